This is an optimization exercise on Yosys and OpenROAD, whose aim is small area, a short achievable clock period and few clock cycles per item, not a production implementation.
Function was checked by simulation only, so behaviour that the tests miss may differ from the original.
The runs stand in the order in which they began. Some may have run side by side, so a run need not build on the results above it, and the first need not be the original design.
The series may have gaps, and a smaller design here may also do less where the tests do not look.

**run.sh**
```bash
#!/bin/bash
# synth_recipe.tcl (not shown) runs the flow's synth.tcl, then flattens the netlist and writes it again
# the make line also repeats each setting of config.mk as NAME=value (left out here)
make -C /OpenROAD-flow-scripts/flow DESIGN_CONFIG=/design/flow/config.mk WORK_HOME=/design/flow/orfs CLKGATE_MAP_FILE= SYNTH_SCRIPT=/design/flow/synth_recipe.tcl finish
```
**config.mk**
```make
export PLATFORM = sky130hd
export DESIGN_NAME = rectangle_overlay_pixel_lookup_top
export DESIGN_NICKNAME = rectangle_overlay_pixel_lookup_top
export VERILOG_FILES = /design/flow/design.v
export SDC_FILE = /design/flow/constraint.sdc
export NUM_CORES = 4
export LEC_CHECK = 0
export CAP_MARGIN = 20
export CORE_MARGIN = 2
export CORE_UTILIZATION = 40
export SLEW_MARGIN = 20
```
**constraint.sdc**
```tcl
create_clock -name core_clock -period 6.0 [get_ports {i_clk}]
set_input_delay 1.2000 -clock core_clock [delete_from_list [all_inputs] [get_ports {i_clk}]]
set_output_delay 1.2000 -clock core_clock [all_outputs]
set_load 0.01 [all_outputs]
```
**design.v**
```verilog
package rop_pkg;
    localparam int MAX_RECTS = 128;
    localparam int IDX_W     = $clog2(MAX_RECTS);
    localparam int CNT_W     = $clog2(MAX_RECTS + 1);
    localparam int COL_W   = 7;
    localparam int ROW_W   = 5;
    localparam int GLYPH_W = 8;
    localparam int S_DATA_W = 48;
    localparam int M_DATA_W = 8;
    localparam int RECT_W   = 2*COL_W + 2*ROW_W + GLYPH_W;
    localparam logic               ACT_LOAD   = 1'b0;
    localparam logic               ACT_QUERY  = 1'b1;
    localparam logic [GLYPH_W-1:0] SPACE_CHAR = 8'd32;
    typedef struct packed {
        logic [GLYPH_W-1:0] glyph;
        logic [ROW_W-1:0]   bottom_row;
        logic [COL_W-1:0]   right_col;
        logic [ROW_W-1:0]   top_row;
        logic [COL_W-1:0]   left_col;
    } t_rect;
    typedef struct packed {
        logic             we;
        logic [IDX_W-1:0] waddr;
        t_rect            wdata;
        logic [IDX_W-1:0] raddr;
    } t_ram_req;
endpackage
module rop_table_ram (
    input  logic              i_clk,
    input  rop_pkg::t_ram_req i_req,
    output rop_pkg::t_rect    o_rd_data
);
    logic [rop_pkg::RECT_W-1:0] r_mem [0:rop_pkg::MAX_RECTS-1];
    logic [rop_pkg::RECT_W-1:0] r_rd_data;
    always_ff @(posedge i_clk) begin
        if (i_req.we) begin
            r_mem[i_req.waddr] <= i_req.wdata;
        end
    end
    always_ff @(posedge i_clk) begin
        r_rd_data <= r_mem[i_req.raddr];
    end
    assign o_rd_data = r_rd_data;
endmodule
module rop_ctrl (
    input  logic                          i_clk,
    input  logic                          i_rst_n,
    input  logic                          i_s_tvalid,
    output logic                          o_s_tready,
    input  logic                          i_action,
    input  rop_pkg::t_rect                i_rect,
    input  logic [rop_pkg::ROW_W-1:0]     i_query_row,
    input  logic [rop_pkg::COL_W-1:0]     i_query_col,
    output logic                          o_m_tvalid,
    input  logic                          i_m_tready,
    output logic [rop_pkg::GLYPH_W-1:0]   o_cell_char,
    output logic                          o_covered,
    output rop_pkg::t_ram_req             o_req,
    input  rop_pkg::t_rect                i_rd_data
);
    localparam logic [1:0] ST_IDLE   = 2'd0;
    localparam logic [1:0] ST_SEARCH = 2'd1;
    localparam logic [1:0] ST_DONE   = 2'd2;
    logic [1:0]         r_state, n_state;
    logic [rop_pkg::CNT_W-1:0]   r_count, n_count;
    logic [rop_pkg::CNT_W-1:0]   r_idx, n_idx;
    logic [rop_pkg::ROW_W-1:0]   r_row, n_row;
    logic [rop_pkg::COL_W-1:0]   r_col, n_col;
    logic [rop_pkg::GLYPH_W-1:0] r_char, n_char;
    logic               r_hit, n_hit;
    logic               r_m_valid, n_m_valid;
    logic [rop_pkg::GLYPH_W-1:0] r_out_char, n_out_char;
    logic               r_out_cov, n_out_cov;
    logic               w_accept;
    logic               w_cover;
    assign o_s_tready = (r_state == ST_IDLE);
    assign w_accept   = i_s_tvalid && o_s_tready;
    assign w_cover = (i_rd_data.left_col <= r_col) && (i_rd_data.right_col >= r_col) &&
                     (i_rd_data.top_row <= r_row) && (i_rd_data.bottom_row >= r_row);
    always_comb begin
        n_state    = r_state;
        n_count    = r_count;
        n_idx      = r_idx;
        n_row      = r_row;
        n_col      = r_col;
        n_char     = r_char;
        n_hit      = r_hit;
        n_m_valid  = r_m_valid && !i_m_tready;
        n_out_char = r_out_char;
        n_out_cov  = r_out_cov;
        o_req.we    = 1'b0;
        o_req.waddr = r_count[rop_pkg::IDX_W-1:0];
        o_req.wdata = i_rect;
        case (r_state)
            ST_IDLE: begin
                if (w_accept) begin
                    if (i_action == rop_pkg::ACT_LOAD) begin
                        if (r_count != rop_pkg::CNT_W'(rop_pkg::MAX_RECTS)) begin
                            o_req.we = 1'b1;
                            n_count  = r_count + 1'b1;
                        end
                    end else begin
                        n_row  = i_query_row;
                        n_col  = i_query_col;
                        n_char = rop_pkg::SPACE_CHAR;
                        n_hit  = 1'b0;
                        if (r_count == '0) begin
                            n_state = ST_DONE;
                        end else begin
                            n_idx   = r_count - 1'b1;
                            n_state = ST_SEARCH;
                        end
                    end
                end
            end
            ST_SEARCH: begin
                if (w_cover) begin
                    n_char  = i_rd_data.glyph;
                    n_hit   = 1'b1;
                    n_state = ST_DONE;
                end else if (r_idx == '0) begin
                    n_state = ST_DONE;
                end else begin
                    n_idx = r_idx - 1'b1;
                end
            end
            ST_DONE: begin
                if (!r_m_valid || i_m_tready) begin
                    n_m_valid  = 1'b1;
                    n_out_char = r_char;
                    n_out_cov  = r_hit;
                    n_state    = ST_IDLE;
                end
            end
            default: begin
                n_state = ST_IDLE;
            end
        endcase
        o_req.raddr = n_idx[rop_pkg::IDX_W-1:0];
    end
    always_ff @(posedge i_clk) begin
        if (!i_rst_n) begin
            r_state   <= ST_IDLE;
            r_count   <= '0;
            r_m_valid <= 1'b0;
        end else begin
            r_state   <= n_state;
            r_count   <= n_count;
            r_m_valid <= n_m_valid;
        end
    end
    always_ff @(posedge i_clk) begin
        r_idx      <= n_idx;
        r_row      <= n_row;
        r_col      <= n_col;
        r_char     <= n_char;
        r_hit      <= n_hit;
        r_out_char <= n_out_char;
        r_out_cov  <= n_out_cov;
    end
    assign o_m_tvalid  = r_m_valid;
    assign o_cell_char = r_out_char;
    assign o_covered   = r_out_cov;
endmodule
module rectangle_overlay_pixel_lookup_top (
    input  logic                           i_clk,
    input  logic                           i_rst_n,
    input  logic                           i_s_tvalid,
    output logic                           o_s_tready,
    input  logic [rop_pkg::S_DATA_W-1:0]   i_s_tdata,
    input  logic [0:0]                     i_s_tuser,
    output logic                           o_m_tvalid,
    input  logic                           i_m_tready,
    output logic [rop_pkg::M_DATA_W-1:0]   o_m_tdata,
    output logic [0:0]                     o_m_tuser
);
    rop_pkg::t_rect              w_rect;
    rop_pkg::t_rect              w_rd_data;
    rop_pkg::t_ram_req           w_req;
    logic [rop_pkg::ROW_W-1:0]   w_query_row;
    logic [rop_pkg::COL_W-1:0]   w_query_col;
    logic               w_covered;
    assign w_rect.left_col   = i_s_tdata[6:0];
    assign w_rect.top_row    = i_s_tdata[11:7];
    assign w_rect.right_col  = i_s_tdata[18:12];
    assign w_rect.bottom_row = i_s_tdata[23:19];
    assign w_rect.glyph      = i_s_tdata[31:24];
    assign w_query_row       = i_s_tdata[36:32];
    assign w_query_col       = i_s_tdata[43:37];
    rop_ctrl u_ctrl (
        .i_clk       (i_clk),
        .i_rst_n     (i_rst_n),
        .i_s_tvalid  (i_s_tvalid),
        .o_s_tready  (o_s_tready),
        .i_action    (i_s_tuser[0]),
        .i_rect      (w_rect),
        .i_query_row (w_query_row),
        .i_query_col (w_query_col),
        .o_m_tvalid  (o_m_tvalid),
        .i_m_tready  (i_m_tready),
        .o_cell_char (o_m_tdata),
        .o_covered   (w_covered),
        .o_req       (w_req),
        .i_rd_data   (w_rd_data)
    );
    rop_table_ram u_ram (
        .i_clk     (i_clk),
        .i_req     (w_req),
        .o_rd_data (w_rd_data)
    );
    assign o_m_tuser[0] = w_covered;
endmodule
```
==> summary.txt, run 1 <==
- Run status: no timing/DRC/antenna violations
- Min-Delay Endpoint: u_ctrl.r_out_char[1]
- Hold path cells: 0
- Total iterations of the first detailed-routing run: 6
- Slew margin rel.: 20.70%
- Die Wd: 638.9 µm
- Top Ports: 64
- Initial Util: 40.10%
- Yosys warns: 2
- Sequential element share of the synthesized area: 77.49%
- Post-synthesis register bit count: 4177
- Synth Cell Area: 0.1612 mm²
- GP Congestion: 0.8987
- Sum of negative setup slack: 0 ns
- Post-synth EDFFs: 4127
- Total Nets Final: 11060
- Reg-to-reg setup timing slack: 0.39 ns
- Count of buffers inserted at the top-level ports: 59
- Worst slew pin tran: 1.179 ns
- Dpl cells: 15840
- Number of H-tree levels: 5
- Max Cap Violations: 0
- CTS max path bufs: 4
- Core Util, Final: 46.29%
- Final Max Slew Viols: 0
- Share of cells above drive strength 1: 12.02%
- Reg2reg end: u_ram.r_rd_data[24]
- Cell variety after synth: 66
- Vias in the first global route: 91930
- Area Overhead vs Synth: 15.43%
- Hold Crit Start: u_ctrl.r_char[1]
- Via count: 96090
- Routed wire per std cell: 28.96 µm
- Main synth FF type: edfxtp_1
- CP Class: reg -> reg
- Top cell type by total area after synthesis: edfxtp_1
- Largest net degree at the start of global routing: 155
- Worst R2R Path Depth: 16
- DP Wirelength: 281.4 mm
- TritonCTS Buffers: 426
- TritonCTS Sinks: 4177
- Post-Route WL: 481.5 mm
- Crit path cell chain: inv_1 -> ha_1 -> nand2b_1 -> nor3_1 -> nor2_1 -> nand2_1 -> o211ai_1 -> a2bb2oi_4 -> buf_12 -> buf_4 -> buf_12 -> nand2_1 -> and3_1 -> a2111oi_0 -> a31oi_1 -> nor4_1
- CP Data Arrival Time: 6.49 ns
- Unrepaired setup endpoints after global routing: false
- Number of vias per cell: 5.779
- Post-CTS Setup Repair Bufs: 0
- Cell Rows: 233
- Mapped Nets: 10660
- CTS tree: built
- CTS Hold Bufs: 0
- Clock Latency Late Sink: 0.98 ns
- First-pass GRT wire length: 675.3 mm
- Tot GR Track Use: 22.94%
- Asr flop ratio synth: 0%
- Total Die Area: 0.4081 mm²
- Commonest non-fill, non-tap cell in the layout: edfxtp_1
- Worst setup EP type: register
- Synth top area share: 76.87%
- Worst reg2reg startpoint: u_ctrl.r_count[0]
- Clk_skew: 0.08386 ns
- Synth top area cells: edfxtp_1 (77%), mux2i_1 (5.4%), nand2_1 (5.3%)
- Final period util: 93.53%
- Setup-failing EPs final: 0
- CTS root buf: clkbuf_16
- Fmax: 0.1782 GHz
- Detailed Route Iter0 Violations: 13520
- Residual DRC count: 0
- Post-route minimum period: 5.612 ns
- Crit start category: register
- Worst-path clk slew: 0.06 ns
- Initial antenna violation count: 33
- Final hold vios: 0
- Crit Path Max Fanout: 48
- CP max-delay cell: a2111oi_0
- Crit path largest cell delay: 0.94 ns
- Core Footprint: 0.4020 mm²
- Antenna-violating nets left: 0
- Syn Area/Cell: 15.24 µm²
- Post-Layout Cell Count: 16630
- Global route overflow: 0
- # resized after CTS: 0
- Synth Instances: 10580
- Commonest non-fill, non-tap cells in the layout: edfxtp_1 (4127), nand2_1 (2279), mux2i_1 (869)
- Die Height: 638.9 µm
- HP Class: reg -> reg
- Critical Path RT: 6.88 ns
==> sequential cells by signal (all words and copies together), names as in the netlist <==
| signal | cells |
|---|---|
| u_ctrl.r_row | 5 |
| u_ram.r_mem | 4096 |
| u_ram.r_rd_data | 32 |
| u_ctrl.r_out_cov | 1 |
| u_ctrl.r_state | 2 |
| u_ctrl.r_count | 8 |
| u_ctrl.r_hit | 1 |
| u_ctrl.r_m_valid | 1 |
| u_ctrl.r_idx | 8 |
| u_ctrl.r_col | 7 |
| u_ctrl.r_out_char | 8 |
| u_ctrl.r_char | 8 |
==> layer usage <==
metal  track usage (%)  wire [µm]  vias to the layer above
li1                  -          -                    41230
met2             36.68     224700                     4743
met1             31.77     194400                    49310
met4             7.881      17130                       18
met5            0.5317        398                        -
met3             3.841      44860                      794
==> per-stage QoR <==
stage	hold slack, ns	area, µm²	setup slack (ns)
6_report	0.4178	186100	0.3881
3_3_place_gp	0.4040	172300	0.04173
2_1_floorplan	0.4003	161200	1.654
3_5_place_dp	0.4045	172300	-0.1184
5_1_grt	0.4295	186100	0.1419
4_1_cts	0.4192	186100	0.3770
==> synth_stat cells (all sizes together) (4+ instances only) <==
cell type and number:
a2111oi 48, a211oi 14, a21oi 10, a221oi 6, a22o 104, a22oi 287
a311oi 30, a31oi 104, a32o 5, a32oi 31, and2 51, and3 169
buf 279, clkbuf 371, dfxtp 50, edfxtp 4127, ha 29, inv 27
mux2i 869, nand2 2280, nand2b 7, nand3 622, nand4 487, nor2 296
nor2b 8, nor3 13, nor4 54, o2111ai 50, o211ai 5, o21ai 11
o22ai 7, o31a 67, o31ai 13, or3 4, xnor2 11
==> worst max-delay path, delay by kind of cell (launching register included) <==
family	cells	cell delay, ns
fa+ha+maj	1	0.27
buf+inv	4	0.96
flops	1	0.58
compound gates	4	2.23
simple gates	7	1.39
==> how the worst max path moves through the flow <==
stage / start / endpoint / slack [ns]
floorplan: i_s_tuser[0] / u_ram.r_mem[39][0] / 1.65
global placement: i_s_tvalid / u_ram.r_rd_data[24] / 0.04
detailed placement: i_s_tvalid / u_ram.r_rd_data[24] / -0.12
CTS: u_ctrl.r_count[0] / u_ram.r_rd_data[24] / 0.38
global route: u_ctrl.r_count[0] / u_ram.r_rd_data[29] / 0.14
finish: u_ctrl.r_count[0] / u_ram.r_rd_data[24] / 0.39
==> layout make-up <==
class / count / area (µm²)
inverters: 27 / 111.4
diodes: 13 / 32.53
well taps: 5287 / 6615
fillers: 34010 / 215900
multi-input cells: 5724 / 34530
repair buffers: 620 / 6061
clock inverters: 257 / 2561
clock buffers: 523 / 11250
flip-flops and latches: 4177 / 124900
==> cells by family (layout without fill, tap and decap cells) <==
| family | after synthesis | after routing | synth area share (%) |
|---|---|---|---|
| other | 0 | 13 | 0 |
| DFF | 4177 | 4177 | 77.49 |
| and+or+nand+nor | 4002 | 4002 | 11.07 |
| buffers and inverters | 677 | 1427 | 1.773 |
| AOI/OAI and AO/OA | 810 | 810 | 3.971 |
| muxes | 869 | 869 | 5.395 |
| xor gates and xnor gates | 14 | 14 | 0.07606 |
| adders and majority gates | 29 | 29 | 0.2251 |
Testbench counts, summed over its fixed seeds: cycles 57,558, queries 1,600.
Power of run 1 is not shown: the default activity estimate is doubtful for this run.
==> inputs of run 2 (changes only) <==
==> design.v (replaced) <==
package rop_pkg;
    localparam int MAX_RECTS = 128;
    localparam int IDX_W     = $clog2(MAX_RECTS);
    localparam int CNT_W     = $clog2(MAX_RECTS + 1);
    localparam int COL_W   = 7;
    localparam int ROW_W   = 5;
    localparam int GLYPH_W = 8;
    localparam int S_DATA_W = 48;
    localparam int M_DATA_W = 8;
    localparam int RECT_W   = 2*COL_W + 2*ROW_W + GLYPH_W;
    localparam int OUT_DEPTH = 4;
    localparam logic [GLYPH_W-1:0] SPACE_CHAR = 8'd32;
endpackage
module rop_table_ram (
    input  logic                                       i_clk,
    input  logic                                       i_shift,
    input  logic [rop_pkg::RECT_W-1:0]                 i_rect,
    input  logic [rop_pkg::CNT_W-1:0]                  i_count,
    input  logic [rop_pkg::ROW_W-1:0]                  i_row,
    input  logic [rop_pkg::COL_W-1:0]                  i_col,
    output logic [rop_pkg::MAX_RECTS-1:0]              o_cover,
    output logic [rop_pkg::MAX_RECTS*rop_pkg::GLYPH_W-1:0] o_glyphs
);
    logic [rop_pkg::RECT_W-1:0] r_mem [0:rop_pkg::MAX_RECTS-1];
    always_ff @(posedge i_clk) begin
        if (i_shift) begin
            r_mem[0] <= i_rect;
            for (int i = 1; i < rop_pkg::MAX_RECTS; i++) r_mem[i] <= r_mem[i-1];
        end
    end
    always_comb begin
        for (int i = 0; i < rop_pkg::MAX_RECTS; i++) begin
            o_cover[i] = (r_mem[i][6:0] <= i_col) && (r_mem[i][18:12] >= i_col) &&
                         (r_mem[i][11:7] <= i_row) && (r_mem[i][23:19] >= i_row) &&
                         (rop_pkg::CNT_W'(i) < i_count);
            o_glyphs[i*rop_pkg::GLYPH_W +: rop_pkg::GLYPH_W] = r_mem[i][31:24];
        end
    end
endmodule
module rop_ctrl (
    input  logic [rop_pkg::MAX_RECTS-1:0]                  i_cover,
    input  logic [rop_pkg::MAX_RECTS*rop_pkg::GLYPH_W-1:0] i_glyphs,
    output logic                                           o_hit,
    output logic [rop_pkg::GLYPH_W-1:0]                    o_glyph
);
    localparam int N = rop_pkg::MAX_RECTS;
    logic [N-1:0] w_before;    
    logic [N-1:0] w_sel;
    logic [rop_pkg::GLYPH_W-1:0] w_or;
    always_comb begin
        w_before[0] = 1'b0;
        for (int i = 1; i < N; i++) w_before[i] = w_before[i-1] | i_cover[i-1];
        w_sel = i_cover & ~w_before;
        w_or  = '0;
        for (int i = 0; i < N; i++)
            w_or = w_or | ({rop_pkg::GLYPH_W{w_sel[i]}} & i_glyphs[i*rop_pkg::GLYPH_W +: rop_pkg::GLYPH_W]);
    end
    assign o_hit   = |i_cover;
    assign o_glyph = o_hit ? w_or : rop_pkg::SPACE_CHAR;
endmodule
module rectangle_overlay_pixel_lookup_top (
    input  logic                           i_clk,
    input  logic                           i_rst_n,
    input  logic                           i_s_tvalid,
    output logic                           o_s_tready,
    input  logic [rop_pkg::S_DATA_W-1:0]   i_s_tdata,
    input  logic [0:0]                     i_s_tuser,
    output logic                           o_m_tvalid,
    input  logic                           i_m_tready,
    output logic [rop_pkg::M_DATA_W-1:0]   o_m_tdata,
    output logic [0:0]                     o_m_tuser
);
    localparam int D = rop_pkg::OUT_DEPTH;
    localparam int N = rop_pkg::MAX_RECTS;
    logic                         r_ready;
    logic [rop_pkg::CNT_W-1:0]    r_count;
    logic [$clog2(D+1)-1:0]       r_out;
    logic                         r_ld, r_q, r_cv;
    logic [43:0]                  r_d;
    logic [N-1:0]                 r_cov;
    logic [D-1:0]                 r_qv;
    logic [8:0]                   r_qd [0:D-1];
    logic                         w_fire, w_qfire, w_lfire, w_take;
    logic [N-1:0]                 w_cover;
    logic [N*rop_pkg::GLYPH_W-1:0] w_glyphs;
    logic                         w_hit;
    logic [7:0]                   w_glyph;
    logic [$clog2(D+1)-1:0]       w_out;
    assign w_fire  = i_s_tvalid && r_ready;
    assign w_qfire = w_fire && i_s_tuser[0];
    assign w_lfire = w_fire && !i_s_tuser[0] && !r_count[rop_pkg::CNT_W-1];
    assign w_take  = r_qv[0] && i_m_tready;
    assign w_out   = r_out + w_qfire - w_take;
    rop_table_ram u_tab (
        .i_clk    (i_clk),
        .i_shift  (r_ld),
        .i_rect   (r_d[31:0]),
        .i_count  (r_count),
        .i_row    (r_d[36:32]),
        .i_col    (r_d[43:37]),
        .o_cover  (w_cover),
        .o_glyphs (w_glyphs)
    );
    rop_ctrl u_sel (
        .i_cover  (r_cov),
        .i_glyphs (w_glyphs),
        .o_hit    (w_hit),
        .o_glyph  (w_glyph)
    );
    always_ff @(posedge i_clk) begin
        r_d   <= i_s_tdata[43:0];
        r_cov <= w_cover;
        if (!i_rst_n) begin
            r_ready <= 1'b1;
            r_count <= '0;
            r_out   <= '0;
            r_ld    <= 1'b0;
            r_q     <= 1'b0;
            r_cv    <= 1'b0;
        end else begin
            r_ready <= (w_out < D);
            r_count <= r_count + w_lfire;
            r_out   <= w_out;
            r_ld    <= w_lfire;
            r_q     <= w_qfire;
            r_cv    <= r_q;
        end
    end
    logic [D:0]  w_sv;
    logic [8:0]  w_sd [0:D];
    always_comb begin
        for (int k = 0; k < D; k++) begin
            w_sv[k] = w_take ? ((k + 1 < D) ? r_qv[(k+1)%D] : 1'b0) : r_qv[k];
            w_sd[k] = w_take ? r_qd[(k+1)%D] : r_qd[k];
        end
        w_sv[D] = 1'b0;
        w_sd[D] = '0;
    end
    always_ff @(posedge i_clk) begin
        for (int k = 0; k < D; k++) begin
            if (r_cv && !w_sv[k] && (k == 0 || w_sv[(k+D-1)%D]))
                r_qd[k] <= {w_hit, w_glyph};
            else
                r_qd[k] <= w_sd[k];
        end
        if (!i_rst_n) begin
            r_qv <= '0;
        end else begin
            for (int k = 0; k < D; k++)
                r_qv[k] <= w_sv[k] || (r_cv && (k == 0 || w_sv[(k+D-1)%D]));
        end
    end
    assign o_s_tready = r_ready;
    assign o_m_tvalid = r_qv[0];
    assign o_m_tdata  = r_qd[0][7:0];
    assign o_m_tuser  = r_qd[0][8];
endmodule
==> run 2 against run 1 <==
Net effect:
- still clean
- non-clock buffer count decreased by 237
- sequential share of layout area decreased by 12 points
- clock skew shrank 0.017 ns
- first-iteration DRC count decreased by 15%
- flip-flop and latch count up 146
- die area is 27% higher
- global-route usage shrank 3.2 points
- largest cell class unchanged
==> summary.txt, run 2 <==
- Post-Route WL: 525.5 mm
- Global route overflow: 0
- Setup-failing EPs final: 0
- Final Max Slew Viols: 0
- Post-route minimum period: 4.982 ns
- Tot GR Track Use: 19.73%
- Total Nets Final: 17800
- Count of buffers inserted at the top-level ports: 59
- TritonCTS Buffers: 454
- GP Congestion: 0.9635
- Unrepaired setup endpoints after global routing: false
- CP Data Arrival Time: 5.81 ns
- Most common cell in the synthesized netlist: edfxtp_1
- Mapped Nets: 17130
- CTS Hold Bufs: 0
- CP max-delay cell: nor4_1
- Cell variety after synth: 90
- Post-CTS Setup Repair Bufs: 0
- Crit path largest cell delay: 1.04 ns
- Sum of negative setup slack: 0 ns
- Worst slew pin tran: 1.282 ns
- Synth cell count leaders: edfxtp_1 (4132), ha_1 (3076), a21o_1 (783), a21oi_1 (783), o21ai_0 (616)
- First-pass GRT wire length: 781.2 mm
- Routed wire per std cell: 24.03 µm
- Crit start category: register
- Top Ports: 64
- Die Wd: 721.3 µm
- Top cell family by delay on the critical path: simple AND/OR/NAND/NOR gates
- Final hold vios: 0
- Slew margin rel.: 12.31%
- Synth Cell Area: 0.2058 mm²
- DP Wirelength: 368.5 mm
- Crit path buffers/inverters: 2
- Biggest regs: u_tab.r_mem: 4096 flops, r_cov: 128 flops, r_d: 44 flops
- Area Overhead vs Synth: 13.34%
- Total Die Area: 0.5203 mm²
- Top cell type by total area after synthesis: edfxtp_1
- Sequential element share of the synthesized area: 62.15%
- Synth top area share: 60.29%
- Register with the most flip-flops: u_tab.r_mem
- Residual DRC count: 0
- Post-synth EDFFs: 4132
- Largest net degree at the start of global routing: 184
- Vias in the first global route: 119200
- HP Class: reg -> reg
- Commonest non-fill, non-tap cell in the layout: edfxtp_1
- Initial antenna violation count: 39
- Yosys warns: 6
- Synth top area cells: edfxtp_1 (60%), ha_1 (19%), a21o_1 (2.9%)
- Detailed Route Iter0 Violations: 11480
- Critical Path RT: 6.83 ns
- Crit path cell chain: or4_1 -> nor4_4 -> nand2_1 -> buf_4 -> nor4_1 -> a222oi_1 -> nand3_1 -> nor4_1 -> buf_4 -> a31oi_1
- Antenna-violating nets left: 0
- Hold Crit Start: r_d[21]
- Synth Instances: 14000
- Number of vias per cell: 5.494
- # resized after CTS: 0
- Run status: no timing/DRC/antenna violations
- Asr flop ratio synth: 0%
- Clk_skew: 0.06691 ns
- Post-synthesis register bit count: 4323
- Fmax: 0.2007 GHz
- Main synth FF type: edfxtp_1
- Initial Util: 40.14%
- Final period util: 83.03%
- CTS root buf: clkbuf_16
- Worst setup EP type: register
- Start point of the critical path: r_cov[8]
- Clock Latency Late Sink: 1.04 ns
- Via count: 120200
- Syn Area/Cell: 14.70 µm²
- Worst-path clk slew: 0.07 ns
- Max reg flops: 4096
- Max Cap Violations: 0
- CTS max path bufs: 4
- Die Height: 721.3 µm
- Cell Rows: 263
- TritonCTS Sinks: 4323
- CTS tree: built
- Number of H-tree levels: 5
- Crit Path Max Fanout: 16
- Worst reg2reg startpoint: r_cov[8]
- Share of cells above drive strength 1: 7.575%
- Core Footprint: 0.5127 mm²
- Commonest non-fill, non-tap cells in the layout: edfxtp_1 (4132), ha_1 (3076), a21o_1 (783)
- CP Class: reg -> reg
- Total iterations of the first detailed-routing run: 6
run 2: routing by layer:
layer	up-vias	global-route usage, %	wire length (µm)
met5	-	0	104
met4	18	6.177	17810
met3	885	2.957	30940
met2	3162	32.61	247100
met1	59530	26.80	229500
li1	56570	-	-
run 2: logic make-up (layout without fill, tap and decap cells):
kind of cell	after synthesis	in the layout	share of synthesized area [%]
other	0	51	0
and+or+nand+nor	2563	2563	7.245
muxes	4	4	0.02188
xor gates and xnor gates	5	5	0.02128
AOI/OAI and AO/OA	3292	3292	10.49
adders and majority gates	3077	3077	18.71
DFF	4323	4323	62.15
buffers and inverters	733	1799	1.365
run 2: worst paths after layout:
check | end | slack [ns] | depth (start not counted)
max reg2reg | r_qd[3][2] | 1.02 | 10
max | r_qd[3][2] | 1.02 | 10
min | u_tab.r_mem[0][21] | 0.40 | 0
min reg2reg | u_tab.r_mem[0][21] | 0.40 | 0
run 2: metrics by stage:
step	utilization, %	std cells	instance area, µm²	hold WS (ns)	setup WS (ns)
2_1_floorplan	-	14000	205800	0.3855	-22.94
3_3_place_gp	42.49	20970	217900	0.3854	1.430
3_5_place_dp	42.51	20970	218000	0.3887	1.340
4_1_cts	45.47	21820	233100	0.4015	1.254
5_1_grt	45.49	21850	233200	0.4008	0.8852
6_report	45.50	21870	233300	0.3989	1.018
run 2: final cells by class:
class | instances | area [µm²]
sequential | 4323 | 127900
inverter | 564 | 2192
clock buffer | 569 | 12240
multi-input combinational | 8941 | 75590
timing repair buffer | 383 | 3827
clock inverter | 283 | 2925
fill | 44680 | 279400
antenna | 51 | 127.6
tap | 6757 | 8454
Testbench counts for the RTL of run 2, summed over its fixed seeds: cycles 2,534, queries 1,600.
Power of run 2 is not shown: the default activity estimate is doubtful for this run.
==> inputs of run 3 (changes only) <==
--- a/design.v
+++ b/design.v
@@ -10,3 +10,3 @@
     localparam int RECT_W   = 2*COL_W + 2*ROW_W + GLYPH_W;
-    localparam int OUT_DEPTH = 4;
+    localparam int OUT_DEPTH = 3;
     localparam logic [GLYPH_W-1:0] SPACE_CHAR = 8'd32;
@@ -14,9 +14,9 @@
 module rop_table_ram (
-    input  logic                                       i_clk,
-    input  logic                                       i_shift,
-    input  logic [rop_pkg::RECT_W-1:0]                 i_rect,
-    input  logic [rop_pkg::CNT_W-1:0]                  i_count,
-    input  logic [rop_pkg::ROW_W-1:0]                  i_row,
-    input  logic [rop_pkg::COL_W-1:0]                  i_col,
-    output logic [rop_pkg::MAX_RECTS-1:0]              o_cover,
+    input  logic                                           i_clk,
+    input  logic                                           i_shift,
+    input  logic [rop_pkg::RECT_W-1:0]                     i_rect,
+    input  logic [rop_pkg::CNT_W-1:0]                      i_count,
+    input  logic [rop_pkg::ROW_W-1:0]                      i_row,
+    input  logic [rop_pkg::COL_W-1:0]                      i_col,
+    output logic [rop_pkg::MAX_RECTS-1:0]                  o_cover,
     output logic [rop_pkg::MAX_RECTS*rop_pkg::GLYPH_W-1:0] o_glyphs
@@ -24,5 +24,11 @@
     logic [rop_pkg::RECT_W-1:0] r_mem [0:rop_pkg::MAX_RECTS-1];
+    function automatic logic ge_inv(input logic [6:0] x, input logic [6:0] ny, input int w);
+        logic c;
+        c = 1'b1;
+        for (int b = 0; b < w; b++) c = (x[b] & ny[b]) | (x[b] & c) | (ny[b] & c);
+        ge_inv = c;
+    endfunction
     always_ff @(posedge i_clk) begin
         if (i_shift) begin
-            r_mem[0] <= i_rect;
+            r_mem[0] <= {i_rect[31:12], ~i_rect[11:0]};
             for (int i = 1; i < rop_pkg::MAX_RECTS; i++) r_mem[i] <= r_mem[i-1];
@@ -32,4 +38,5 @@
         for (int i = 0; i < rop_pkg::MAX_RECTS; i++) begin
-            o_cover[i] = (r_mem[i][6:0] <= i_col) && (r_mem[i][18:12] >= i_col) &&
-                         (r_mem[i][11:7] <= i_row) && (r_mem[i][23:19] >= i_row) &&
+            o_cover[i] = ge_inv(i_col, r_mem[i][6:0], 7) && ge_inv(r_mem[i][18:12], ~i_col, 7) &&
+                         ge_inv({2'b0, i_row}, {2'b0, r_mem[i][11:7]}, 5) &&
+                         ge_inv({2'b0, r_mem[i][23:19]}, {2'b0, ~i_row}, 5) &&
                          (rop_pkg::CNT_W'(i) < i_count);
@@ -45,15 +52,32 @@
 );
-    localparam int N = rop_pkg::MAX_RECTS;
-    logic [N-1:0] w_before;    
-    logic [N-1:0] w_sel;
-    logic [rop_pkg::GLYPH_W-1:0] w_or;
+    localparam int N  = rop_pkg::MAX_RECTS;
+    localparam int G  = 8;
+    localparam int NG = N / G;
+    localparam int GW = rop_pkg::GLYPH_W;
+    logic [NG-1:0]    w_ghit;
+    logic [GW-1:0]    w_gglyph [0:NG-1];
+    logic [NG-1:0]    w_gsel;
+    logic [GW-1:0]    w_or;
     always_comb begin
-        w_before[0] = 1'b0;
-        for (int i = 1; i < N; i++) w_before[i] = w_before[i-1] | i_cover[i-1];
-        w_sel = i_cover & ~w_before;
-        w_or  = '0;
-        for (int i = 0; i < N; i++)
-            w_or = w_or | ({rop_pkg::GLYPH_W{w_sel[i]}} & i_glyphs[i*rop_pkg::GLYPH_W +: rop_pkg::GLYPH_W]);
+        for (int g = 0; g < NG; g++) begin
+            logic pre;
+            pre = 1'b0;
+            w_gglyph[g] = '0;
+            for (int j = 0; j < G; j++) begin
+                if (i_cover[g*G+j] && !pre) w_gglyph[g] = w_gglyph[g] | i_glyphs[(g*G+j)*GW +: GW];
+                pre = pre | i_cover[g*G+j];
+            end
+            w_ghit[g] = pre;
+        end
+        for (int g = 0; g < NG; g++) begin
+            logic pre;
+            pre = 1'b0;
+            for (int h = 0; h < g; h++) pre = pre | w_ghit[h];
+            w_gsel[g] = w_ghit[g] & ~pre;
+        end
+        w_or = '0;
+        for (int g = 0; g < NG; g++)
+            w_or = w_or | ({GW{w_gsel[g]}} & w_gglyph[g]);
     end
-    assign o_hit   = |i_cover;
+    assign o_hit   = |w_ghit;
     assign o_glyph = o_hit ? w_or : rop_pkg::SPACE_CHAR;
@@ -77,4 +101,3 @@
     logic [$clog2(D+1)-1:0]       r_out;
-    logic                         r_ld, r_q, r_cv;
-    logic [43:0]                  r_d;
+    logic                         r_cv;
     logic [N-1:0]                 r_cov;
@@ -95,7 +118,7 @@
         .i_clk    (i_clk),
-        .i_shift  (r_ld),
-        .i_rect   (r_d[31:0]),
+        .i_shift  (w_lfire),
+        .i_rect   (i_s_tdata[31:0]),
         .i_count  (r_count),
-        .i_row    (r_d[36:32]),
-        .i_col    (r_d[43:37]),
+        .i_row    (i_s_tdata[36:32]),
+        .i_col    (i_s_tdata[43:37]),
         .o_cover  (w_cover),
@@ -110,3 +133,2 @@
     always_ff @(posedge i_clk) begin
-        r_d   <= i_s_tdata[43:0];
         r_cov <= w_cover;
@@ -116,4 +138,2 @@
             r_out   <= '0;
-            r_ld    <= 1'b0;
-            r_q     <= 1'b0;
             r_cv    <= 1'b0;
@@ -123,5 +143,3 @@
             r_out   <= w_out;
-            r_ld    <= w_lfire;
-            r_q     <= w_qfire;
-            r_cv    <= r_q;
+            r_cv    <= w_qfire;
         end
==> run 3 against run 2 <==
Net effect:
- global-route usage fell by 0.60 points
- largest cell class unchanged
- final area is 17% lower
- critical path depth down 2
- area after synthesis down 17%
- highest routed layer unchanged
- still clean on timing, DRC and antenna
- via count shrank 15%
==> summary.txt, run 3 <==
- Worst slew pin tran: 1.210 ns
- Core Footprint: 0.4276 mm²
- Syn Area/Cell: 15.39 µm²
- Tot GR Track Use: 19.14%
- Cell Rows: 240
- Mapped Nets: 11220
- Hold Crit Start: u_tab.r_mem[69][28]
- Post-CTS Setup Repair Bufs: 0
- Crit Path Max Fanout: 17
- Asr flop ratio synth: 0%
- Worst-path clk slew: 0.06 ns
- CP Class: reg -> reg
- CTS max path bufs: 4
- CTS Hold Bufs: 0
- Final hold vios: 0
- Post-synthesis register bit count: 4266
- Critical Path RT: 6.69 ns
- Share of cells above drive strength 1: 10.34%
- GP Congestion: 0.8467
- # resized after CTS: 0
- Total Nets Final: 11310
- Max Cap Violations: 0
- Yosys warns: 7
- Run status: no timing/DRC/antenna violations
- Total iterations of the first detailed-routing run: 8
- DP Wirelength: 280.3 mm
- Worst setup EP type: register
- Worst reg2reg startpoint: r_cov[32]
- Crit start category: register
- Final period util: 75.67%
- Number of vias per cell: 5.865
- Top cell type by total area after synthesis: edfxtp_1
- Routed wire per std cell: 24.94 µm
- Synth top area cells: edfxtp_1 (72%), maj3_1 (5.5%), o21ai_0 (2.1%)
- Residual DRC count: 0
- Commonest non-fill, non-tap cell in the layout: edfxtp_1
- TritonCTS Buffers: 438
- Post-route minimum period: 4.540 ns
- Worst R2R Path Depth: 8
- First-pass GRT wire length: 634.1 mm
- Main synth FF type: edfxtp_1
- Setup-failing EPs final: 0
- Detailed Route Iter0 Violations: 12160
- Slew margin rel.: 19.23%
- Clock Latency Late Sink: 1.00 ns
- Fmax: 0.2203 GHz
- Sum of negative setup slack: 0 ns
- Placed Area: 0.1797 mm²
- Via count: 101600
- CTS tree: built
- Synth Instances: 11170
- Biggest regs: u_tab.r_mem: 4096 flops, r_cov: 128 flops, r_qd: 27 flops
- Post-route design area: 0.1935 mm²
- TritonCTS Sinks: 4266
- CP Data Arrival Time: 5.23 ns
- Area Overhead vs Synth: 12.66%
- Global route overflow: 0
- Total Die Area: 0.4348 mm²
- Commonest non-fill, non-tap cells in the layout: edfxtp_1 (4123), maj3_1 (951), o21ai_0 (706)
- Number of H-tree levels: 5
- Start point of the critical path: r_cov[32]
- Register with the most flip-flops: u_tab.r_mem
- Die Height: 659.4 µm
- Unrepaired setup endpoints after global routing: false
- Hold path cells: 0
- Post-Route WL: 432.3 mm
- Final Max Slew Viols: 0
- Clk_skew: 0.05537 ns
- Synth Cell Area: 0.1718 mm²
- Min-Delay Endpoint: u_tab.r_mem[70][28]
- Reg2reg end: r_qd[1][5]
- Top Ports: 64
- Initial antenna violation count: 40
- CTS root buf: clkbuf_16
- Synth cell count leaders: edfxtp_1 (4123), maj3_1 (951), o21ai_0 (708), nand2_1 (643), a21oi_1 (539)
- Count of buffers inserted at the top-level ports: 59
- Post-synth EDFFs: 4123
- Antenna-violating nets left: 0
- Most common cell in the synthesized netlist: edfxtp_1
- Max reg flops: 4096
- Vias in the first global route: 97550
- Synth top area share: 72.06%
- Die Wd: 659.4 µm
- Reg-to-reg setup timing slack: 1.46 ns
- Largest net degree at the start of global routing: 191
- Initial Util: 40.18%
- HP Class: reg -> reg
- Sequential element share of the synthesized area: 73.73%
- Cell variety after synth: 92
-- run 3: cell count changes after synthesis, sizes merged, moves of 367 or more --
| cell | change |
|---|---|
| nand2 | +377 |
| maj3 | +1175 |
| clkbuf | +367 |
| a21o | -740 |
| ha | -3072 |
| nor2b | -392 |
| inv | -493 |
| o21a | -399 |
-- run 3: layout make-up --
class                   count  area, µm²
flip-flops and latches   4266     126700
clock inverters           198       1695
fillers                 36940     234100
well taps                5687       7116
clock buffers             620      12140
repair buffers            299       3044
diodes                     15      37.54
multi-input cells        6173      42510
inverters                  74      330.3
-- run 3: kinds of logic (layout without fill, tap and decap cells) --
group | after synthesis | count (layout) | share of synthesized area (%)
xor+xnor | 5 | 5 | 0.02549
flops | 4266 | 4266 | 73.73
buf+inv | 727 | 1191 | 1.666
other cells | 0 | 15 | 0
compound gates | 2831 | 2831 | 10.92
fa+ha+maj | 1179 | 1179 | 7.038
mux | 132 | 132 | 0.7851
simple gates | 2026 | 2026 | 5.837
-- run 3: worst max-delay path, cell delays in order (launching register included) --
cell       delay [ns]
dfxtp_1          0.81
nor4_2           0.17
and2_0           0.39
a221o_1          0.44
o211ai_1         0.37
nand4_1          0.44
a221oi_1         0.85
o2111ai_2        0.40
mux2_2           0.38
-- run 3: worst max-delay path by stage --
stage,end
global placement,r_cov[97]
detailed placement,r_cov[124]
global route,r_qd[1][0]
CTS,r_qd[1][5]
floorplan,r_count[0]
finish,r_qd[1][5]
-- run 3: routing by layer --
layer | up-vias | global-route usage (%) | part of all wire, %
met5 | - | 0 | 0.019
met2 | 4053 | 28.92 | 45
li1 | 44830 | - | -
met4 | 12 | 5.456 | 2.8
met3 | 608 | 4.201 | 8.7
met1 | 52150 | 27.77 | 44
-- run 3: metrics by stage --
step / hold WS (ns) / setup slack, ns / instances / util [%]
6_report: 0.4224 / 1.460 / 17330 / 45.26
5_1_grt: 0.4318 / 1.496 / 17320 / 45.25
3_3_place_gp: 0.4209 / 0.3412 / 16500 / 42.00
2_1_floorplan: 0.4168 / -98.52 / 11170 / -
3_5_place_dp: 0.4221 / 1.399 / 16500 / 42.01
4_1_cts: 0.4191 / 1.463 / 17320 / 45.25
Testbench counts for the RTL of run 3, summed over its fixed seeds: cycles 2,526, queries 1,600.
Power of run 3 is not shown: the default activity estimate is doubtful for this run.
==> inputs of run 4 (changes only) <==
--- a/config.mk
+++ b/config.mk
@@ -10,2 +10,5 @@
 export CORE_UTILIZATION = 40
+export CTS_CLUSTER_DIAMETER = 100
+export CTS_CLUSTER_SIZE = 30
+export SETUP_SLACK_MARGIN = 2.5
 export SLEW_MARGIN = 20
==> run 4 against run 3 <==
Net effect:
- register-to-register slack better by 1.0 ns
- clock-buffer cell count down 347
- clock skew up 0.010 ns
- worst hold slack worse by 0.0079 ns
- critical endpoint is now r_cov[92]
- critical path type unchanged
- non-clock buffer count up 16
- sequential share of layout area up 2.8 points
- critical path depth unchanged
==> summary.txt, run 4 <==
- Residual DRC count: 0
- Count of buffers inserted at the top-level ports: 59
- Min-Delay Endpoint: u_tab.r_mem[97][12]
- Worst R2R Path Depth: 8
- Vias in the first global route: 94690
- Max Cap Violations: 0
- DP Wirelength: 280.3 mm
- Final hold vios: 0
- Post-synthesis register bit count: 4266
- Core Util, Final: 43.46%
- Hold path cells: 0
- Reg-to-reg setup timing slack: 2.46 ns
- Slew margin rel.: 22.28%
- CTS max path bufs: 4
- Initial Util: 40.18%
- Synth Instances: 11170
- GP Congestion: 0.8467
- Via count: 99680
- DP Worst Slack: 1.399 ns
- CTS Hold Bufs: 0
- Most common cell in the synthesized netlist: edfxtp_1
- Mapped Nets: 11220
- Detailed Route Iter0 Violations: 12650
- Commonest non-fill, non-tap cell in the layout: edfxtp_1
- Register with the most flip-flops: u_tab.r_mem
- Synth cell count leaders: edfxtp_1 (4123), maj3_1 (951), o21ai_0 (708), nand2_1 (643), a21oi_1 (539)
- Max reg flops: 4096
- Number of H-tree levels: 4
- Area Overhead vs Synth: 8.162%
- First-pass GRT wire length: 623.0 mm
- Worst-path clk slew: 0.11 ns
- HP Class: reg -> reg
- Reg2reg end: r_cov[92]
- Routed wire per std cell: 25.26 µm
- Post-route minimum period: 3.539 ns
- Cell variety after synth: 92
- Share of cells above drive strength 1: 8.248%
- Synth top area share: 72.06%
- Global route overflow: 0
- Initial antenna violation count: 41
- Asr flop ratio synth: 0%
- Total Nets Final: 11060
- Setup-failing EPs final: 0
- Biggest regs: u_tab.r_mem: 4096 flops, r_cov: 128 flops, r_qd: 27 flops
- Final Max Slew Viols: 0
- Post-Route WL: 425.4 mm
- Worst slew pin tran: 1.164 ns
- Clock Latency Late Sink: 0.97 ns
- Top cell type by total area after synthesis: edfxtp_1
- Commonest non-fill, non-tap cells in the layout: edfxtp_1 (4123), maj3_1 (951), o21ai_0 (698)
- Worst setup EP type: register
- Die Wd: 659.4 µm
- Critical Path RT: 6.75 ns
- Number of vias per cell: 5.918
- Tot GR Track Use: 18.82%
- Antenna-violating nets left: 0
- Top Ports: 64
- Yosys warns: 7
- Synth top area cells: edfxtp_1 (72%), maj3_1 (5.5%), o21ai_0 (2.1%)
- Core Footprint: 0.4276 mm²
- TritonCTS Buffers: 173
- CP Class: reg -> reg
- TritonCTS Sinks: 4266
- Total iterations of the first detailed-routing run: 7
- Final period util: 58.98%
- Crit start category: register
- Synth Cell Area: 0.1718 mm²
- CTS root buf: clkbuf_16
- CTS tree: built
- Cell Rows: 240
- Fill count: 37580
- CP Data Arrival Time: 4.29 ns
- Die Height: 659.4 µm
- Setup ws final: 2.461 ns
- Largest net degree at the start of global routing: 191
- Clk_skew: 0.06566 ns
- Post-synth EDFFs: 4123
- Sum of negative setup slack: 0 ns
- Hold Crit Start: u_tab.r_mem[96][12]
- Worst reg2reg startpoint: r_count[0]
- Unrepaired setup endpoints after global routing: false
- Run status: no timing/DRC/antenna violations
- Crit Path Max Fanout: 8
- Syn Area/Cell: 15.39 µm²
- Main synth FF type: edfxtp_1
- Fmax: 0.2826 GHz
- Sequential element share of the synthesized area: 73.73%
- Total Die Area: 0.4348 mm²
[run 4: per-layer routing]
metal	GRT usage, %	part of all wire, %
met2	28.84	45
met4	4.810	2.7
met1	27.60	44
met5	0	0.018
met3	3.542	8.3
[run 4: how the worst max path moves through the flow]
stage                     slack [ns]          to           from  cells after the start
after floorplan               -98.52  r_count[0]   i_s_tuser[0]                      3
after global placement          0.34   r_cov[97]  i_s_tdata[39]                      8
after detailed placement        1.40  r_cov[124]  i_s_tdata[38]                     10
after CTS                       2.49  r_qd[0][7]       r_cov[1]                      9
after global routing            2.50  r_qd[1][5]      r_cov[32]                      8
final                           2.46   r_cov[92]     r_count[0]                      8
[run 4: area by class of cell]
class | instances | area [µm²] | area share, %
Antenna cell | 26 | 65.06 | 0.03501
Clock buffer | 273 | 4862 | 2.617
Clock inverter | 29 | 495.5 | 0.2666
Inverter | 74 | 330.3 | 0.1778
Multi-Input combinational cell | 6173 | 42990 | 23.13
Sequential cell | 4266 | 126800 | 68.22
Tap cell | 5687 | 7116 | 3.829
Timing Repair Buffer | 315 | 3196 | 1.720
[run 4: logic make-up (layout without fill, tap and decap cells)]
logic type | after synthesis | in the layout | synth area share (%)
compound gates | 2831 | 2831 | 10.92
simple gates | 2026 | 2026 | 5.837
flops | 4266 | 4266 | 73.73
buf+inv | 727 | 691 | 1.666
xor+xnor | 5 | 5 | 0.02549
fa+ha+maj | 1179 | 1179 | 7.038
mux | 132 | 132 | 0.7851
other cells | 0 | 26 | 0
[run 4: stage by stage]
step,instances,hold slack (ns),cell area (µm²)
after floorplan,11170,0.4168,171800
after global placement,16500,0.4209,179600
after detailed placement,16500,0.4221,179700
after CTS,16820,0.4136,185600
after global routing,16820,0.4249,185800
final,16840,0.4145,185800
[run 4: critical path, cell delays in order, from the launching register on]
cell and delay (ns):
dfxtp_1 0.32, buf_4 0.20, nor2_1 0.26, nor2b_2 0.44, buf_4 0.30, nand2_1 0.55
a21oi_1 0.33, nand3_1 0.11, nor3_2 0.80
[run 4: repair_timing]
item / in CTS / in global routing
setup buffers: 14 / 2
pin swaps: 11 / 5
endpoints found under the setup margin: 42 / 43
gates resized for setup: 120 / 41
hold endpoints to repair: 0 / 0
Power of run 4 is not shown: the default activity estimate is doubtful for this run.
==> inputs of run 5 (changes only) <==
--- a/design.v
+++ b/design.v
@@ -10,3 +10,3 @@
     localparam int RECT_W   = 2*COL_W + 2*ROW_W + GLYPH_W;
-    localparam int OUT_DEPTH = 3;
+    localparam int OUT_DEPTH = 5;
     localparam logic [GLYPH_W-1:0] SPACE_CHAR = 8'd32;
@@ -19,3 +19,5 @@
     input  logic [rop_pkg::ROW_W-1:0]                      i_row,
+    input  logic [rop_pkg::ROW_W-1:0]                      i_nrow,
     input  logic [rop_pkg::COL_W-1:0]                      i_col,
+    input  logic [rop_pkg::COL_W-1:0]                      i_ncol,
     output logic [rop_pkg::MAX_RECTS-1:0]                  o_cover,
@@ -38,5 +40,5 @@
         for (int i = 0; i < rop_pkg::MAX_RECTS; i++) begin
-            o_cover[i] = ge_inv(i_col, r_mem[i][6:0], 7) && ge_inv(r_mem[i][18:12], ~i_col, 7) &&
+            o_cover[i] = ge_inv(i_col, r_mem[i][6:0], 7) && ge_inv(r_mem[i][18:12], i_ncol, 7) &&
                          ge_inv({2'b0, i_row}, {2'b0, r_mem[i][11:7]}, 5) &&
-                         ge_inv({2'b0, r_mem[i][23:19]}, {2'b0, ~i_row}, 5) &&
+                         ge_inv({2'b0, r_mem[i][23:19]}, {2'b0, i_nrow}, 5) &&
                          (rop_pkg::CNT_W'(i) < i_count);
@@ -46,39 +48,51 @@
 endmodule
-module rop_ctrl (
-    input  logic [rop_pkg::MAX_RECTS-1:0]                  i_cover,
-    input  logic [rop_pkg::MAX_RECTS*rop_pkg::GLYPH_W-1:0] i_glyphs,
-    output logic                                           o_hit,
-    output logic [rop_pkg::GLYPH_W-1:0]                    o_glyph
-);
-    localparam int N  = rop_pkg::MAX_RECTS;
-    localparam int G  = 8;
-    localparam int NG = N / G;
+module rop_group_sel #(
+    parameter int N = 128,
+    parameter int G = 16
+) (
+    input  logic [N-1:0]                   i_cover,
+    input  logic [N*rop_pkg::GLYPH_W-1:0]  i_glyphs,
+    output logic [N/G-1:0]                 o_hit,
+    output logic [N/G*rop_pkg::GLYPH_W-1:0] o_glyph
+);
     localparam int GW = rop_pkg::GLYPH_W;
-    logic [NG-1:0]    w_ghit;
-    logic [GW-1:0]    w_gglyph [0:NG-1];
-    logic [NG-1:0]    w_gsel;
-    logic [GW-1:0]    w_or;
-    always_comb begin
-        for (int g = 0; g < NG; g++) begin
-            logic pre;
-            pre = 1'b0;
-            w_gglyph[g] = '0;
-            for (int j = 0; j < G; j++) begin
-                if (i_cover[g*G+j] && !pre) w_gglyph[g] = w_gglyph[g] | i_glyphs[(g*G+j)*GW +: GW];
-                pre = pre | i_cover[g*G+j];
-            end
-            w_ghit[g] = pre;
-        end
-        for (int g = 0; g < NG; g++) begin
-            logic pre;
-            pre = 1'b0;
-            for (int h = 0; h < g; h++) pre = pre | w_ghit[h];
-            w_gsel[g] = w_ghit[g] & ~pre;
-        end
-        w_or = '0;
-        for (int g = 0; g < NG; g++)
-            w_or = w_or | ({GW{w_gsel[g]}} & w_gglyph[g]);
-    end
-    assign o_hit   = |w_ghit;
-    assign o_glyph = o_hit ? w_or : rop_pkg::SPACE_CHAR;
+    always_comb begin
+        for (int g = 0; g < N/G; g++) begin
+            logic [G-1:0] c, p, sel;
+            logic [GW-1:0] o;
+            c = i_cover[g*G +: G];
+            p = c;
+            for (int s = 1; s < G; s = s * 2)
+                for (int j = G - 1; j >= s; j--) p[j] = p[j] | p[j-s];
+            sel = c & ~{p[G-2:0], 1'b0};
+            o = '0;
+            for (int j = 0; j < G; j++)
+                o = o | ({GW{sel[j]}} & i_glyphs[(g*G+j)*GW +: GW]);
+            o_glyph[g*GW +: GW] = o;
+            o_hit[g] = p[G-1];
+        end
+    end
+endmodule
+module rop_final_sel #(
+    parameter int NG = 8
+) (
+    input  logic [NG-1:0]                 i_hit,
+    input  logic [NG*rop_pkg::GLYPH_W-1:0] i_glyph,
+    output logic                          o_hit,
+    output logic [rop_pkg::GLYPH_W-1:0]   o_glyph
+);
+    localparam int GW = rop_pkg::GLYPH_W;
+    logic [NG-1:0] p, sel;
+    logic [GW-1:0] o;
+    always_comb begin
+        p = i_hit;
+        for (int s = 1; s < NG; s = s * 2)
+            for (int j = NG - 1; j >= s; j--) p[j] = p[j] | p[j-s];
+        sel = i_hit & ~{p[NG-2:0], 1'b0};
+        o = '0;
+        for (int j = 0; j < NG; j++)
+            o = o | ({GW{sel[j]}} & i_glyph[j*GW +: GW]);
+    end
+    assign o_hit   = p[NG-1];
+    assign o_glyph = p[NG-1] ? o : rop_pkg::SPACE_CHAR;
 endmodule
@@ -96,4 +110,7 @@
 );
-    localparam int D = rop_pkg::OUT_DEPTH;
-    localparam int N = rop_pkg::MAX_RECTS;
+    localparam int D  = rop_pkg::OUT_DEPTH;
+    localparam int N  = rop_pkg::MAX_RECTS;
+    localparam int G  = 16;
+    localparam int NG = N / G;
+    localparam int GW = rop_pkg::GLYPH_W;
     logic                         r_ready;
@@ -101,4 +118,9 @@
     logic [$clog2(D+1)-1:0]       r_out;
-    logic                         r_cv;
+    logic                         r_ld, r_q, r_cv, r_gv;
+    logic [31:0]                  r_rect;
+    logic [rop_pkg::ROW_W-1:0]    r_row, r_nrow;
+    logic [rop_pkg::COL_W-1:0]    r_col, r_ncol;
     logic [N-1:0]                 r_cov;
+    logic [NG-1:0]                r_ghit;
+    logic [NG*GW-1:0]             r_gglyph;
     logic [D-1:0]                 r_qv;
@@ -107,5 +129,7 @@
     logic [N-1:0]                 w_cover;
-    logic [N*rop_pkg::GLYPH_W-1:0] w_glyphs;
+    logic [N*GW-1:0]              w_glyphs;
+    logic [NG-1:0]                w_ghit;
+    logic [NG*GW-1:0]             w_gglyph;
     logic                         w_hit;
-    logic [7:0]                   w_glyph;
+    logic [GW-1:0]                w_glyph;
     logic [$clog2(D+1)-1:0]       w_out;
@@ -118,7 +142,9 @@
         .i_clk    (i_clk),
-        .i_shift  (w_lfire),
-        .i_rect   (i_s_tdata[31:0]),
+        .i_shift  (r_ld),
+        .i_rect   (r_rect),
         .i_count  (r_count),
-        .i_row    (i_s_tdata[36:32]),
-        .i_col    (i_s_tdata[43:37]),
+        .i_row    (r_row),
+        .i_nrow   (r_nrow),
+        .i_col    (r_col),
+        .i_ncol   (r_ncol),
         .o_cover  (w_cover),
@@ -126,5 +152,11 @@
     );
-    rop_ctrl u_sel (
+    rop_group_sel #(.N(N), .G(G)) u_gsel (
         .i_cover  (r_cov),
         .i_glyphs (w_glyphs),
+        .o_hit    (w_ghit),
+        .o_glyph  (w_gglyph)
+    );
+    rop_final_sel #(.NG(NG)) u_fsel (
+        .i_hit    (r_ghit),
+        .i_glyph  (r_gglyph),
         .o_hit    (w_hit),
@@ -133,3 +165,10 @@
     always_ff @(posedge i_clk) begin
-        r_cov <= w_cover;
+        r_rect   <= i_s_tdata[31:0];
+        r_row    <= i_s_tdata[36:32];
+        r_nrow   <= ~i_s_tdata[36:32];
+        r_col    <= i_s_tdata[43:37];
+        r_ncol   <= ~i_s_tdata[43:37];
+        r_cov    <= w_cover;
+        r_ghit   <= w_ghit;
+        r_gglyph <= w_gglyph;
         if (!i_rst_n) begin
@@ -138,3 +177,6 @@
             r_out   <= '0;
+            r_ld    <= 1'b0;
+            r_q     <= 1'b0;
             r_cv    <= 1'b0;
+            r_gv    <= 1'b0;
         end else begin
@@ -143,3 +185,6 @@
             r_out   <= w_out;
-            r_cv    <= w_qfire;
+            r_ld    <= w_lfire;
+            r_q     <= w_qfire;
+            r_cv    <= r_q;
+            r_gv    <= r_cv;
         end
@@ -158,3 +203,3 @@
         for (int k = 0; k < D; k++) begin
-            if (r_cv && !w_sv[k] && (k == 0 || w_sv[(k+D-1)%D]))
+            if (r_gv && !w_sv[k] && (k == 0 || w_sv[(k+D-1)%D]))
                 r_qd[k] <= {w_hit, w_glyph};
@@ -167,3 +212,3 @@
             for (int k = 0; k < D; k++)
-                r_qv[k] <= w_sv[k] || (r_cv && (k == 0 || w_sv[(k+D-1)%D]));
+                r_qv[k] <= w_sv[k] || (r_gv && (k == 0 || w_sv[(k+D-1)%D]));
         end
--- a/config.mk
+++ b/config.mk
@@ -12,3 +12,3 @@
 export CTS_CLUSTER_SIZE = 30
-export SETUP_SLACK_MARGIN = 2.5
+export SETUP_SLACK_MARGIN = 3.0
 export SLEW_MARGIN = 20
==> run 5 against run 4 <==
Net effect:
- synthesized cell count up 6.1%
- clock-buffer cell count rose by 23
- fmax increased by 14%
- highest routed layer unchanged
- wire length rose by 16%
- die area up 2.5%
- still clean on timing, DRC and antenna
- via count is 13% higher
- global-route usage is 2.2 points higher
- worst hold slack improved by 0.0048 ns
==> summary.txt, run 5 <==
- GP Congestion: 0.8945
- Antenna-violating nets left: 0
- Max reg flops: 4096
- Critical Path RT: 6.85 ns
- CTS tree: built
- Number of vias per cell: 6.364
- Commonest non-fill, non-tap cells in the layout: edfxtp_1 (4141), nand2_1 (1124), a22oi_1 (797)
- Synth top area cells: edfxtp_1 (71%), a22oi_1 (3.4%), dfxtp_1 (3.1%)
- Sum of negative setup slack: 0 ns
- Share of cells above drive strength 1: 7.541%
- Tot GR Track Use: 21.00%
- Crit path largest cell delay: 0.53 ns
- Post-route minimum period: 3.117 ns
- Worst-path clk slew: 0.12 ns
- Placed Area: 0.1840 mm²
- HP Class: reg -> reg
- Top cell type by total area after synthesis: edfxtp_1
- Crit path cell chain: buf_4 -> or3_1 -> nand2_2 -> a2111oi_0 -> nand4_1 -> nor4_1
- Clock Latency Late Sink: 0.98 ns
- Unrepaired setup endpoints after global routing: true
- Asr flop ratio synth: 0%
- Main synth FF type: edfxtp_1
- Top cell family by delay on the critical path: simple AND/OR/NAND/NOR gates
- Register with the most flip-flops: u_tab.r_mem
- Met1 usage: 30.36%
- Fmax: 0.3209 GHz
- Detailed Route Iter0 Violations: 16650
- Post-synthesis register bit count: 4418
- First-pass GRT wire length: 712.6 mm
- Commonest non-fill, non-tap cell in the layout: edfxtp_1
- Final hold vios: 0
- Grt met3 use: 2.756%
- Initial Util: 40.20%
- Area Overhead vs Synth: 8.092%
- TritonCTS Sinks: 4418
- DP Wirelength: 323.4 mm
- Vias in the first global route: 104800
- Setup-failing EPs final: 0
- CTS Hold Bufs: 0
- Count of buffers inserted at the top-level ports: 59
- Synth top area share: 70.60%
- Die Wd: 667.6 µm
- Core Footprint: 0.4381 mm²
- CP Class: reg -> reg
- Post-route design area: 0.1904 mm²
- Synth cell count leaders: edfxtp_1 (4141), nand2_1 (1127), a22oi_1 (797), o22ai_1 (675), clkbuf_1 (593)
- CTS root buf: clkbuf_16
- Slew margin rel.: 21.44%
- Synth Instances: 11850
- Die Height: 667.6 µm
- Mapped Nets: 11910
- Via count: 112200
- Worst setup EP type: register
- Max Cap Violations: 0
- Yosys warns: 7
- CTS max path bufs: 4
- Worst slew pin tran: 1.178 ns
- Run status: no timing/DRC/antenna violations
- Initial antenna violation count: 42
- Sequential element share of the synthesized area: 73.75%
- Post-Layout Cell Count: 17630
- Most common cell in the synthesized netlist: edfxtp_1
- Dpl cells: 17220
- Crit path buffers/inverters: 1
- Post-synth EDFFs: 4141
- Cell Rows: 243
- Final Max Slew Viols: 0
- Global route overflow: 0
- Synth Cell Area: 0.1761 mm²
- Biggest regs: u_tab.r_mem: 4096 flops, r_cov: 128 flops, r_gglyph: 64 flops
- GRT busiest layer: met2
- TritonCTS Buffers: 177
- Cell variety after synth: 86
- Syn Area/Cell: 14.87 µm²
- Final period util: 51.94%
- Total iterations of the first detailed-routing run: 10
- Fill count: 38490
- Top Ports: 64
- Crit Path Max Fanout: 24
- Crit start category: register
- Residual DRC count: 0
- Clk_skew: 0.09547 ns
- Total Die Area: 0.4457 mm²
- Met2 Track Usage GR: 32.43%
- Total Nets Final: 11630
- Post-Route WL: 492.1 mm
- CP max-delay cell: or3_1
- CP Data Arrival Time: 3.97 ns
- Routed wire per std cell: 27.92 µm
- Largest net degree at the start of global routing: 195
- Number of H-tree levels: 4
-- run 5: cell count changes after synthesis, moves of 150 or more --
cell / previous run / this run
a21oi_1: 539 / 264
a22oi_1: 259 / 797
a31oi_1: 228 / 77
maj3_1: 951 / 47
maj3_2: 224 / 0
nand2_1: 643 / 1127
nand2b_1: 344 / 26
nor2_1: 377 / 184
o21a_1: 1 / 166
o21ai_0: 708 / 510
o221a_2: 2 / 152
o22ai_1: 19 / 675
-- run 5: metrics by stage --
step                util, %  worst slack [ns]  hold WS (ns)
finish                43.45             2.883        0.4193
global route          43.45             2.928        0.4269
CTS                   43.37             2.977        0.4108
detailed placement    41.99             1.851        0.3905
global placement      41.97             1.315        0.3915
floorplan                 -            -22.94        0.3855
-- run 5: cell families after synthesis --
logic type	count (synthesis)	synth area share [%]
adders and majority gates	52	0.3069
xor gates and xnor gates	7	0.03481
AOI/OAI and AO/OA	4170	17.44
and+or+nand+nor	2213	6.143
muxes	28	0.1776
buffers and inverters	960	2.148
DFF	4418	73.75
-- run 5: cell type report --
| class | instances | area [µm²] | area share [%] |
|---|---|---|---|
| flip-flops and latches | 4418 | 130000 | 68.28 |
| multi-input cells | 6471 | 42810 | 22.48 |
| clock buffers | 296 | 5001 | 2.627 |
| diodes | 24 | 60.06 | 0.03155 |
| inverters | 105 | 394.1 | 0.2070 |
| clock inverters | 29 | 464.2 | 0.2438 |
| repair buffers | 403 | 4304 | 2.261 |
| well taps | 5880 | 7357 | 3.864 |
-- run 5: layer usage --
metal,wire [µm],vias to the layer above
met5,41,-
met3,41070,643
met4,20550,6
li1,-,48350
met1,208700,57780
met2,221800,5382
-- run 5: final timing paths --
| check | start | to | slack, ns | cells after the start |
|---|---|---|---|---|
| max | r_count[2] | r_cov[72] | 2.88 | 6 |
| min | r_rect[26] | u_tab.r_mem[0][26] | 0.42 | 0 |
| max reg2reg | r_count[2] | r_cov[72] | 2.88 | 6 |
| min reg2reg | r_rect[26] | u_tab.r_mem[0][26] | 0.42 | 0 |
-- run 5: what timing repair did --
item | 4_1_cts | 5_1_grt
pin swaps | 7 | 6
gates resized for setup | 37 | 16
endpoints found under the setup margin | 161 | 53
setup buffers | 41 | 17
cloned | 1 | 0
Testbench counts for the RTL of run 5, summed over its fixed seeds: cycles 2,542, queries 1,600.
Power of run 5 is not shown: the default activity estimate is doubtful for this run.
==> inputs of run 6 (changes only) <==
--- a/config.mk
+++ b/config.mk
@@ -9,6 +9,6 @@
 export CORE_MARGIN = 2
-export CORE_UTILIZATION = 40
+export CORE_UTILIZATION = 55
 export CTS_CLUSTER_DIAMETER = 100
-export CTS_CLUSTER_SIZE = 30
-export SETUP_SLACK_MARGIN = 3.0
+export CTS_CLUSTER_SIZE = 24
+export SETUP_SLACK_MARGIN = 3.2
 export SLEW_MARGIN = 20
==> run 6 against run 5 <==
Net effect:
- still clean
- clock-buffer cell count rose by 75
- critical path depth unchanged
- first-iteration DRC count rose by 3.0%
- sequential share of layout area is 0.46 points higher
- die area down 27%
- non-clock buffer count grew 24
- register-to-register slack better by 0.20 ns
- highest routed layer unchanged
==> summary.txt, run 6 <==
- Die Height: 569.9 µm
- Final period util: 48.54%
- Final hold vios: 0
- Residual DRC count: 0
- Routed wire per std cell: 31.11 µm
- Vias in the first global route: 105000
- Critical path depth in cells: 6
- TritonCTS Sinks: 4418
- Crit path cell chain: buf_4 -> or3_4 -> nor2_4 -> a2111oi_0 -> nand4_1 -> nor4_2
- CTS Hold Bufs: 0
- Syn Area/Cell: 14.87 µm²
- Max Cap Violations: 0
- Worst-path clk slew: 0.10 ns
- Tot GR Track Use: 29.64%
- Most common cell in the synthesized netlist: edfxtp_1
- Cell Rows: 207
- CP Data Arrival Time: 3.68 ns
- Synth top area share: 70.60%
- Slew margin rel.: 18.40%
- CTS root buf: clkbuf_16
- Global route overflow: 0
- Crit path buffers/inverters: 1
- CP Class: reg -> reg
- Largest net degree at the start of global routing: 175
- Unrepaired setup endpoints after global routing: true
- Worst R2R Path Depth: 6
- CTS tree: built
- Commonest non-fill, non-tap cells in the layout: edfxtp_1 (4141), nand2_1 (1122), a22oi_1 (797)
- Synth top area cells: edfxtp_1 (71%), a22oi_1 (3.4%), dfxtp_1 (3.1%)
- CP max-delay cell: dfxtp_4
- Synth Instances: 11850
- Top cell type by total area after synthesis: edfxtp_1
- Commonest non-fill, non-tap cell in the layout: edfxtp_1
- Register with the most flip-flops: u_tab.r_mem
- Initial antenna violation count: 43
- Fmax: 0.3433 GHz
- Core Footprint: 0.3183 mm²
- First-pass GRT wire length: 717.8 mm
- CTS max path bufs: 4
- Die Wd: 569.9 µm
- Asr flop ratio synth: 0%
- Total Die Area: 0.3248 mm²
- TritonCTS Buffers: 207
- Worst slew pin tran: 1.224 ns
- Total iterations of the first detailed-routing run: 10
- Post-Route WL: 498.0 mm
- Total Nets Final: 11690
- Hold path cells: 0
- Area Overhead vs Synth: 7.378%
- Antenna-violating nets left: 0
- Sum of negative setup slack: 0 ns
- Yosys warns: 7
- Run status: no timing/DRC/antenna violations
- Number of H-tree levels: 4
- Crit start category: register
- Worst setup EP type: register
- Crit Path Max Fanout: 18
- Final Max Slew Viols: 0
- Setup-failing EPs final: 0
- Top cell family by delay on the critical path: simple AND/OR/NAND/NOR gates
- Share of cells above drive strength 1: 7.976%
- Biggest regs: u_tab.r_mem: 4096 flops, r_cov: 128 flops, r_gglyph: 64 flops
- Clock Latency Late Sink: 0.93 ns
- DP Wirelength: 320.5 mm
- Crit path largest cell delay: 0.54 ns
- GP Congestion: 0.8768
- Main synth FF type: edfxtp_1
- Post-synth EDFFs: 4141
- Post-route minimum period: 2.913 ns
- Top Ports: 64
- Synth Cell Area: 0.1761 mm²
- Detailed Route Iter0 Violations: 17160
- Synth cell count leaders: edfxtp_1 (4141), nand2_1 (1127), a22oi_1 (797), o22ai_1 (675), clkbuf_1 (593)
- Post-synthesis register bit count: 4418
- Number of vias per cell: 7.069
- Sequential element share of the synthesized area: 73.75%
- HP Class: reg -> reg
- Critical Path RT: 6.77 ns
- Clk_skew: 0.04102 ns
- Mapped Nets: 11910
- Cell variety after synth: 86
- Initial Util: 55.33%
- Max reg flops: 4096
- Count of buffers inserted at the top-level ports: 59
- Via count: 113100
run 6: cells by family after synthesis:
group | synth area share [%]
fa+ha+maj | 0.3069
simple gates | 6.143
flops | 73.75
buf+inv | 2.148
compound gates | 17.44
mux | 0.1776
xor+xnor | 0.03481
run 6: final cells by class:
cell class              instances  area [µm²]
diodes                         26       65.06
clock buffers                 371        5933
clock inverters                 6       68.82
fillers                     24190      129200
inverters                     105       394.1
multi-input cells            6471       42830
flip-flops and latches       4418      130000
well taps                    4180        5230
repair buffers                427        4599
run 6: stage by stage:
| stage | instances | worst slack [ns] | hold WS, ns | instance area, µm² | util [%] |
|---|---|---|---|---|---|
| final | 16000 | 3.088 | 0.4088 | 189100 | 59.42 |
| after global routing | 15990 | 3.050 | 0.4221 | 189100 | 59.40 |
| after CTS | 15950 | 3.043 | 0.4110 | 188500 | 59.23 |
| after detailed placement | 15510 | 1.850 | 0.3887 | 181700 | 57.07 |
| after global placement | 15510 | 1.948 | 0.3862 | 181600 | 57.06 |
| after floorplan | 11850 | -22.94 | 0.3855 | 176100 | - |
run 6: path summary, 6_finish.rpt:
| path | from | endpoint | slack (ns) |
|---|---|---|---|
| worst max-delay path | r_count[3] | r_cov[32] | 3.09 |
| worst min-delay path | r_rect[15] | u_tab.r_mem[0][15] | 0.41 |
| worst max register to register | r_count[3] | r_cov[32] | 3.09 |
| worst min register to register | r_rect[15] | u_tab.r_mem[0][15] | 0.41 |
run 6: what timing repair did:
item | CTS | global route
resized for setup | 104 | 34
setup buffers | 52 | 30
pin swaps | 11 | 5
setup endpoints to repair | 166 | 91
gates cloned | 2 | 2
run 6: layer usage:
metal  vias up  track usage (%)  share of wire [%]
met5         -                0             0.0082
met3       676            5.305                9.8
li1      48480                -                  -
met1     58280            44.67                 42
met4         6            10.43                3.7
met2      5683            43.48                 44
Power of run 6 is not shown: the default activity estimate is doubtful for this run.
==> inputs of run 7 (changes only) <==
--- a/design.v
+++ b/design.v
@@ -17,3 +17,5 @@
     input  logic [rop_pkg::RECT_W-1:0]                     i_rect,
-    input  logic [rop_pkg::CNT_W-1:0]                      i_count,
+    input  logic [7:0]                                     i_vgt,
+    input  logic [7:0]                                     i_veq,
+    input  logic [15:0]                                    i_vlo,
     input  logic [rop_pkg::ROW_W-1:0]                      i_row,
@@ -43,3 +45,3 @@
                          ge_inv({2'b0, r_mem[i][23:19]}, {2'b0, i_nrow}, 5) &&
-                         (rop_pkg::CNT_W'(i) < i_count);
+                         (i_vgt[i/16] || (i_veq[i/16] && i_vlo[i%16]));
             o_glyphs[i*rop_pkg::GLYPH_W +: rop_pkg::GLYPH_W] = r_mem[i][31:24];
@@ -123,2 +125,5 @@
     logic [N-1:0]                 r_cov;
+    logic [7:0]                   r_vgt, r_veq;
+    logic [15:0]                  r_vlo;
+    logic [rop_pkg::CNT_W-1:0]    w_count;
     logic [NG-1:0]                r_ghit;
@@ -140,2 +145,3 @@
     assign w_out   = r_out + w_qfire - w_take;
+    assign w_count = i_rst_n ? r_count + w_lfire : '0;
     rop_table_ram u_tab (
@@ -144,3 +150,5 @@
         .i_rect   (r_rect),
-        .i_count  (r_count),
+        .i_vgt    (r_vgt),
+        .i_veq    (r_veq),
+        .i_vlo    (r_vlo),
         .i_row    (r_row),
@@ -173,5 +181,10 @@
         r_gglyph <= w_gglyph;
+        r_count  <= w_count;
+        for (int k = 0; k < 8; k++) begin
+            r_vgt[k] <= (w_count[7:4] > 4'(k));
+            r_veq[k] <= (w_count[7:4] == 4'(k));
+        end
+        for (int j = 0; j < 16; j++) r_vlo[j] <= (w_count[3:0] > 4'(j));
         if (!i_rst_n) begin
             r_ready <= 1'b1;
-            r_count <= '0;
             r_out   <= '0;
@@ -183,3 +196,2 @@
             r_ready <= (w_out < D);
-            r_count <= r_count + w_lfire;
             r_out   <= w_out;
--- a/config.mk
+++ b/config.mk
@@ -9,6 +9,6 @@
 export CORE_MARGIN = 2
-export CORE_UTILIZATION = 55
+export CORE_UTILIZATION = 40
 export CTS_CLUSTER_DIAMETER = 100
 export CTS_CLUSTER_SIZE = 24
-export SETUP_SLACK_MARGIN = 3.2
+export SETUP_SLACK_MARGIN = 3.5
 export SLEW_MARGIN = 20
==> run 7 against run 6 <==
Net effect:
- clock-buffer cell count fell by 1
- fmax is 3.5% higher
- final cell count increased by 14%
- clock skew up 0.026 ns
- synthesized cell count increased by 3.8%
- final area grew 3.9%
- non-clock buffer count up 30
- sequential share of layout area is 2.3 points lower
- still clean on timing, DRC and antenna
- critical path depth is 5 lower
==> summary.txt, run 7 <==
- Post-route minimum period: 2.815 ns
- Slew margin rel.: 28.09%
- Total Nets Final: 12120
- Main synth FF type: edfxtp_1
- Critical Path RT: 4.80 ns
- Top cell family by delay on the critical path: flip-flops
- HP Class: reg -> reg
- Number of vias per cell: 6.261
- Met1 WL: 210.2 mm
- Yosys warns: 7
- Post-Route WL: 485.5 mm
- Die Height: 674.7 µm
- Number of H-tree levels: 4
- Synth top area share: 69.11%
- Synth Cell Area: 0.1799 mm²
- GP Congestion: 0.8185
- Top layer in use: met5
- Top cell type by total area after synthesis: edfxtp_1
- Multi-input gate area: 0.04617 mm²
- CTS tree: built
- DP Wirelength: 301.7 mm
- Commonest non-fill, non-tap cells in the layout: edfxtp_1 (4141), nand2_1 (824), o22ai_1 (628)
- Die Wd: 674.7 µm
- Tot GR Track Use: 20.43%
- Asr flop ratio synth: 0%
- Largest net degree at the start of global routing: 188
- Clk_skew: 0.06668 ns
- Vias in the first global route: 104400
- Met3 WL: 39.51 mm
- TritonCTS Buffers: 211
- First-pass GRT wire length: 705.3 mm
- Biggest regs: u_tab.r_mem: 4096 flops, r_cov: 128 flops, r_gglyph: 64 flops
- Register Area: 0.1306 mm²
- Setup-failing EPs final: 0
- Most common cell in the synthesized netlist: edfxtp_1
- CP max-delay cell: edfxtp_1
- Final hold vios: 0
- Final Max Slew Viols: 0
- Initial Util: 40.12%
- Synth top area cells: edfxtp_1 (69%), dfxtp_1 (3.4%), a22oi_1 (2.5%)
- Worst-path clk slew: 0.10 ns
- Core Footprint: 0.4485 mm²
- Run status: no timing/DRC/antenna violations
- Antenna-violating nets left: 0
- CP Class: reg -> out
- TritonCTS Sinks: 4448
- Sequential element share of the synthesized area: 72.53%
- CP Data Arrival Time: 1.62 ns
- Syn Area/Cell: 14.62 µm²
- Via count: 113900
- Fmax: 0.3552 GHz
- Crit start category: register
- Crit path buffers/inverters: 1
- CTS Hold Bufs: 0
- Count of buffers inserted at the top-level ports: 59
- Final period util: 46.92%
- Cell variety after synth: 74
- Post-synthesis register bit count: 4448
- Crit path cell chain: buf_2
- Max Cap Violations: 0
- Sum of negative setup slack: 0 ns
- CTS root buf: clkbuf_16
- Crit path largest cell delay: 0.46 ns
- Post-synth EDFFs: 4141
- Commonest non-fill, non-tap cell in the layout: edfxtp_1
- Cell Rows: 246
- Initial antenna violation count: 28
- Total Die Area: 0.4552 mm²
- Unrepaired setup endpoints after global routing: true
- Area Overhead vs Synth: 9.213%
- Total iterations of the first detailed-routing run: 10
- Worst slew pin tran: 1.079 ns
- Clock Latency Late Sink: 0.99 ns
- Worst setup EP type: primary output
- Register with the most flip-flops: u_tab.r_mem
- Share of cells above drive strength 1: 8.093%
- Top Ports: 64
- Max reg flops: 4096
- Crit Path Max Fanout: 2
- Met2 routed WL: 214.8 mm
- Mapped Nets: 12360
- Fill count: 39350
- Detailed Route Iter0 Violations: 15470
- Synth Instances: 12300
- Routed wire per std cell: 26.69 µm
- CTS max path bufs: 4
- Residual DRC count: 0
- Global route overflow: 0
- Synth cell count leaders: edfxtp_1 (4141), nand2_1 (829), clkbuf_1 (796), o22ai_1 (628), a22oi_1 (611)
[run 7: cell count changes after synthesis, sizes merged, moves of 88 or more]
cell    before  now
o211a        7  119
o22a        20  121
a22oi      797  611
a211oi     113  291
o211ai     129  236
nand3      257  383
a211o       32  120
a21oi      264  421
nand2     1127  829
nor4b       25  142
o31a         0  120
o221ai     221   48
clkbuf     594  798
buf        261  121
[run 7: stage by stage]
stage / instance area, µm² / utilization (%) / hold slack [ns] / cells / worst slack, ns
2_1_floorplan: 179900 / - / 0.3855 / 12300 / -22.94
3_3_place_gp: 187400 / 41.78 / 0.3905 / 17650 / 1.351
3_5_place_dp: 187400 / 41.79 / 0.3887 / 17650 / 1.356
4_1_cts: 195900 / 43.69 / 0.4091 / 18160 / 3.079
5_1_grt: 196500 / 43.82 / 0.4129 / 18190 / 3.107
6_report: 196500 / 43.82 / 0.4107 / 18190 / 3.185
[run 7: per-layer routing]
| layer | up-vias | global-route usage [%] |
|---|---|---|
| li1 | 50510 | - |
| met1 | 58060 | 29.78 |
| met2 | 4660 | 31.03 |
| met3 | 660 | 3.103 |
| met4 | 18 | 7.395 |
| met5 | - | 0 |
[run 7: final cells by class]
cell class	instances	share of cell area, %
Tap cell	5952	3.790
Clock buffer	370	3.023
Sequential cell	4448	66.49
Antenna cell	7	0.008914
Multi-Input combinational cell	6789	23.49
Clock inverter	17	0.1172
Timing Repair Buffer	457	2.783
Inverter	152	0.2993
[run 7: timing repair]
action | in CTS | in global routing
gates cloned | 7 | 2
pin swaps | 22 | 14
setup endpoints to repair | 1174 | 254
resized for setup | 232 | 63
setup buffers | 118 | 21
[run 7: kinds of logic after synthesis]
logic type / after synthesis / synth area share, %
adders and majority gates: 9 / 0.06120
AOI/OAI and AO/OA: 4620 / 19.04
xor gates and xnor gates: 6 / 0.02921
DFF: 4448 / 72.53
and+or+nand+nor: 2116 / 5.857
buffers and inverters: 1071 / 2.275
muxes: 34 / 0.2121
[run 7: final timing paths]
check                   from                  to  slack [ns]  cells after the start
hold reg to reg   r_rect[13]  u_tab.r_mem[0][13]        0.41                      0
hold / removal    r_rect[13]  u_tab.r_mem[0][13]        0.41                      0
setup reg to reg   r_nrow[2]            r_cov[2]        3.51                      6
setup / recovery  r_qd[0][1]        o_m_tdata[1]        3.18                      1
Testbench counts for the RTL of run 7, summed over its fixed seeds: cycles 2,542, queries 1,600.
Power of run 7 is not shown: the default activity estimate is doubtful for this run.
==> inputs of run 8 (changes only) <==
--- a/design.v
+++ b/design.v
@@ -114,3 +114,3 @@
     localparam int N  = rop_pkg::MAX_RECTS;
-    localparam int G  = 16;
+    localparam int G  = 32;
     localparam int NG = N / G;
@@ -214,11 +214,12 @@
     always_ff @(posedge i_clk) begin
-        for (int k = 0; k < D; k++) begin
-            if (r_gv && !w_sv[k] && (k == 0 || w_sv[(k+D-1)%D]))
-                r_qd[k] <= {w_hit, w_glyph};
-            else
-                r_qd[k] <= w_sd[k];
-        end
         if (!i_rst_n) begin
-            r_qv <= '0;
+            r_qv    <= '0;
+            r_qd[0] <= '0;
         end else begin
+            for (int k = 0; k < D; k++) begin
+                if (r_gv && !w_sv[k] && (k == 0 || w_sv[(k+D-1)%D]))
+                    r_qd[k] <= {w_hit, w_glyph};
+                else
+                    r_qd[k] <= w_sd[k];
+            end
             for (int k = 0; k < D; k++)
==> run 8 against run 7 <==
Net effect:
- still clean
- die area down 2.9%
- final area down 1.2%
- clock-buffer cell count down 4
- fmax up 8.3%
- final cell count down 2.1%
- worst hold slack worse by 0.023 ns
- critical path depth unchanged
- wire length down 1.9%
- critical path type unchanged
==> summary.txt, run 8 <==
- Run status: no timing/DRC/antenna violations
- Core Footprint: 0.4348 mm²
- Routed wire per std cell: 26.74 µm
- Vias in the first global route: 102000
- Most common cell in the synthesized netlist: edfxtp_1
- Reg2reg end: r_gglyph[24]
- Post-Layout Cell Count: 17810
- Slew margin rel.: 24.07%
- Crit path cell chain: buf_6
- Worst R2R Path Depth: 7
- Area Overhead vs Synth: 11.11%
- First-pass GRT wire length: 685.1 mm
- Number of H-tree levels: 4
- Top cell family by delay on the critical path: flip-flops
- Crit path buffers/inverters: 1
- Start point of the critical path: r_qd[0][8]
- Sum of negative setup slack: 0 ns
- Clk_skew: 0.09033 ns
- Die Height: 664.9 µm
- Hold path cells: 0
- Initial Util: 40.18%
- Via count: 109300
- Sequential element share of the synthesized area: 74.23%
- Unrepaired setup endpoints after global routing: true
- DP Wirelength: 288.6 mm
- Global route overflow: 0
- Biggest regs: u_tab.r_mem: 4096 flops, r_cov: 128 flops, r_qd: 45 flops
- Post-route minimum period: 2.599 ns
- Max Cap Violations: 0
- Reg-to-reg setup timing slack: 3.44 ns
- Final Max Slew Viols: 0
- CTS max path bufs: 4
- CP Data Arrival Time: 1.40 ns
- Dpl cells: 17140
- Syn Area/Cell: 14.64 µm²
- Critical Path RT: 4.80 ns
- Total iterations of the first detailed-routing run: 9
- Crit start category: register
- Worst setup EP type: primary output
- TritonCTS Buffers: 213
- Final hold vios: 0
- Critical path depth in cells: 1
- Register Area: 0.1300 mm²
- HP Class: reg -> reg
- Residual DRC count: 0
- CP Class: reg -> out
- Cell variety after synth: 87
- Worst reg2reg startpoint: r_cov[103]
- Final period util: 43.32%
- Mapped Nets: 11990
- Commonest non-fill, non-tap cell in the layout: edfxtp_1
- Top Ports: 64
- Tot GR Track Use: 20.44%
- Setup-failing EPs final: 0
- Hold Crit Start: u_tab.r_mem[90][14]
- Max reg flops: 4096
- Synth top area cells: edfxtp_1 (71%), dfxtp_1 (3.2%), nand2_1 (2.8%)
- Yosys warns: 7
- CTS root buf: clkbuf_16
- Total Die Area: 0.4421 mm²
- Fill count: 37880
- Antenna-violating nets left: 0
- Total Nets Final: 11940
- Worst hold slack: 0.3879 ns
- Count of buffers inserted at the top-level ports: 59
- Asr flop ratio synth: 0%
- Crit path largest cell delay: 0.34 ns
- Min-Delay Endpoint: u_tab.r_mem[91][14]
- Register with the most flip-flops: u_tab.r_mem
- Synth cell count leaders: edfxtp_1 (4132), nand2_1 (1287), o21ai_0 (773), clkbuf_1 (705), a22oi_1 (575)
- Main synth FF type: edfxtp_1
- Post-synth EDFFs: 4132
- Clock Latency Late Sink: 1.02 ns
- Crit Path Max Fanout: 2
- Worst slew pin tran: 1.139 ns
- Number of vias per cell: 6.141
- Multi-input gate area: 0.04378 mm²
- Share of cells above drive strength 1: 11.08%
- Post-Route WL: 476.1 mm
- CTS tree: built
- Initial antenna violation count: 29
- Die Wd: 664.9 µm
- Top cell type by total area after synthesis: edfxtp_1
- Synth top area share: 71.02%
- Worst-path clk slew: 0.10 ns
- Synth Instances: 11930
- Post-synthesis register bit count: 4412
- Cell Rows: 242
- Fmax: 0.3848 GHz
- CP max-delay cell: dfxtp_2
- Largest net degree at the start of global routing: 193
- Synth Cell Area: 0.1747 mm²
- GP Congestion: 0.8334
- TritonCTS Sinks: 4412
- Commonest non-fill, non-tap cells in the layout: edfxtp_1 (4132), nand2_1 (1272), o21ai_0 (738)
- Detailed Route Iter0 Violations: 14530
run 8: kinds of logic after synthesis:
| family | synth area share (%) |
|---|---|
| buf+inv | 1.907 |
| simple gates | 7.019 |
| flops | 74.23 |
| compound gates | 15.20 |
| fa+ha+maj | 1.478 |
| mux | 0.1289 |
| xor+xnor | 0.04011 |
run 8: worst max-delay path by stage:
stage / endpoint / slack (ns)
floorplan: u_tab.r_mem[0][0] / -22.94
global placement: r_vgt[0] / 1.55
detailed placement: r_vgt[6] / 1.58
CTS: r_qd[4][4] / 3.19
global route: o_m_tuser[0] / 3.32
finish: o_m_tuser[0] / 3.40
run 8: repair_timing:
action / CTS / global route
pin swaps: 73 / 75
setup buffers: 183 / 66
hold buffers: 0 / 0
endpoints found under the setup margin: 486 / 269
cloned: 11 / 5
resized for setup: 496 / 307
run 8: worst register-to-register path, stage by stage (launching register included):
cell       delay [ns]
dfxtp_4          0.41
nor2b_1          0.28
a221o_1          0.36
a22oi_1          0.31
o2bb2ai_2        0.14
a2111oi_4        0.45
o2111ai_2        0.19
a221o_1          0.33
run 8: per-layer routing:
| layer | vias to the layer above | GRT usage [%] | wire length [µm] |
|---|---|---|---|
| met4 | 10 | 5.381 | 13690 |
| met3 | 604 | 2.988 | 37160 |
| met5 | - | 0 | 68 |
| met1 | 55850 | 29.71 | 206300 |
| met2 | 4402 | 32.18 | 218900 |
| li1 | 48480 | - | - |
run 8: final cells by class:
type	count	share of cell area [%]
antenna	11	0.01418
timing repair buffer	541	3.334
tap	5734	3.696
clock inverter	24	0.2108
inverter	69	0.1379
sequential	4412	66.98
multi-input combinational	6649	22.56
clock buffer	366	3.069
run 8: metrics by stage:
stage | setup WS [ns] | instance area (µm²) | util, %
6_report | 3.401 | 194100 | 44.64
5_1_grt | 3.318 | 194100 | 44.64
4_1_cts | 3.193 | 192200 | 44.20
3_5_place_dp | 1.580 | 181800 | 41.81
3_3_place_gp | 1.547 | 181800 | 41.80
2_1_floorplan | -22.94 | 174700 | -
Testbench counts for the RTL of run 8, summed over its fixed seeds: cycles 2,542, queries 1,600.
Power of run 8 is not shown: the default activity estimate is doubtful for this run.
==> inputs of run 9 (changes only) <==
--- a/design.v
+++ b/design.v
@@ -114,3 +114,3 @@
     localparam int N  = rop_pkg::MAX_RECTS;
-    localparam int G  = 32;
+    localparam int G  = 16;
     localparam int NG = N / G;
==> run 9 against run 8 <==
Net effect:
- still clean
- fmax fell by 1.9%
- non-clock buffer count fell by 26
- final cell count rose by 2.2%
- via count rose by 3.4%
==> summary.txt, run 9 <==
- TritonCTS Sinks: 4448
- Final Max Slew Viols: 0
- CTS Hold Bufs: 0
- Crit Path Max Fanout: 7
- Commonest non-fill, non-tap cells in the layout: edfxtp_1 (4132), nand2_1 (1133), nand3_1 (560)
- Worst slew pin tran: 1.177 ns
- Post-synth EDFFs: 4132
- Max reg flops: 4096
- Worst hold slack: 0.4089 ns
- GP Congestion: 0.8438
- Register with the most flip-flops: u_tab.r_mem
- CTS root buf: clkbuf_16
- Syn Area/Cell: 14.58 µm²
- Top cell type by total area after synthesis: edfxtp_1
- Via count: 113100
- Crit start category: register
- Tot GR Track Use: 20.53%
- Met1 WL: 217.4 mm
- Global route overflow: 0
- Asr flop ratio synth: 0%
- CTS tree: built
- Sequential element share of the synthesized area: 73.27%
- Run status: no timing/DRC/antenna violations
- Core Footprint: 0.4424 mm²
- Routed wire per std cell: 27.49 µm
- Reg-to-reg setup timing slack: 3.35 ns
- Sum of negative setup slack: 0 ns
- Initial Util: 40.23%
- Post-synthesis register bit count: 4448
- Slew margin rel.: 21.39%
- Biggest regs: u_tab.r_mem: 4096 flops, r_cov: 128 flops, r_gglyph: 64 flops
- Synth cell count leaders: edfxtp_1 (4132), nand2_1 (1138), clkbuf_1 (747), o21ai_0 (610), nand3_1 (563)
- Critical Path RT: 6.89 ns
- Detailed Route Iter0 Violations: 16300
- Top Ports: 64
- Antenna-violating nets left: 0
- Max Cap Violations: 0
- Fill count: 38420
- CP Class: reg -> reg
- Met3 WL: 45.50 mm
- Synth top area cells: edfxtp_1 (70%), dfxtp_1 (3.6%), nand2_1 (2.4%)
- Total iterations of the first detailed-routing run: 9
- Mapped Nets: 12270
- Number of H-tree levels: 4
- Worst setup EP type: register
- Initial antenna violation count: 30
- Main synth FF type: edfxtp_1
- Yosys warns: 7
- Final period util: 44.17%
- Synth top area share: 69.72%
- Cell Rows: 244
- Share of cells above drive strength 1: 11.20%
- CTS max path bufs: 4
- Most common cell in the synthesized netlist: edfxtp_1
- Residual DRC count: 0
- Total Die Area: 0.4503 mm²
- Clock Latency Late Sink: 0.98 ns
- Count of buffers inserted at the top-level ports: 59
- Met2 routed WL: 223.1 mm
- Area Overhead vs Synth: 11.95%
- Post-route minimum period: 2.650 ns
- Die Wd: 671.0 µm
- First-pass GRT wire length: 701.8 mm
- Largest net degree at the start of global routing: 178
- Fmax: 0.3773 GHz
- HP Class: reg -> reg
- Synth Cell Area: 0.1780 mm²
- Die Height: 671.0 µm
- CP Data Arrival Time: 3.54 ns
- Final hold vios: 0
- Vias in the first global route: 103400
- Post-Route WL: 500.4 mm
- Unrepaired setup endpoints after global routing: true
- DP Wirelength: 281.9 mm
- Top layer in use: met5
- Setup-failing EPs final: 0
- Synth Instances: 12210
- TritonCTS Buffers: 213
- Worst-path clk slew: 0.10 ns
- Cell variety after synth: 77
- Clk_skew: 0.05934 ns
- Commonest non-fill, non-tap cell in the layout: edfxtp_1
- Total Nets Final: 12160
- Number of vias per cell: 6.213
==> run 9: changes by cell type after synthesis, sizes merged, moves of 121 or more <==
cell    delta
nor2     +325
a221oi   +255
o21ai    -162
nand2    -149
a211o    +236
or2      -121
a22oi    -164
nand4    -249
==> run 9: through the flow <==
stage	std cells	area [µm²]	utilization [%]	setup slack [ns]
floorplan	12210	178000	-	-22.94
global placement	17520	185200	41.86	1.896
detailed placement	17520	185200	41.86	1.847
CTS	18090	195900	44.29	3.271
global route	18200	199200	45.04	3.307
finish	18210	199200	45.04	3.350
==> run 9: final timing paths <==
check	cells past startpoint	startpoint	to
max	8	r_ghit[2]	r_qd[0][0]
min	0	r_rect[17]	u_tab.r_mem[0][17]
max reg2reg	8	r_ghit[2]	r_qd[0][0]
min reg2reg	0	r_rect[17]	u_tab.r_mem[0][17]
==> run 9: critical path: stages, from the launching register on <==
cell	delay [ns]
dfxtp_4	0.43
nor2b_4	0.30
buf_6	0.14
a22oi_2	0.10
o211ai_1	0.77
a221o_1	0.33
a21oi_4	0.09
buf_4	0.15
a2111oi_4	0.26
==> run 9: cell type report <==
cell class | instances | area, µm² | area share (%)
well taps | 5904 | 7387 | 3.708
multi-input cells | 6875 | 47460 | 23.82
clock buffers | 372 | 5979 | 3.001
repair buffers | 515 | 7246 | 3.637
diodes | 16 | 40.04 | 0.02010
clock inverters | 22 | 360.3 | 0.1809
flip-flops and latches | 4448 | 130600 | 65.53
inverters | 53 | 202.7 | 0.1017
==> run 9: cells by family after synthesis <==
family / Yosys count / share of synthesized area, %
adder cells (fa/ha/maj): 254 / 1.440
multiplexers: 17 / 0.09842
buffers and inverters: 887 / 1.879
flip-flops: 4448 / 73.27
AND/OR/NAND/NOR: 2615 / 6.953
XOR/XNOR: 8 / 0.03937
AO/OA/AOI/OAI: 3978 / 16.32
==> run 9: what timing repair did <==
item / in CTS / in global routing
setup buffers: 146 / 77
endpoints found under the setup margin: 1753 / 258
gates resized for setup: 565 / 459
cloned: 28 / 21
pin swaps: 76 / 255
==> run 9: metal layers <==
metal  vias up  track usage [%]
met5         -                0
met4         4            5.531
met3       576            3.202
met2      4917            31.46
met1     57870            30.40
li1      49750                -
Testbench counts for the RTL of run 9, summed over its fixed seeds: cycles 2,542, queries 1,600.
Power of run 9 is not shown: the default activity estimate is doubtful for this run.
==> inputs of run 10 (changes only) <==
--- a/design.v
+++ b/design.v
@@ -114,3 +114,3 @@
     localparam int N  = rop_pkg::MAX_RECTS;
-    localparam int G  = 16;
+    localparam int G  = 32;
     localparam int NG = N / G;
--- a/config.mk
+++ b/config.mk
@@ -12,3 +12,3 @@
 export CTS_CLUSTER_SIZE = 24
-export SETUP_SLACK_MARGIN = 3.5
+export SETUP_SLACK_MARGIN = 3.3
 export SLEW_MARGIN = 20
==> run 10 against run 9 <==
Net effect:
- still clean
- area after synthesis down 1.8%
- wire length down 8.1%
- via count down 4.4%
- final area down 4.1%
- worst setup slack worse by 0.26 ns
- worst hold slack worse by 0.013 ns
- critical path depth down 4
- clock skew up 0.030 ns
- clock-buffer cell count down 6
- critical endpoint is now r_qd[2][2]
- highest routed layer unchanged
==> summary.txt, run 10 <==
- Largest net degree at the start of global routing: 193
- Area Overhead vs Synth: 9.360%
- Compound-Gate Fraction of Synth Area: 15.20%
- GP Congestion: 0.8334
- CP max-delay cell: a221oi_1
- Multi-input gate area: 0.04270 mm²
- Worst R2R Path Depth: 4
- Share of cells above drive strength 1: 8.634%
- Grt met3 use: 2.730%
- HP Class: reg -> reg
- Synth Instances: 11930
- Final hold vios: 0
- Register with the most flip-flops: u_tab.r_mem
- GRT busiest layer: met2
- Setup ws final: 3.092 ns
- Fmax: 0.3438 GHz
- Synth top area share: 71.02%
- Initial antenna violation count: 29
- Post-synthesis register bit count: 4412
- Total iterations of the first detailed-routing run: 10
- Crit path largest cell delay: 1.02 ns
- Adder-Cell Fraction of Synth Area: 1.478%
- Setup-failing EPs final: 0
- Synth top area cells: edfxtp_1 (71%), dfxtp_1 (3.2%), nand2_1 (2.8%)
- Cell variety after synth: 87
- Commonest non-fill, non-tap cells in the layout: edfxtp_1 (4132), nand2_1 (1279), o21ai_0 (770)
- Commonest non-fill, non-tap cell in the layout: edfxtp_1
- Synth Cell Area: 0.1747 mm²
- Global route overflow: 0
- Synth cell count leaders: edfxtp_1 (4132), nand2_1 (1287), o21ai_0 (773), clkbuf_1 (705), a22oi_1 (575)
- TritonCTS Sinks: 4412
- Routed wire per std cell: 26.01 µm
- Slew margin rel.: 22.94%
- Die Height: 664.9 µm
- Reg2reg end: r_qd[2][2]
- Top Ports: 64
- Top cell type by total area after synthesis: edfxtp_1
- Crit start category: register
- Tot GR Track Use: 19.89%
- Critical Path RT: 6.71 ns
- Via count: 108100
- Initial Util: 40.18%
- Post-Route WL: 459.7 mm
- Worst-path clk slew: 0.10 ns
- Number of H-tree levels: 4
- Crit path cell chain: nor3b_1 -> a221oi_1 -> nor2_1 -> mux2_2
- Hold path cells: 0
- Count of buffers inserted at the top-level ports: 59
- First-pass GRT wire length: 670.6 mm
- Met1 usage: 29.12%
- CTS root buf: clkbuf_16
- CP Data Arrival Time: 3.62 ns
- Hold Crit Start: u_tab.r_mem[90][13]
- Run status: no timing/DRC/antenna violations
- Biggest regs: u_tab.r_mem: 4096 flops, r_cov: 128 flops, r_qd: 45 flops
- Syn Area/Cell: 14.64 µm²
- Yosys warns: 7
- Mux contribution to synthesized area: 0.1289%
- Final period util: 48.47%
- Number of vias per cell: 6.117
- Crit Path Max Fanout: 17
- Final Max Slew Viols: 0
- Max Cap Violations: 0
- Worst reg2reg startpoint: r_ghit[0]
- Post-synth EDFFs: 4132
- Post-route minimum period: 2.908 ns
- Max reg flops: 4096
- Detailed Route Iter0 Violations: 13960
- CTS Hold Bufs: 0
- Core Footprint: 0.4348 mm²
- CP Class: reg -> reg
- Antenna-violating nets left: 0
- Met2 Track Usage GR: 31.26%
- TritonCTS Buffers: 213
- Reg-to-reg setup timing slack: 3.09 ns
- Total Nets Final: 11810
- Min-Delay Endpoint: u_tab.r_mem[91][13]
- Largest family of logic cells by synthesized area: compound AO/OA/AOI/OAI gates
- CTS max path bufs: 4
- Clock Latency Late Sink: 1.00 ns
- Register Area: 0.1299 mm²
- Sequential element share of the synthesized area: 74.23%
- Most common cell in the synthesized netlist: edfxtp_1
- Mapped Nets: 11990
- Worst slew pin tran: 1.156 ns
- Total Die Area: 0.4421 mm²
- Vias in the first global route: 100900
- Worst setup EP type: register
- Residual DRC count: 0
- Main synth FF type: edfxtp_1
- Unrepaired setup endpoints after global routing: true
- Die Wd: 664.9 µm
- Fill count: 38180
- Simple-gate portion of the synthesized area: 7.019%
- Cell Rows: 242
- DP Worst Slack: 1.580 ns
- Asr flop ratio synth: 0%
- Xor-xnor portion of the synthesized cell area: 0.04011%
- DP Wirelength: 288.6 mm
- Sum of negative setup slack: 0 ns
- CTS tree: built
- Clk_skew: 0.08959 ns
[run 10: changes by cell type in the layout (fill, tap and decap cells not counted), sizes merged, moves of 119 or more]
cell,delta
a211o,-236
nand4,+249
a221oi,-255
or2,+121
a2111oi,+119
nor2,-325
o21ai,+162
nand2,+149
a22oi,+164
[run 10: worst max path at each step]
stage | from | endpoint | slack, ns | cells past startpoint
3_3_place_gp | i_s_tvalid | r_vgt[0] | 1.55 | 11
6_report | r_ghit[0] | r_qd[2][2] | 3.09 | 4
2_1_floorplan | r_ld | u_tab.r_mem[0][0] | -22.94 | 0
3_5_place_dp | i_s_tvalid | r_vgt[6] | 1.58 | 11
4_1_cts | r_ghit[0] | r_qd[4][4] | 3.19 | 4
5_1_grt | r_ghit[0] | r_qd[4][0] | 3.00 | 4
[run 10: kinds of logic after synthesis]
kind of cell | count (synthesis)
AO/OA/AOI/OAI | 3795
XOR/XNOR | 8
adder cells (fa/ha/maj) | 256
buffers and inverters | 875
flip-flops | 4412
multiplexers | 21
AND/OR/NAND/NOR | 2566
[run 10: per-stage QoR]
stage / area [µm²] / util [%] / hold WS, ns / instances
after floorplan: 174700 / - / 0.3855 / 11930
after global placement: 181800 / 41.80 / 0.3890 / 17140
after detailed placement: 181800 / 41.81 / 0.3895 / 17140
after CTS: 190300 / 43.76 / 0.3810 / 17640
after global routing: 191000 / 43.94 / 0.4167 / 17670
final: 191100 / 43.94 / 0.3957 / 17670
[run 10: critical path: cells and delay by family, from the launching register on]
kind / cells / cell delay (ns)
muxes: 1 / 0.33
DFF: 1 / 0.81
and+or+nand+nor: 2 / 0.51
AOI/OAI and AO/OA: 1 / 1.02
[run 10: what timing repair did]
action                     in CTS  in global routing
setup endpoints to repair     245                135
gates resized for setup       272                148
setup buffers                 106                 23
gates cloned                    4                  1
pin swaps                      31                 25
[run 10: area by class of cell]
| class | count | area share (%) |
|---|---|---|
| Sequential cell | 4412 | 68.01 |
| Inverter | 69 | 0.1375 |
| Clock buffer | 366 | 3.118 |
| Antenna cell | 9 | 0.01179 |
| Tap cell | 5734 | 3.755 |
| Clock inverter | 24 | 0.2141 |
| Multi-Input combinational cell | 6648 | 22.35 |
| Timing Repair Buffer | 411 | 2.398 |
[run 10: per-layer routing]
layer	wire [µm]	vias to the layer above
met4	12100	2
li1	-	48160
met5	13	-
met2	211100	4188
met3	34960	550
met1	201500	55210
Testbench counts for the RTL of run 10, summed over its fixed seeds: cycles 2,542, queries 1,600.
Power of run 10 is not shown: the default activity estimate is doubtful for this run.

## what the ideal ports hide
The results above use ideal ports. As a check the final layouts listed here were re-extracted and re-timed, cells and wires unchanged. Step 1: set_driving_cell puts a clkbuf_16 on i_clk and a buf_2 on each other input, an assumption about the parent block. Step 2 times the ports against the registers' clock, not the clock port: input delays grow and output delays shrink by t, the midpoint of the rising clock arrivals with the driver on. a / b / c = ideal ports / drivers / drivers and shift; a / b = the first two.
run | t, ns | setup slack, ns | latest minus earliest clock arrival (ns) | slew at the worst register clock pin (ns)
run 1 | 1.044 | 0.388 / 0.388 / -0.238 | 0.089 / 0.089 | 0.07 / 0.07
run 2 | 1.115 | 1.018 / 1.018 / 1.018 | 0.079 / 0.079 | 0.07 / 0.07
run 3 | 1.072 | 1.460 / 1.460 / 1.401 | 0.070 / 0.070 | 0.07 / 0.07
run 4 | 1.042 | 2.461 / 2.461 / 1.497 | 0.085 / 0.086 | 0.12 / 0.12
run 5 | 1.052 | 2.883 / 2.883 / 2.233 | 0.097 / 0.097 | 0.12 / 0.12
run 6 | 1.034 | 3.087 / 3.087 / 2.593 | 0.047 / 0.047 | 0.11 / 0.11
run 7 | 1.073 | 3.185 / 3.063 / 2.533 | 0.081 / 0.080 | 0.11 / 0.11
run 8 | 1.088 | 3.401 / 3.276 / 2.518 | 0.110 / 0.110 | 0.10 / 0.10
run 9 | 1.063 | 3.350 / 3.250 / 2.355 | 0.076 / 0.076 | 0.11 / 0.11
run 10 | 1.088 | 3.092 / 3.092 / 2.369 | 0.104 / 0.104 | 0.11 / 0.11
With both steps, setup timing fails in run 1, where it was met with ideal ports. The setup slack of run 9, which loses most, moves by -0.100 ns with the drivers and by -0.995 ns with both steps.
